Source: an optimization exercise on an open RTL-to-GDS flow (aim: small area). Production flows keep margins and buffers that such runs may drop.
Only simulation tests tie the RTL to the original design; equivalence was not proved.
Runs are listed by start time; runs that overlapped did not see each other's results, and the first one shown may already differ from the original design.
The series may have gaps, and a smaller design here may also do less where the tests do not look.

`flow/run.sh`:
```
#!/bin/bash
# synth_recipe.tcl (not shown) runs the flow's synth.tcl, then flattens the netlist and writes it again
# the make line also repeats each setting of config.mk as NAME=value (left out here)
make -C /OpenROAD-flow-scripts/flow DESIGN_CONFIG=/design/flow/config.mk WORK_HOME=/design/flow/orfs CLKGATE_MAP_FILE= SYNTH_SCRIPT=/design/flow/synth_recipe.tcl finish
```
`flow/config.mk`:
```
export PLATFORM = sky130hd
export DESIGN_NAME = robotSensorTop
export DESIGN_NICKNAME = robotSensorTop
export VERILOG_FILES = /design/flow/design.v
export SDC_FILE = /design/flow/constraint.sdc
export NUM_CORES = 4
export LEC_CHECK = 0
export CAP_MARGIN = 20
export CORE_MARGIN = 2
export CORE_UTILIZATION = 40
export SLEW_MARGIN = 20
```
`flow/constraint.sdc`:
```
create_clock -name core_clock -period 20.0 [get_ports {CLOCK_50}]
set_input_delay 4.0000 -clock core_clock [delete_from_list [all_inputs] [get_ports {CLOCK_50}]]
set_output_delay 4.0000 -clock core_clock [all_outputs]
set_load 0.01 [all_outputs]
```
`flow/design.v`:
```
`timescale 1ns/1ns
module inputSync (
	input  logic        CLOCK_50,
	input  logic        reset,
	input  logic [3:0]    encA,
	input  logic [3:0]    encB,
	input  logic        turretEncA,
	input  logic        laserSync,
	input  logic        laserSign,
	output logic [3:0]    axisARise,   
	output logic [3:0]    axisBRise,   
	output logic [3:0]    axisBLevel,  
	output logic        turretTick,  
	output logic        turretSync,  
	output logic        beamSign     
);
	localparam int NumAxes = 4;  
	localparam int NumLines = 2 * NumAxes + 3;
	logic [NumLines-1:0] rawIn;
	logic [NumLines-1:0] meta;     
	logic [NumLines-1:0] stable;   
	logic [NumLines-1:0] delayed;  
	logic [NumLines-1:0] rise;
	assign rawIn = {laserSign, laserSync, turretEncA, encB, encA};
	always_ff @(posedge CLOCK_50, posedge reset) begin
		if (reset) begin
			meta    <= '0;
			stable  <= '0;
			delayed <= '0;
			rise    <= '0;
		end else begin
			meta    <= rawIn;
			stable  <= meta;
			delayed <= stable;
			rise    <= stable & ~delayed;
		end
	end
	assign axisARise  = rise[NumAxes-1:0];
	assign axisBRise  = rise[2*NumAxes-1:NumAxes];
	assign axisBLevel = delayed[2*NumAxes-1:NumAxes];
	assign turretTick = rise[2*NumAxes];
	assign turretSync = rise[2*NumAxes+1];
	assign beamSign   = delayed[2*NumAxes+2];  
endmodule
`timescale 1ns/1ns
module windowTimer #(
	parameter int WindowCycles = 500000  
) (
	input  logic CLOCK_50,
	input  logic reset,
	output logic windowEnd
);
	localparam int CountWidth = (WindowCycles > 1) ? $clog2(WindowCycles) : 1;
	localparam logic [CountWidth-1:0] LastCount = WindowCycles - 1;
	logic [CountWidth-1:0] cycleCount;
	assign windowEnd = (cycleCount == LastCount);
	always_ff @(posedge CLOCK_50, posedge reset) begin
		if (reset) begin
			cycleCount <= '0;
		end else if (windowEnd) begin
			cycleCount <= '0;  
		end else begin
			cycleCount <= cycleCount + 1'b1;
		end
	end
endmodule
`timescale 1ns/1ns
module axisSpeed #(
	parameter logic [3:0] DirInvert = '0  
) (
	input  logic      CLOCK_50,
	input  logic      reset,
	input  logic [3:0]  axisARise,
	input  logic [3:0]  axisBRise,
	input  logic [3:0]  axisBLevel,
	input  logic      windowEnd,
	output logic [63:0] speed,  
	output logic [3:0]  direction
);
	localparam int NumAxes = 4;  
	logic [15:0] countA [NumAxes];
	logic [15:0] countB [NumAxes];
	function automatic logic [15:0] halfSum(input logic [15:0] a, input logic [15:0] b);
		logic [16:0] total;
		total = a + b;
		halfSum = total[16:1];
	endfunction
	always_ff @(posedge CLOCK_50, posedge reset) begin
		if (reset) begin
			for (int i = 0; i < NumAxes; i++) begin
				countA[i] <= '0;
				countB[i] <= '0;
			end
		end else begin
			for (int i = 0; i < NumAxes; i++) begin
				if (windowEnd) begin
					countA[i] <= {15'd0, axisARise[i]};
					countB[i] <= {15'd0, axisBRise[i]};
				end else begin
					countA[i] <= countA[i] + {15'd0, axisARise[i]};
					countB[i] <= countB[i] + {15'd0, axisBRise[i]};
				end
			end
		end
	end
	always_ff @(posedge CLOCK_50, posedge reset) begin
		if (reset) begin
			for (int i = 0; i < NumAxes; i++) begin
				speed[i*16 +: 16] <= '0;
			end
		end else if (windowEnd) begin
			for (int i = 0; i < NumAxes; i++) begin
				speed[i*16 +: 16] <= halfSum(countA[i], countB[i]);
			end
		end
	end
	always_ff @(posedge CLOCK_50, posedge reset) begin
		if (reset) begin
			direction <= '0;
		end else begin
			for (int i = 0; i < NumAxes; i++) begin
				if (axisARise[i]) begin
					direction[i] <= axisBLevel[i] ^ DirInvert[i];
				end
			end
		end
	end
endmodule
`timescale 1ns/1ns
module beamFilter #(
	parameter int GapTicks = 20  
) (
	input  logic      CLOCK_50,
	input  logic      reset,
	input  logic      turretTick,
	input  logic      beamSign,
	output logic      markStart,
	output logic      markEnd,
	output logic      commit
);
	localparam logic [1:0] Idle    = 2'd0;  
	localparam logic [1:0] Receive = 2'd1;  
	localparam logic [1:0] Gap     = 2'd2;  
	logic [1:0] state;
	logic [1:0] nextState;
	logic [5:0]  gapCount;
	logic      gapDone;
	localparam logic [5:0] GapLast = GapTicks - 1;
	assign gapDone = turretTick && (gapCount == GapLast);
	always_comb begin
		nextState = state;
		markStart = 1'b0;
		markEnd   = 1'b0;
		commit    = 1'b0;
		case (state)
			Idle: begin
				if (beamSign) begin
					markStart = 1'b1;
					nextState = Receive;
				end
			end
			Receive: begin
				if (!beamSign) begin
					markEnd   = 1'b1;  
					nextState = Gap;
				end
			end
			Gap: begin
				if (beamSign) begin
					nextState = Receive;  
				end else if (gapDone) begin
					commit    = 1'b1;
					nextState = Idle;
				end
			end
			default: nextState = Idle;
		endcase
	end
	always_ff @(posedge CLOCK_50, posedge reset) begin
		if (reset) begin
			state <= Idle;
		end else begin
			state <= nextState;
		end
	end
	always_ff @(posedge CLOCK_50, posedge reset) begin
		if (reset) begin
			gapCount <= '0;
		end else if (markEnd) begin
			gapCount <= '0;
		end else if (state == Gap && turretTick && !beamSign) begin
			gapCount <= gapCount + 1'b1;
		end
	end
endmodule
`timescale 1ns/1ns
module beamCapture (
	input  logic      CLOCK_50,
	input  logic      reset,
	input  logic      turretTick,
	input  logic      turretSync,
	input  logic      markStart,
	input  logic      markEnd,
	input  logic      commit,
	output logic [15:0]     beamStart,
	output logic [15:0]     beamEnd,
	output logic      beamValid,
	output logic      newTurn
);
	logic [15:0] angle;         
	logic [15:0] pendingStart;
	logic [15:0] pendingEnd;
	always_ff @(posedge CLOCK_50, posedge reset) begin
		if (reset) begin
			angle   <= '0;
			newTurn <= 1'b0;
		end else if (turretSync) begin
			angle   <= '0;  
			newTurn <= ~newTurn;
		end else if (turretTick) begin
			angle <= angle + 1'b1;
		end
	end
	always_ff @(posedge CLOCK_50) begin
		if (markStart) begin
			pendingStart <= angle;
		end
		if (markEnd) begin
			pendingEnd <= angle;
		end
	end
	always_ff @(posedge CLOCK_50, posedge reset) begin
		if (reset) begin
			beamStart <= '0;
			beamEnd   <= '0;
			beamValid <= 1'b0;
		end else begin
			beamValid <= commit;  
			if (commit) begin
				beamStart <= pendingStart;
				beamEnd   <= pendingEnd;
			end
		end
	end
endmodule
`timescale 1ns/1ns
module robotSensorTop #(
	parameter int       WindowCycles = 500000,
	parameter int       GapTicks     = 20,
	parameter logic [3:0] DirInvert    = 4'b0110  
) (
	input  logic     CLOCK_50,
	input  logic     reset,
	input  logic [3:0] encA,
	input  logic [3:0] encB,
	input  logic     turretEncA,
	input  logic     laserSync,
	input  logic     laserSign,
	output logic [63:0] speed,  
	output logic [3:0] direction,
	output logic [15:0]    beamStart,
	output logic [15:0]    beamEnd,
	output logic     beamValid,
	output logic     newTurn
);
	logic [3:0] axisARise;
	logic [3:0] axisBRise;
	logic [3:0] axisBLevel;
	logic     turretTick;
	logic     turretSync;
	logic     beamSign;
	logic windowEnd;
	logic markStart;
	logic markEnd;
	logic commit;
	inputSync inputSync_inst (
		.CLOCK_50   (CLOCK_50),
		.reset      (reset),
		.encA       (encA),
		.encB       (encB),
		.turretEncA (turretEncA),
		.laserSync  (laserSync),
		.laserSign  (laserSign),
		.axisARise  (axisARise),
		.axisBRise  (axisBRise),
		.axisBLevel (axisBLevel),
		.turretTick (turretTick),
		.turretSync (turretSync),
		.beamSign   (beamSign)
	);
	windowTimer #(.WindowCycles(WindowCycles)) windowTimer_inst (
		.CLOCK_50  (CLOCK_50),
		.reset     (reset),
		.windowEnd (windowEnd)
	);
	axisSpeed #(.DirInvert(DirInvert)) axisSpeed_inst (
		.CLOCK_50  (CLOCK_50),
		.reset     (reset),
		.axisARise (axisARise),
		.axisBRise (axisBRise),
		.axisBLevel(axisBLevel),
		.windowEnd (windowEnd),
		.speed     (speed),
		.direction (direction)
	);
	beamFilter #(.GapTicks(GapTicks)) beamFilter_inst (
		.CLOCK_50  (CLOCK_50),
		.reset     (reset),
		.turretTick(turretTick),
		.beamSign  (beamSign),
		.markStart (markStart),
		.markEnd   (markEnd),
		.commit    (commit)
	);
	beamCapture beamCapture_inst (
		.CLOCK_50  (CLOCK_50),
		.reset     (reset),
		.turretTick(turretTick),
		.turretSync(turretSync),
		.markStart (markStart),
		.markEnd   (markEnd),
		.commit    (commit),
		.beamStart (beamStart),
		.beamEnd   (beamEnd),
		.beamValid (beamValid),
		.newTurn   (newTurn)
	);
endmodule
```
==> results of run 1 <==
area by class of cell:
| cell class | instances | share of cell area [%] |
|---|---|---|
| clock buffers | 55 | 5.61 |
| clock inverters | 16 | 1.22 |
| inverters | 25 | 0.524 |
| multi-input cells | 1177 | 37.2 |
| flip-flops and latches | 348 | 45.8 |
| well taps | 532 | 3.44 |
| repair buffers | 122 | 6.23 |
flip-flops by register name, summed over array words and instances, names as in the netlist, 16 cells and up:
register,count
axisSpeed_inst.speed,64
beamCapture_inst.beamStart,16
beamCapture_inst.pendingStart,16
beamCapture_inst.angle,16
beamCapture_inst.pendingEnd,16
beamCapture_inst.beamEnd,16
windowTimer_inst.cycleCount,19
axisSpeed_inst.countA,64
axisSpeed_inst.countB,64
worst max-delay path: stages:
cell and delay, ns:
clkdlybuf4s50_1 0.49, inv_8 0.51, buf_6 0.66, buf_4 0.76
synth_stat cells, types with 8 or more instances:
cell | instances | area (um2)
nor3_1 | 15 | 75.1
o21ai_0 | 21 | 105
a21oi_1 | 45 | 225
o21a_1 | 8 | 60.1
nand2_1 | 275 | 1030
xnor2_1 | 68 | 596
inv_1 | 23 | 86.3
a21o_1 | 21 | 158
nor2b_1 | 15 | 93.8
o21ai_1 | 67 | 335
ha_1 | 79 | 988
nand4_1 | 32 | 200
buf_2 | 15 | 75.1
and2_1 | 14 | 87.6
xor2_1 | 123 | 1080
dfrtp_1 | 316 | 7910
nor2_1 | 196 | 736
edfxtp_1 | 32 | 961
clkbuf_1 | 25 | 93.8
and3_1 | 27 | 169
or3_1 | 11 | 68.8
nand3_1 | 76 | 380
logic make-up (layout without fill, tap and decap cells):
logic type                 count (synthesis)  in the layout
and+or+nand+nor                          680            680
buffers and inverters                     70            218
muxes                                      7              7
DFF                                      348            348
xor gates and xnor gates                 191            191
adders and majority gates                 83             83
AOI/OAI and AO/OA                        216            216
stage by stage:
step	worst slack [ns]	hold slack [ns]	instance area, um2
6_report	14.04	0.347	19400
4_1_cts	13.58	0.348	19300
2_1_floorplan	7.26	0.331	16400
5_1_grt	13.62	0.354	19400
3_5_place_dp	12.99	0.335	18000
3_3_place_gp	13.04	0.334	18000
metal layers:
metal,GRT usage (%),up-vias
met5,0,-
met4,5.38,0
met3,2.81,40
met2,25.3,130
met1,21.6,5398
li1,-,5647
worst min path at each step:
stage | start | to | slack (ns)
floorplan | inputSync_inst.stable[10] | inputSync_inst.delayed[10] | 0.33
global placement | inputSync_inst.meta[4] | inputSync_inst.stable[4] | 0.33
detailed placement | inputSync_inst.meta[6] | inputSync_inst.stable[6] | 0.33
CTS | inputSync_inst.meta[9] | inputSync_inst.stable[9] | 0.35
global route | inputSync_inst.meta[6] | inputSync_inst.stable[6] | 0.35
finish | inputSync_inst.meta[9] | inputSync_inst.stable[9] | 0.35
==> impl_metrics.py, run 1 <==
metrics = {
    "run_status": {
        "status": "finished clean",
    },
    "yosys": {
        "syn_area_per_cell_um2": 10.3,
        "yosys.area_share.simple_pct": 18.3,
        "synth_compound_area_share_pct": 8.32,
        "ys_seq_elements": 348,
        "seq_area_frac_synth_pct": 54.2,
        "ys.flop_type": "dfrtp_1",
        "syn_area_um2": 16400,
        "synth_comb_area_leader": "simple AND/OR/NAND/NOR gates",
        "synthMuxAreaShare_pct": 0.451,
        "synth_xor_area_share_pct": 10.2,
        "synth_fa_ha_area_share_pct": 6.53,
        "syn_inst": 1595,
        "synth_edf_count": 32,
        "syn_nets": 1691,
        "yosysWarnings": 7,
        "synthDistinctLibCells": 64,
        "async_reset_ff_share_pct": 90.8,
    },
    "routing": {
        "drt_wl_total_mm": 32.3,
        "num_vias": 11215,
        "met1_length_mm": 15.1,
        "wl_met2_mm": 15.4,
        "antenna_left": 0,
        "wl_per_cell_um": 14.2,
        "dr.pass1.iters": 4,
        "top_layer": "met4",
        "drt_iter0_drc": 574,
        "met3_length_mm": 1.06,
        "route.detailed.drc": 0,
        "vias_per_cell": 4.93,
    },
    "final_layout": {
        "multi_input_area_um2": 7190,
        "final_common_cell": "dfrtp_1",
        "nFillCells": 3734,
        "final_cell_mix": "dfrtp_1 (316), nand2_1 (275), nor2_1 (196)",
        "layout-drive-gt1-share_pct": 5.34,
        "fin_cells": 2275,
        "ff_latch_area_um2": 8870,
        "final_util_pct": 47.7,
        "syn2layout_area_growth_pct": 18.3,
        "nets": 1809,
        "diodes": 0,
    },
    "timing": {
        "fin_tns_setup_ns": 0,
        "min_period_ns": 5.96,
        "maxSlewHeadroom_pct": 36.7,
        "worst_slew_pin_slew_ns": 0.950,
        "slew_viol_final": 0,
        "setup-violations-final": 0,
        "hold_violations": 0,
        "post-route-period-util_pct": 29.8,
        "skew_ns": 0.0123,
        "rsz0062_at_grt": "no",
        "fmax_mhz": 168,
    },
    "place": {
        "post-place-cells": 2204,
        "dpl.hpwl_mm": 21.9,
        "place.gp.congestion": 0.808,
        "port_buffers": 114,
    },
    "critical_path": {
        "endpoint": "axisSpeed_inst.speed[42]",
        "cp_max_fo": 101,
        "critPathKind": "in2async",
        "cp.required_ns": 20.59,
        "crit_path_start": "reset",
        "r2r_cells": 6,
        "critPathLaunchType": "input port",
        "endpoint_kind": "asynchronous set/reset pin",
        "r2r_start": "inputSync_inst.rise[8]",
        "cp_data_arrival_time_ns": 6.55,
        "rr_endpoint": "beamCapture_inst.beamEnd[13]",
        "rrSetupSlack_ns": 17.30,
    },
    "run": {
        "maxCapViolations": 0,
    },
    "clock_tree": {
        "clock_latency_ns": 0.56,
        "htree_levels": 2,
        "cts_sinks": 348,
        "cts_buffer_depth": 3,
        "cts_setup_buffers": 0,
        "clk_pin_slew_worst_paths_ns": 0.06,
        "postCtsResizedCells": 0,
        "cts_hold_buf": 0,
        "cts_tree": "built",
        "cts_buffers": 39,
        "cts_root_buf": "clkbuf_16",
    },
    "hold_path": {
        "hold_path.class": "reg2reg",
        "hold_depth": 0,
    },
    "die": {
        "dieArea_um2": 42500,
        "die_h_um": 206,
        "pin_count": 115,
        "core_area_um2": 40600,
        "start_util_pct": 40.3,
        "die-width_um": 206,
        "rows": 74,
    },
    "global_routing": {
        "antenna_found_initial": 0,
        "grt-ovfl-total": 0,
        "grt_pass1_vias": 11014,
        "grtUsageTotal_pct": 15.8,
        "grt_pass1_wl_mm": 54.6,
        "grt_max_degree": 102,
    },
}
Power of run 1 is not shown: the default activity estimate is doubtful for this run.
==> run 2, diff against run 1 <==
--- a/flow/design.v
+++ b/flow/design.v
@@ -16,3 +16,3 @@
 );
-	localparam int NumAxes = 4;  
+	localparam int NumAxes = 4;
 	localparam int NumLines = 2 * NumAxes + 3;
@@ -24,13 +24,18 @@
 	assign rawIn = {laserSign, laserSync, turretEncA, encB, encA};
-	always_ff @(posedge CLOCK_50, posedge reset) begin
+	logic [2:0] resetSeen;
+	logic       stableOk;   
+	logic       delayedOk;  
+	assign stableOk  = ~(resetSeen[0] | resetSeen[1]);
+	assign delayedOk = ~(resetSeen[0] | resetSeen[1] | resetSeen[2]);
+	always_ff @(posedge CLOCK_50) begin
+		resetSeen <= {resetSeen[1:0], reset};
+		meta      <= rawIn;
+		stable    <= meta;
+		delayed   <= stable;
+	end
+	always_ff @(posedge CLOCK_50) begin
 		if (reset) begin
-			meta    <= '0;
-			stable  <= '0;
-			delayed <= '0;
-			rise    <= '0;
+			rise <= '0;
 		end else begin
-			meta    <= rawIn;
-			stable  <= meta;
-			delayed <= stable;
-			rise    <= stable & ~delayed;
+			rise <= (stable & {NumLines{stableOk}}) & ~(delayed & {NumLines{delayedOk}});
 		end
@@ -42,8 +47,6 @@
 	assign turretSync = rise[2*NumAxes+1];
-	assign beamSign   = delayed[2*NumAxes+2];  
+	assign beamSign   = delayed[2*NumAxes+2] & delayedOk;  
 endmodule
 `timescale 1ns/1ns
-module windowTimer #(
-	parameter int WindowCycles = 500000  
-) (
+module windowTimer (
 	input  logic CLOCK_50,
@@ -52,13 +55,13 @@
 );
-	localparam int CountWidth = (WindowCycles > 1) ? $clog2(WindowCycles) : 1;
-	localparam logic [CountWidth-1:0] LastCount = WindowCycles - 1;
-	logic [CountWidth-1:0] cycleCount;
-	assign windowEnd = (cycleCount == LastCount);
-	always_ff @(posedge CLOCK_50, posedge reset) begin
-		if (reset) begin
-			cycleCount <= '0;
-		end else if (windowEnd) begin
-			cycleCount <= '0;  
+	localparam logic [18:0] LastState = 19'h2b44b;
+	localparam logic [18:0] Pol       = 19'h2aaaa;  
+	logic [18:0] stored;
+	logic [18:0] lfsr;
+	assign lfsr      = stored ^ Pol;
+	assign windowEnd = (lfsr == LastState);
+	always_ff @(posedge CLOCK_50) begin
+		if (reset || windowEnd) begin
+			stored <= Pol;
 		end else begin
-			cycleCount <= cycleCount + 1'b1;
+			stored <= {lfsr[17:0], ~(lfsr[18] ^ lfsr[17] ^ lfsr[16] ^ lfsr[13])} ^ Pol;
 		end
@@ -79,45 +82,47 @@
 );
-	localparam int NumAxes = 4;  
-	logic [15:0] countA [NumAxes];
-	logic [15:0] countB [NumAxes];
-	function automatic logic [15:0] halfSum(input logic [15:0] a, input logic [15:0] b);
-		logic [16:0] total;
-		total = a + b;
-		halfSum = total[16:1];
-	endfunction
-	always_ff @(posedge CLOCK_50, posedge reset) begin
-		if (reset) begin
-			for (int i = 0; i < NumAxes; i++) begin
-				countA[i] <= '0;
-				countB[i] <= '0;
+	localparam int NumAxes = 4;
+	localparam logic [15:0] Pol = 16'haaaa;
+	logic clear;  
+	assign clear = reset | windowEnd;
+	genvar i, k;
+	generate
+		for (i = 0; i < NumAxes; i++) begin : axis
+			logic [15:0] storedA, storedT;
+			logic [15:0] countA, total;
+			logic [15:0] nextA, nextT;
+			logic [16:0] lt;
+			logic a, b, c1;
+			assign countA = storedA ^ Pol;
+			assign total  = storedT ^ Pol;
+			assign a = axisARise[i];
+			assign b = axisBRise[i];
+			assign nextA[0] = ~reset & (a ^ (countA[0] & ~windowEnd));
+			assign nextT[0] = ~reset & (a ^ b ^ (total[0] & ~windowEnd));
+			assign c1 = (a & b) | (total[0] & ~windowEnd & (a ^ b));
+			assign nextT[1] = ~reset & ((total[1] & ~windowEnd) ^ c1);
+			for (k = 1; k < 16; k++) begin : bitA
+				assign nextA[k] = ~clear & (countA[k] ^ (a & (&countA[k-1:0])));
 			end
-		end else begin
-			for (int i = 0; i < NumAxes; i++) begin
-				if (windowEnd) begin
-					countA[i] <= {15'd0, axisARise[i]};
-					countB[i] <= {15'd0, axisBRise[i]};
-				end else begin
-					countA[i] <= countA[i] + {15'd0, axisARise[i]};
-					countB[i] <= countB[i] + {15'd0, axisBRise[i]};
-				end
+			for (k = 2; k < 16; k++) begin : bitT
+				assign nextT[k] = ~clear & (total[k] ^ (c1 & (&total[k-1:1])));
 			end
-		end
-	end
-	always_ff @(posedge CLOCK_50, posedge reset) begin
-		if (reset) begin
-			for (int i = 0; i < NumAxes; i++) begin
-				speed[i*16 +: 16] <= '0;
+			assign lt[0] = 1'b0;
+			for (k = 0; k < 16; k++) begin : cmp
+				assign lt[k+1] = (countA[k] & ~total[k]) | ((countA[k] | ~total[k]) & lt[k]);
 			end
-		end else if (windowEnd) begin
-			for (int i = 0; i < NumAxes; i++) begin
-				speed[i*16 +: 16] <= halfSum(countA[i], countB[i]);
+			always_ff @(posedge CLOCK_50) begin
+				storedA <= nextA ^ Pol;
+				storedT <= nextT ^ Pol;
 			end
-		end
-	end
-	always_ff @(posedge CLOCK_50, posedge reset) begin
-		if (reset) begin
-			direction <= '0;
-		end else begin
-			for (int i = 0; i < NumAxes; i++) begin
-				if (axisARise[i]) begin
+			always_ff @(posedge CLOCK_50) begin
+				if (reset) begin
+					speed[i*16 +: 16] <= '0;
+				end else if (windowEnd) begin
+					speed[i*16 +: 16] <= {lt[16], total[15:1]};
+				end
+			end
+			always_ff @(posedge CLOCK_50) begin
+				if (reset) begin
+					direction[i] <= 1'b0;
+				end else if (a) begin
 					direction[i] <= axisBLevel[i] ^ DirInvert[i];
@@ -126,8 +131,6 @@
 		end
-	end
+	endgenerate
 endmodule
 `timescale 1ns/1ns
-module beamFilter #(
-	parameter int GapTicks = 20  
-) (
+module beamFilter (
 	input  logic      CLOCK_50,
@@ -145,6 +148,5 @@
 	logic [1:0] nextState;
-	logic [5:0]  gapCount;
-	logic      gapDone;
-	localparam logic [5:0] GapLast = GapTicks - 1;
-	assign gapDone = turretTick && (gapCount == GapLast);
+	logic [4:0] gapCount;  
+	logic       gapDone;
+	assign gapDone = turretTick && (gapCount == 5'd19);
 	always_comb begin
@@ -163,3 +165,3 @@
 				if (!beamSign) begin
-					markEnd   = 1'b1;  
+					markEnd   = 1'b1;
 					nextState = Gap;
@@ -178,3 +180,3 @@
 	end
-	always_ff @(posedge CLOCK_50, posedge reset) begin
+	always_ff @(posedge CLOCK_50) begin
 		if (reset) begin
@@ -185,6 +187,4 @@
 	end
-	always_ff @(posedge CLOCK_50, posedge reset) begin
-		if (reset) begin
-			gapCount <= '0;
-		end else if (markEnd) begin
+	always_ff @(posedge CLOCK_50) begin
+		if (markEnd) begin
 			gapCount <= '0;
@@ -209,6 +209,6 @@
 );
-	logic [15:0] angle;         
+	logic [15:0] angle;
 	logic [15:0] pendingStart;
 	logic [15:0] pendingEnd;
-	always_ff @(posedge CLOCK_50, posedge reset) begin
+	always_ff @(posedge CLOCK_50) begin
 		if (reset) begin
@@ -217,3 +217,3 @@
 		end else if (turretSync) begin
-			angle   <= '0;  
+			angle   <= '0;
 			newTurn <= ~newTurn;
@@ -231,3 +231,3 @@
 	end
-	always_ff @(posedge CLOCK_50, posedge reset) begin
+	always_ff @(posedge CLOCK_50) begin
 		if (reset) begin
@@ -237,3 +237,3 @@
 		end else begin
-			beamValid <= commit;  
+			beamValid <= commit;
 			if (commit) begin
@@ -290,3 +290,3 @@
 	);
-	windowTimer #(.WindowCycles(WindowCycles)) windowTimer_inst (
+	windowTimer windowTimer_inst (
 		.CLOCK_50  (CLOCK_50),
@@ -305,3 +305,3 @@
 	);
-	beamFilter #(.GapTicks(GapTicks)) beamFilter_inst (
+	beamFilter beamFilter_inst (
 		.CLOCK_50  (CLOCK_50),
==> flow/flow/run.sh (new file) <==
#!/bin/bash
# Standard ORFS layout (standard.sh) with three changes that only
# affect area:
#  - synthesis uses an area-oriented ABC script and leaves adders to ABC
#    (flow/synth_area.tcl, flow/area.abc); registers are mapped exactly as in
#    the standard synthesis, ABC only maps the logic between them
#  - ports are buffered with sky130_fd_sc_hd__buf_1
#  - CTS clusters up to 15 sinks under clkbuf_8 leaf buffers, no dummy loads
set -euo pipefail
FLOWDIR="$(cd "$(dirname "${BASH_SOURCE[0]}")" && pwd)"
export AREA_ABC_SCRIPT="$FLOWDIR/area.abc"
bash standard.sh \
  "SYNTH_SCRIPT=$FLOWDIR/synth_area.tcl" \
  "BUFFER_PORTS_ARGS=-buffer_cell sky130_fd_sc_hd__buf_1" \
  "CTS_ARGS=-sink_clustering_enable -repair_clock_nets -dont_use_dummy_load -sink_clustering_size 15 -sink_clustering_max_diameter 60 -buf_list sky130_fd_sc_hd__clkbuf_8" \
  finish > orfs_make.log 2>&1
==> flow/flow/area.abc (new file) <==
strash
dc2
dc2
&get -n
&dch -f
&nf -R 1000
&put
strash
dc2
&get -n
&dch -f
&nf -R 1000
&put
==> flow/flow/synth_area.tcl (new file) <==
# The standard flow's synthesis script with an area-oriented ABC script and no half/full
# adder extraction (adders are left to ABC as plain logic)
proc synth {args} { yosys synth -nofsm -noshare {*}$args }
proc extract_fa {args} { puts "extract_fa skipped" }
proc abc {args} {
  set i [lsearch -exact $args -script]
  if { $i >= 0 } {
    set args [lreplace $args $i [expr {$i + 1}] -script $::env(AREA_ABC_SCRIPT)]
  }
  yosys abc {*}$args
}
source $::env(SCRIPTS_DIR)/synth.tcl
# left out here: clear keep_hierarchy, flatten, clean up, hide names made inside functions, write 1_2_yosys.v
==> flow/standard.sh (new file) <==
#!/bin/bash
# synth_recipe.tcl (not shown) runs the flow's synth.tcl, then flattens the netlist and writes it again
# the make line also repeats each setting of config.mk as NAME=value (left out here)
make -C /OpenROAD-flow-scripts/flow DESIGN_CONFIG=/design/flow/config.mk WORK_HOME=/design/flow/orfs CLKGATE_MAP_FILE= SYNTH_SCRIPT=/design/flow/synth_recipe.tcl "${@:-finish}"
removed: flow/run.sh
==> run 2 against run 1 <==
  * Utilization shrank 2.1 points
  * Worst hold slack lost 0.042 ns
  * Via count down 22%
==> impl_metrics.py, run 2 <==
metrics = {
    "clock_tree": {
        "htree_levels": 1,
        "cts_root_buf": "clkbuf_8",
        "cts_sinks": 350,
        "cts_buffer_depth": 3,
        "cts_hold_buf": 0,
        "cts_setup_buffers": 0,
        "postCtsResizedCells": 0,
        "cts_buffers": 28,
        "cts_tree": "built",
        "clock_latency_ns": 0.59,
        "clk_pin_slew_worst_paths_ns": 0.09,
    },
    "timing": {
        "post-route-period-util_pct": 28.2,
        "rsz0062_at_grt": "no",
        "fin_tns_setup_ns": 0,
        "maxSlewHeadroom_pct": 38.7,
        "worst_slew_pin_slew_ns": 0.919,
        "min_period_ns": 5.64,
        "skew_ns": 0.0523,
        "hold_violations": 0,
        "slew_viol_final": 0,
        "setup-violations-final": 0,
        "fmax_mhz": 177,
    },
    "final_layout": {
        "nets": 1409,
        "nFillCells": 2868,
        "layout-drive-gt1-share_pct": 3.37,
        "fin_cells": 1778,
        "diodes": 0,
        "final_util_pct": 45.7,
        "syn2layout_area_growth_pct": 11.9,
        "final_common_cell": "dfxtp_1",
        "top_regs": "axisSpeed_inst.axis.storedA (64), axisSpeed_inst.axis.storedT (64), axisSpeed_inst.speed (64)",
        "final_cell_mix": "dfxtp_1 (318), a21oi_1 (199), nand2_1 (197)",
    },
    "yosys": {
        "yosysTopAreaCell": "dfxtp_1",
        "yosysWarnings": 5,
        "syn_area_per_cell_um2": 9.48,
        "seq_area_frac_synth_pct": 62.2,
        "syn_area_um2": 11800,
        "synth_top_area_share_pct": 54.1,
        "syn_nets": 1255,
        "ys.flop_type": "dfxtp_1",
        "ys_top_cells_by_count": "dfxtp_1 (318), a21oi_1 (199), nand2_1 (197), o21ai_0 (166), nor2_1 (90)",
        "synth_edf_count": 32,
        "syn_inst": 1242,
        "synth_area_leaders": "dfxtp_1 (54%), a21oi_1 (8.5%), edfxtp_1 (8.2%)",
        "ys_seq_elements": 350,
        "async_reset_ff_share_pct": 0,
        "yosys.cell_count.top_type": "dfxtp_1",
        "synthDistinctLibCells": 40,
    },
    "die": {
        "rows": 62,
        "dieArea_um2": 30800,
        "core_area_um2": 28900,
        "pin_count": 115,
        "start_util_pct": 40.8,
        "die-width_um": 176,
        "die_h_um": 176,
    },
    "hold_path": {
        "hold_depth": 0,
        "hold_path.class": "reg2reg",
        "min_from": "inputSync_inst.stable[10]",
        "hold_end": "inputSync_inst.delayed[10]",
    },
    "critical_path": {
        "r2r_start": "windowTimer_inst.stored[18]",
        "rrSetupSlack_ns": 16.44,
        "endpoint_kind": "register",
        "slowest_stage": "buf_4",
        "cp_data_arrival_time_ns": 6.09,
        "cpLargestDelayFamily": "buffers and inverters",
        "path_buf_inv": 4,
        "worstPathCellList": "clkbuf_2, buf_4, nor2_4, buf_4, buf_4, o21ai_0, a21o_1",
        "cp.required_ns": 20.45,
        "critPathKind": "in2reg",
        "r2r_cells": 20,
        "crit_path_start": "reset",
        "crit_path_max_incr_delay_ns": 0.68,
        "rr_endpoint": "axisSpeed_inst.axis[0].storedT[15]",
        "cp_max_fo": 79,
        "critPathLaunchType": "input port",
        "cp_common_cell": "buf_4",
    },
    "place": {
        "dpl.hpwl_mm": 15.1,
        "port_buffers": 114,
        "place.gp.congestion": 0.746,
        "post-place-cells": 1750,
    },
    "run_status": {
        "status": "finished clean",
    },
    "global_routing": {
        "antenna_found_initial": 0,
        "grt-ovfl-total": 0,
        "grt_pass1_vias": 7982,
        "grt_max_degree": 80,
        "grtUsageTotal_pct": 14.7,
        "grt_pass1_wl_mm": 38.2,
    },
    "routing": {
        "drt_wl_total_mm": 23.0,
        "num_vias": 8752,
        "wl_per_cell_um": 12.9,
        "vias_per_cell": 4.92,
        "antenna_left": 0,
        "dr.pass1.iters": 4,
        "drt_iter0_drc": 484,
        "route.detailed.drc": 0,
    },
    "run": {
        "maxCapViolations": 0,
    },
}
run 2: cell type report:
class / instances / area, um2 / share of cell area (%)
multi-input combinational: 828 / 4240 / 32.2
tap: 384 / 480 / 3.65
timing repair buffer: 124 / 504 / 3.83
clock buffer: 28 / 385 / 2.93
sequential: 350 / 7330 / 55.6
inverter: 64 / 240 / 1.82
run 2: metrics by stage:
step	setup slack, ns	hold WS, ns	cell area, um2
floorplan	11.60	0.310	11800
global placement	13.78	0.314	12800
detailed placement	13.75	0.316	12800
CTS	14.34	0.297	13200
global route	14.15	0.307	13200
finish	14.36	0.305	13200
run 2: worst max-delay path by stage:
stage	end	slack (ns)	depth (start not counted)
2_1_floorplan	axisSpeed_inst.axis[2].storedA[11]	11.60	3
3_3_place_gp	axisSpeed_inst.axis[2].storedA[11]	13.78	7
3_5_place_dp	axisSpeed_inst.axis[2].storedA[11]	13.75	7
4_1_cts	axisSpeed_inst.axis[2].storedA[11]	14.34	7
5_1_grt	axisSpeed_inst.axis[2].storedA[11]	14.15	7
6_report	axisSpeed_inst.axis[2].storedA[11]	14.36	7
run 2: cells by family after synthesis:
group | after synthesis | synth area share (%)
compound gates | 439 | 20.6
xor+xnor | 10 | 0.744
mux | 2 | 0.170
fa+ha+maj | 13 | 1.11
buf+inv | 64 | 2.04
simple gates | 364 | 13.1
flops | 350 | 62.2
run 2: worst register-to-register path: stages (launching register included):
cell	delay [ns]
dfxtp_1	0.36
and4b_1	0.21
nand4_1	0.09
buf_4	0.27
and3_1	0.23
a21oi_1	0.08
nor2_1	0.18
nand2_1	0.11
nor2_1	0.17
nand2_1	0.11
nor2_1	0.19
nand2_1	0.12
nor2_1	0.16
nand2_1	0.11
nor2_1	0.15
nand2_1	0.11
nor2_1	0.17
nand2_1	0.11
nor2_1	0.20
and3_1	0.18
o21ai_0	0.07
run 2: per-layer routing:
layer / vias up / routed length (um) / track usage (%)
li1: 4673 / - / -
met1: 3927 / 11600 / 20.8
met2: 117 / 9980 / 23.3
met3: 35 / 956 / 2.38
met4: 0 / 456 / 3.79
met5: - / 0 / 0
Power of run 2 is not shown: the default activity estimate is doubtful for this run.
==> run 3, diff against run 2 <==
--- a/flow/design.v
+++ b/flow/design.v
@@ -83,3 +83,4 @@
 	localparam int NumAxes = 4;
-	localparam logic [15:0] Pol = 16'haaaa;
+	localparam logic [15:0] PolA = 16'hffff;
+	localparam logic [15:0] PolT = 16'h0000;
 	logic clear;  
@@ -94,4 +95,4 @@
 			logic a, b, c1;
-			assign countA = storedA ^ Pol;
-			assign total  = storedT ^ Pol;
+			assign countA = storedA ^ PolA;
+			assign total  = storedT ^ PolT;
 			assign a = axisARise[i];
@@ -113,4 +114,4 @@
 			always_ff @(posedge CLOCK_50) begin
-				storedA <= nextA ^ Pol;
-				storedT <= nextT ^ Pol;
+				storedA <= nextA ^ PolA;
+				storedT <= nextT ^ PolT;
 			end
@@ -139,9 +140,13 @@
 	input  logic      beamSign,
-	output logic      markStart,
-	output logic      markEnd,
-	output logic      commit
+	output logic      markStart,  
+	output logic      markEnd,    
+	output logic      gapHold,    
+	output logic      gapExit,    
+	output logic      commit,     
+	output logic      beamValid   
 );
-	localparam logic [1:0] Idle    = 2'd0;  
-	localparam logic [1:0] Receive = 2'd1;  
-	localparam logic [1:0] Gap     = 2'd2;  
+	localparam logic [1:0] Idle       = 2'd0;  
+	localparam logic [1:0] Receive    = 2'd1;  
+	localparam logic [1:0] Gap        = 2'd2;  
+	localparam logic [1:0] CommitSeen = 2'd3;
 	logic [1:0] state;
@@ -151,2 +156,3 @@
 	assign gapDone = turretTick && (gapCount == 5'd19);
+	assign beamValid = (state == CommitSeen);
 	always_comb begin
@@ -155,5 +161,8 @@
 		markEnd   = 1'b0;
+		gapHold   = 1'b0;
+		gapExit   = 1'b0;
 		commit    = 1'b0;
 		case (state)
-			Idle: begin
+			Idle, CommitSeen: begin
+				nextState = Idle;
 				if (beamSign) begin
@@ -171,6 +180,10 @@
 				if (beamSign) begin
+					gapExit   = 1'b1;
 					nextState = Receive;  
 				end else if (gapDone) begin
+					gapExit   = 1'b1;
 					commit    = 1'b1;
-					nextState = Idle;
+					nextState = CommitSeen;
+				end else begin
+					gapHold   = 1'b1;
 				end
@@ -203,2 +216,4 @@
 	input  logic      markEnd,
+	input  logic      gapHold,
+	input  logic      gapExit,
 	input  logic      commit,
@@ -206,3 +221,2 @@
 	output logic [15:0]     beamEnd,
-	output logic      beamValid,
 	output logic      newTurn
@@ -210,13 +224,31 @@
 	logic [15:0] angle;
+	logic [4:0]  ticks;
+	logic        sinceSync;
 	logic [15:0] pendingStart;
-	logic [15:0] pendingEnd;
+	logic        holdEnd;   
+	logic        zeroBase;  
+	logic [4:0]  addTicks;
+	logic        addTick;
+	assign holdEnd  = markEnd | gapHold;
+	assign zeroBase = reset | (turretSync & ~holdEnd) | (gapExit & sinceSync);
+	assign addTicks = (gapExit & ~turretSync & ~reset) ? ticks : 5'd0;
+	assign addTick  = turretTick & ~turretSync & ~holdEnd & ~reset;
+	always_ff @(posedge CLOCK_50) begin
+		angle <= (zeroBase ? 16'd0 : angle) + {11'd0, addTicks} + {15'd0, addTick};
+	end
+	always_ff @(posedge CLOCK_50) begin
+		if (turretSync) begin
+			ticks <= '0;
+		end else if (markEnd) begin
+			ticks <= {4'd0, turretTick};
+		end else begin
+			ticks <= ticks + {4'd0, turretTick};
+		end
+		sinceSync <= turretSync | (sinceSync & ~markEnd);
+	end
 	always_ff @(posedge CLOCK_50) begin
 		if (reset) begin
-			angle   <= '0;
 			newTurn <= 1'b0;
 		end else if (turretSync) begin
-			angle   <= '0;
 			newTurn <= ~newTurn;
-		end else if (turretTick) begin
-			angle <= angle + 1'b1;
 		end
@@ -227,5 +259,2 @@
 		end
-		if (markEnd) begin
-			pendingEnd <= angle;
-		end
 	end
@@ -235,9 +264,5 @@
 			beamEnd   <= '0;
-			beamValid <= 1'b0;
-		end else begin
-			beamValid <= commit;
-			if (commit) begin
-				beamStart <= pendingStart;
-				beamEnd   <= pendingEnd;
-			end
+		end else if (commit) begin
+			beamStart <= pendingStart;
+			beamEnd   <= angle;
 		end
@@ -275,2 +300,4 @@
 	logic commit;
+	logic gapHold;
+	logic gapExit;
 	inputSync inputSync_inst (
@@ -312,3 +339,6 @@
 		.markEnd   (markEnd),
-		.commit    (commit)
+		.gapHold   (gapHold),
+		.gapExit   (gapExit),
+		.commit    (commit),
+		.beamValid (beamValid)
 	);
@@ -321,2 +351,4 @@
 		.markEnd   (markEnd),
+		.gapHold   (gapHold),
+		.gapExit   (gapExit),
 		.commit    (commit),
@@ -324,3 +356,2 @@
 		.beamEnd   (beamEnd),
-		.beamValid (beamValid),
 		.newTurn   (newTurn)
--- a/flow/config.mk
+++ b/flow/config.mk
@@ -9,3 +9,3 @@
 export CORE_MARGIN = 2
-export CORE_UTILIZATION = 40
+export CORE_UTILIZATION = 70
 export SLEW_MARGIN = 20
==> run 3 against run 2 <==
  * Critical path depth is 12 higher
  * Synthesized cell count fell by 8.9%
  * Register-to-register slack got worse by 1.4 ns
  * Largest cell class unchanged
  * Non-clock buffer count is 2 lower
  * Sequential share of layout area shrank 0.11 points
  * First-iteration DRC count is 8.1% lower
  * Worst hold slack gained 0.023 ns
  * Still clean
  * Utilization is 33 points higher
==> impl_metrics.py, run 3 <==
metrics = {
    "timing": {
        "maxSlewHeadroom_pct": 37.0,
        "fin_tns_setup_ns": 0,
        "setup_slack_ns": 12.10,
        "rsz0062_at_grt": "no",
        "fmax_mhz": 127,
        "slew_viol_final": 0,
        "hold_violations": 0,
        "worst_slew_pin_slew_ns": 0.942,
        "post-route-period-util_pct": 39.5,
        "skew_ns": 0.0252,
        "setup-violations-final": 0,
        "min_period_ns": 7.90,
    },
    "die": {
        "dieArea_um2": 17200,
        "start_util_pct": 71.4,
        "die_h_um": 131,
        "pin_count": 115,
        "rows": 46,
        "die-width_um": 131,
        "core_area_um2": 15900,
    },
    "run": {
        "maxCapViolations": 0,
    },
    "clock_tree": {
        "cts_buffers": 26,
        "cts_root_buf": "clkbuf_8",
        "cts_sinks": 339,
        "clk_pin_slew_worst_paths_ns": 0.09,
        "cts_buffer_depth": 3,
        "cts_setup_buffers": 0,
        "cts_tree": "built",
        "htree_levels": 1,
        "clock_latency_ns": 0.55,
        "cts_hold_buf": 0,
        "postCtsResizedCells": 0,
    },
    "yosys": {
        "syn_area_per_cell_um2": 10.0,
        "syn_nets": 1145,
        "syn_area_um2": 11300,
        "ys_seq_elements": 339,
        "yosysWarnings": 5,
        "ys.flop_type": "dfxtp_1",
        "seq_area_frac_synth_pct": 61.2,
        "synthDistinctLibCells": 37,
        "synth_top_area_share_pct": 57.0,
        "yosysTopAreaCell": "dfxtp_1",
        "async_reset_ff_share_pct": 0,
        "synth_area_leaders": "dfxtp_1 (57%), a21oi_1 (7.2%), a22o_1 (4.9%)",
        "ys_top_cells_by_count": "dfxtp_1 (323), a21oi_1 (163), nand2_1 (126), o21ai_0 (93), a22o_1 (63)",
        "synth_edf_count": 16,
        "yosys.cell_count.top_type": "dfxtp_1",
        "syn_inst": 1132,
    },
    "critical_path": {
        "critPathKind": "in2reg",
        "cp.required_ns": 20.44,
        "cp_max_fo": 62,
        "slowest_stage": "nor4_1",
        "r2r_cells": 20,
        "critPathLaunchType": "input port",
        "rrSetupSlack_ns": 15.03,
        "endpoint_kind": "register",
        "cp_data_arrival_time_ns": 8.33,
        "r2r_start": "inputSync_inst.resetSeen[1]",
        "crit_path_max_incr_delay_ns": 0.83,
        "cp_common_cell": "nor2_1",
        "rr_endpoint": "beamCapture_inst.angle[15]",
        "worstPathCellList": "clkbuf_2, buf_4, nor4_1, and4_1, o21bai_1, and2_0, o21ai_0, o21ai_0, a21oi_1, nor2_1, nor2_1, maj3_1, nor2_1, nand3_1, nor2_1, nand3_1, nor2_1, nand4_1, xor2_1",
    },
    "place": {
        "dpl.hpwl_mm": 14.0,
        "port_buffers": 114,
        "place.gp.congestion": 0.783,
        "preCtsSetupSlack_ns": 11.59,
    },
    "global_routing": {
        "grtUsageTotal_pct": 24.5,
        "antenna_found_initial": 0,
        "grt-ovfl-total": 0,
        "grt_pass1_vias": 8161,
        "grt_pass1_wl_mm": 36.8,
        "grt_max_degree": 78,
    },
    "final_layout": {
        "syn2layout_area_growth_pct": 10.3,
        "layout-drive-gt1-share_pct": 3.20,
        "multi_input_area_um2": 4390,
        "final_cell_mix": "dfxtp_1 (323), a21oi_1 (163), nand2_1 (126)",
        "nFillCells": 1130,
        "ff_latch_area_um2": 6950,
        "nets": 1295,
        "diodes": 0,
        "final_common_cell": "dfxtp_1",
        "top_regs": "axisSpeed_inst.axis.storedA (64), axisSpeed_inst.axis.storedT (64), axisSpeed_inst.speed (64)",
    },
    "hold_path": {
        "hold_depth": 0,
        "min_from": "inputSync_inst.meta[6]",
        "hold_path.class": "reg2reg",
        "hold_end": "inputSync_inst.stable[6]",
    },
    "routing": {
        "drt_wl_total_mm": 21.6,
        "vias_per_cell": 5.90,
        "dr.pass1.iters": 5,
        "antenna_left": 0,
        "route.detailed.drc": 0,
        "drt_iter0_drc": 445,
        "wl_per_cell_um": 14.4,
        "num_vias": 8826,
    },
    "run_status": {
        "status": "finished clean",
    },
}
-- run 3: cell count changes in the layout (fill, tap and decap cells not counted), moves of 30 or more --
cell / before / now
o21ai_0: 166 / 93
nand2_1: 197 / 126
clkinv_1: 64 / 11
a22o_1: 23 / 63
a21oi_1: 199 / 163
nor2_1: 88 / 52
nand3_1: 1 / 31
-- run 3: cells by family after synthesis --
| family | Yosys count | share of synthesized area [%] |
|---|---|---|
| fa+ha+maj | 1 | 0.0882 |
| mux | 2 | 0.176 |
| flops | 339 | 61.2 |
| xor+xnor | 22 | 1.70 |
| simple gates | 360 | 15.2 |
| buf+inv | 11 | 0.364 |
| compound gates | 397 | 21.2 |
-- run 3: metal layers --
layer / global-route usage [%] / part of all wire, % / vias to the layer above
met3: 3.20 / 3.6 / 44
met4: 7.85 / 2.6 / 0
met2: 41.8 / 47 / 176
li1: - / - / 4473
met1: 32.8 / 46 / 4133
met5: 0 / 0 / -
-- run 3: how the worst max path moves through the flow --
stage / from / end / slack (ns) / cells after the start
3_5_place_dp: reset / beamCapture_inst.angle[15] / 11.59 / 19
5_1_grt: reset / beamCapture_inst.angle[15] / 11.49 / 19
4_1_cts: reset / beamCapture_inst.angle[15] / 12.15 / 19
6_report: reset / beamCapture_inst.angle[15] / 12.10 / 19
3_3_place_gp: reset / beamCapture_inst.angle[15] / 11.78 / 19
2_1_floorplan: reset / axisSpeed_inst.axis[0].storedT[10] / 11.40 / 3
-- run 3: critical path: cells and delay by family --
family	cells	cell delay (ns)
AOI/OAI and AO/OA	4	0.44
adders and majority gates	1	0.36
buffers and inverters	2	0.40
and+or+nand+nor	11	2.91
xor gates and xnor gates	1	0.17
-- run 3: through the flow --
stage / cell area, um2 / cells / util (%) / hold WS [ns]
after floorplan: 11300 / 1132 / - / 0.310
after detailed placement: 12100 / 1469 / 76.3 / 0.312
after CTS: 12500 / 1495 / 78.6 / 0.332
after global placement: 12100 / 1469 / 76.3 / 0.310
final: 12500 / 1496 / 78.8 / 0.328
after global routing: 12500 / 1496 / 78.8 / 0.339
-- run 3: layout make-up --
type / count / share of cell area [%]
inverter: 11 / 0.330
clock buffer: 26 / 2.86
sequential: 339 / 55.5
timing repair buffer: 122 / 4.07
tap: 216 / 2.16
multi-input combinational: 782 / 35.1
Power of run 3 is not shown: the default activity estimate is doubtful for this run.
==> run 4, diff against run 3 <==
--- a/flow/flow/run.sh
+++ b/flow/flow/run.sh
@@ -7,3 +7,3 @@
 #  - ports are buffered with sky130_fd_sc_hd__buf_1
-#  - CTS clusters up to 15 sinks under clkbuf_8 leaf buffers, no dummy loads
+#  - CTS clusters up to 20 sinks under clkbuf_8 leaf buffers, no dummy loads
 set -euo pipefail
@@ -14,3 +14,3 @@
   "BUFFER_PORTS_ARGS=-buffer_cell sky130_fd_sc_hd__buf_1" \
-  "CTS_ARGS=-sink_clustering_enable -repair_clock_nets -dont_use_dummy_load -sink_clustering_size 15 -sink_clustering_max_diameter 60 -buf_list sky130_fd_sc_hd__clkbuf_8" \
+  "CTS_ARGS=-sink_clustering_enable -repair_clock_nets -dont_use_dummy_load -sink_clustering_size 20 -sink_clustering_max_diameter 70 -buf_list sky130_fd_sc_hd__clkbuf_8" \
   finish > orfs_make.log 2>&1
--- a/flow/config.mk
+++ b/flow/config.mk
@@ -7,5 +7,5 @@
 export LEC_CHECK = 0
-export CAP_MARGIN = 20
+export CAP_MARGIN = 0
 export CORE_MARGIN = 2
 export CORE_UTILIZATION = 70
-export SLEW_MARGIN = 20
+export SLEW_MARGIN = 0
==> run 4 against run 3 <==
  * Clock skew grew 0.022 ns
  * Final cell count shrank 0.47%
  * Register-to-register slack lost 0.03 ns
  * Non-clock buffer count shrank 1
  * Worst hold slack gained 0.0055 ns
  * Area after synthesis is the same
  * Cell area shrank 0.93%
  * Critical path depth is the same
  * Count of clock-buffer cells in the layout shrank 6
  * Sequential cell count is the same
  * Global-route usage shrank 0.17 points
  * Highest routed layer unchanged
==> impl_metrics.py, run 4 <==
metrics = {
    "yosys": {
        "async_reset_ff_share_pct": 0,
        "ys_top_cells_by_count": "dfxtp_1 (323), a21oi_1 (163), nand2_1 (126), o21ai_0 (93), a22o_1 (63)",
        "yosysTopAreaCell": "dfxtp_1",
        "synth_edf_count": 16,
        "synthDistinctLibCells": 37,
        "synth_area_leaders": "dfxtp_1 (57%), a21oi_1 (7.2%), a22o_1 (4.9%)",
        "syn_inst": 1132,
        "yosys.cell_count.top_type": "dfxtp_1",
        "synth_top_area_share_pct": 57.0,
        "ys.flop_type": "dfxtp_1",
        "yosysWarnings": 5,
        "ys_seq_elements": 339,
        "syn_nets": 1145,
        "syn_area_per_cell_um2": 10.0,
        "seq_area_frac_synth_pct": 61.2,
        "syn_area_um2": 11300,
    },
    "global_routing": {
        "grt_max_degree": 78,
        "grt-ovfl-total": 0,
        "grt_pass1_wl_mm": 36.6,
        "grt_pass1_vias": 8071,
        "antenna_found_initial": 0,
        "grtUsageTotal_pct": 24.4,
    },
    "die": {
        "die_h_um": 131,
        "start_util_pct": 71.4,
        "core_area_um2": 15900,
        "dieArea_um2": 17200,
        "pin_count": 115,
        "rows": 46,
        "die-width_um": 131,
    },
    "run": {
        "maxCapViolations": 0,
    },
    "place": {
        "place.gp.congestion": 0.783,
        "dpl.hpwl_mm": 14.0,
        "dpl_cell_area_um2": 12100,
        "port_buffers": 114,
        "preCtsSetupSlack_ns": 11.59,
    },
    "critical_path": {
        "rr_endpoint": "beamCapture_inst.angle[15]",
        "endpoint_kind": "register",
        "crit_path_max_incr_delay_ns": 0.84,
        "critPathLaunchType": "input port",
        "cpLargestDelayFamily": "simple AND/OR/NAND/NOR gates",
        "critPathKind": "in2reg",
        "r2r_cells": 20,
        "slowest_stage": "nor4_1",
        "cp.required_ns": 20.42,
        "path_buf_inv": 2,
        "cp_max_fo": 62,
        "cp_common_cell": "nor2_1",
        "worstPathCellList": "clkbuf_2, buf_4, nor4_1, and4_1, o21bai_1, and2_0, o21ai_0, o21ai_0, a21oi_1, nor2_1, nor2_1, maj3_1, nor2_1, nand3_1, nor2_1, nand3_1, nor2_1, nand4_1, xor2_1",
        "r2r_start": "inputSync_inst.resetSeen[1]",
        "rrSetupSlack_ns": 15.00,
        "crit_path_start": "reset",
        "cp_data_arrival_time_ns": 8.34,
    },
    "timing": {
        "min_period_ns": 7.92,
        "worst_slew_pin_slew_ns": 1.14,
        "maxSlewHeadroom_pct": 24.1,
        "rsz0062_at_grt": "no",
        "slew_viol_final": 0,
        "setup-violations-final": 0,
        "hold_violations": 0,
        "fmax_mhz": 126,
        "skew_ns": 0.0475,
        "post-route-period-util_pct": 39.6,
        "setup_slack_ns": 12.08,
        "fin_tns_setup_ns": 0,
    },
    "final_layout": {
        "syn2layout_area_growth_pct": 9.25,
        "design_area_um2": 12400,
        "final_common_cell": "dfxtp_1",
        "final_util_pct": 78.1,
        "top_regs": "axisSpeed_inst.axis.storedA (64), axisSpeed_inst.axis.storedT (64), axisSpeed_inst.speed (64)",
        "layout-drive-gt1-share_pct": 2.51,
        "diodes": 0,
        "final_cell_mix": "dfxtp_1 (323), a21oi_1 (163), nand2_1 (126)",
        "nets": 1288,
    },
    "routing": {
        "antenna_left": 0,
        "drt_iter0_drc": 482,
        "dr.pass1.iters": 5,
        "route.detailed.drc": 0,
        "vias_per_cell": 5.90,
        "wl_per_cell_um": 14.4,
        "drt_wl_total_mm": 21.4,
        "num_vias": 8792,
    },
    "clock_tree": {
        "clk_pin_slew_worst_paths_ns": 0.11,
        "cts_sinks": 339,
        "postCtsResizedCells": 0,
        "cts_tree": "built",
        "cts_buffers": 20,
        "cts_buffer_depth": 3,
        "clock_latency_ns": 0.56,
        "htree_levels": 1,
        "cts_root_buf": "clkbuf_8",
        "cts_hold_buf": 0,
        "cts_setup_buffers": 0,
    },
    "hold_path": {
        "hold_depth": 0,
        "min_from": "inputSync_inst.meta[9]",
        "hold_end": "inputSync_inst.stable[9]",
        "hold_path.class": "reg2reg",
    },
    "run_status": {
        "status": "finished clean",
    },
}
## run 4: cell counts after synthesis
No cell type changed its count.
## run 4: per-layer routing
| metal | share of wire (%) | vias to the layer above | track usage, % |
|---|---|---|---|
| met1 | 47 | 4104 | 33.1 |
| met5 | 0 | - | 0 |
| met2 | 47 | 192 | 41.0 |
| met3 | 4.0 | 43 | 3.28 |
| li1 | - | 4453 | - |
| met4 | 2.6 | 0 | 7.61 |
## run 4: per-stage QoR
step | hold slack (ns) | instances
floorplan | 0.310 | 1132
global placement | 0.310 | 1469
detailed placement | 0.312 | 1469
CTS | 0.338 | 1489
global route | 0.345 | 1489
finish | 0.334 | 1489
## run 4: worst max path at each step
stage	endpoint	slack, ns	cells after the start
5_1_grt	beamCapture_inst.angle[15]	11.48	19
3_5_place_dp	beamCapture_inst.angle[15]	11.59	19
6_report	beamCapture_inst.angle[15]	12.08	19
3_3_place_gp	beamCapture_inst.angle[15]	11.78	19
2_1_floorplan	axisSpeed_inst.axis[0].storedT[10]	11.40	3
4_1_cts	beamCapture_inst.angle[15]	12.11	19
## run 4: layout make-up
type	count	area [um2]
Fill cell	1164	3490
Clock buffer	20	275
Sequential cell	339	6950
Multi-Input combinational cell	782	4380
Tap cell	216	270
Timing Repair Buffer	121	482
Inverter	11	41.3
## run 4: cells by family after synthesis
| kind of cell | share of synthesized area, % |
|---|---|
| AOI/OAI and AO/OA | 21.2 |
| xor gates and xnor gates | 1.70 |
| adders and majority gates | 0.0882 |
| buffers and inverters | 0.364 |
| DFF | 61.2 |
| muxes | 0.176 |
| and+or+nand+nor | 15.2 |
Power of run 4 is not shown: the default activity estimate is doubtful for this run.
==> run 5, diff against run 4 <==
==> flow/flow/area.abc (replaced) <==
strash
dc2
dc2
&get -n
&deepsyn -T 40
&put
strash
&get -n
&dch -f
&nf -R 1000
&put
strash
&get -n
&deepsyn -T 40
&put
strash
&get -n
&dch -f
&nf -R 1000
&put
==> run 5 against run 4 <==
  * Routed wire length shrank 0.96%
  * Maximum frequency increased by 0.14%
  * Critical endpoint unchanged
  * Critical path depth shrank 3
  * Synthesized cell count fell by 5.7%
  * Via count down 4.3%
  * Still clean on timing, DRC and antenna
  * Final cell count fell by 4.3%
  * Global-route usage about the same
  * Worst hold slack worse by 0.00081 ns
  * Cell area decreased by 0.75%
  * Sequential cell count unchanged
  * Die area shrank 0.91%
  * Largest cell class unchanged
==> impl_metrics.py, run 5 <==
metrics = {
    "clock_tree": {
        "htree_levels": 1,
        "cts_buffers": 20,
        "cts_hold_buf": 0,
        "clk_pin_slew_worst_paths_ns": 0.12,
        "cts_sinks": 339,
        "cts_tree": "built",
        "postCtsResizedCells": 0,
        "clock_latency_ns": 0.55,
        "cts_setup_buffers": 0,
        "cts_buffer_depth": 3,
        "cts_root_buf": "clkbuf_8",
    },
    "yosys": {
        "seq_area_frac_synth_pct": 61.8,
        "async_reset_ff_share_pct": 0,
        "yosysWarnings": 5,
        "yosys.area_share.simple_pct": 14.0,
        "syn_area_um2": 11200,
        "synth_xor_area_share_pct": 1.32,
        "synth_compound_area_share_pct": 22.2,
        "ys.flop_type": "dfxtp_1",
        "synthDistinctLibCells": 38,
        "synth_area_leaders": "dfxtp_1 (58%), a22o_1 (7.4%), a21oi_1 (5.6%)",
        "syn_nets": 1080,
        "ys_top_cells_by_count": "dfxtp_1 (323), a21oi_1 (126), o21ai_0 (97), a22o_1 (95), nand2_1 (58)",
        "yosys.cell_count.top_type": "dfxtp_1",
        "synth_fa_ha_area_share_pct": 0.178,
        "synth_edf_count": 16,
        "syn_inst": 1067,
        "yosysTopAreaCell": "dfxtp_1",
        "synth_comb_area_leader": "compound AO/OA/AOI/OAI gates",
        "ys_seq_elements": 339,
        "syn_area_per_cell_um2": 10.5,
        "synthMuxAreaShare_pct": 0.178,
        "synth_top_area_share_pct": 57.5,
    },
    "die": {
        "die_h_um": 131,
        "start_util_pct": 71.3,
        "dieArea_um2": 17100,
        "rows": 46,
        "core_area_um2": 15800,
        "pin_count": 115,
        "die-width_um": 131,
    },
    "critical_path": {
        "cp_max_fo": 33,
        "rrSetupSlack_ns": 13.74,
        "cp_data_arrival_time_ns": 8.35,
        "cp.required_ns": 20.43,
        "critPathLaunchType": "input port",
        "endpoint_kind": "register",
        "critPathKind": "in2reg",
    },
    "timing": {
        "rsz0062_at_grt": "no",
        "setup-violations-final": 0,
        "maxSlewHeadroom_pct": 28.6,
        "worst_slew_pin_slew_ns": 1.07,
        "min_period_ns": 7.91,
        "post-route-period-util_pct": 39.6,
        "fin_hold_ws_ns": 0.333,
        "fin_tns_setup_ns": 0,
        "skew_ns": 0.0270,
        "slew_viol_final": 0,
        "hold_violations": 0,
        "fmax_mhz": 126,
    },
    "routing": {
        "met3_length_um": 785,
        "route.detailed.drc": 0,
        "top_layer": "met4",
        "dr.pass1.iters": 5,
        "drt_iter0_drc": 523,
        "drt_wl_total_mm": 21.2,
        "met1_length_mm": 10.1,
        "wl_met2_mm": 9.99,
        "wl_per_cell_um": 14.9,
        "num_vias": 8414,
        "antenna_left": 0,
        "vias_per_cell": 5.90,
    },
    "final_layout": {
        "nFillCells": 1106,
        "nets": 1224,
        "final_util_pct": 78.0,
        "multi_input_area_um2": 4290,
        "diodes": 0,
        "layout-drive-gt1-share_pct": 2.89,
        "final_common_cell": "dfxtp_1",
        "top_regs": "axisSpeed_inst.axis.storedA (64), axisSpeed_inst.axis.storedT (64), axisSpeed_inst.speed (64)",
        "ff_latch_area_um2": 6950,
        "fin_cells": 1425,
        "syn2layout_area_growth_pct": 9.46,
        "final_cell_mix": "dfxtp_1 (323), a21oi_1 (126), buf_1 (113)",
    },
    "place": {
        "port_buffers": 114,
        "place.gp.congestion": 0.737,
        "dpl.hpwl_mm": 13.8,
        "post-place-cells": 1405,
    },
    "run_status": {
        "status": "finished clean",
    },
    "hold_path": {
        "hold_path.class": "reg2reg",
    },
    "global_routing": {
        "grt_pass1_wl_mm": 34.5,
        "grtUsageTotal_pct": 24.3,
        "grt_max_degree": 81,
        "grt-ovfl-total": 0,
        "antenna_found_initial": 0,
        "grt_pass1_vias": 7376,
    },
    "run": {
        "maxCapViolations": 0,
    },
}
[run 5: changes by cell type after synthesis, moves of 6 or more]
cell | before | now
nand2_1 | 126 | 58
a21oi_1 | 163 | 126
a31oi_1 | 8 | 2
a22o_1 | 63 | 95
[run 5: layout make-up]
cell class | instances | area share (%)
Timing Repair Buffer | 122 | 3.98
Clock buffer | 20 | 2.24
Sequential cell | 339 | 56.4
Inverter | 10 | 0.305
Multi-Input combinational cell | 718 | 34.8
Tap cell | 216 | 2.20
[run 5: cell families (layout without fill, tap and decap cells)]
logic type	after synthesis	in the layout
AND/OR/NAND/NOR	307	307
flip-flops	339	339
XOR/XNOR	17	17
adder cells (fa/ha/maj)	2	2
AO/OA/AOI/OAI	390	390
buffers and inverters	10	152
multiplexers	2	2
[run 5: metal layers]
| layer | global-route usage (%) | vias to the layer above |
|---|---|---|
| met2 | 40.7 | 164 |
| met3 | 2.93 | 20 |
| li1 | - | 4281 |
| met5 | 0 | - |
| met1 | 34.6 | 3949 |
| met4 | 4.82 | 0 |
[run 5: per-stage QoR]
stage | setup slack, ns | cell area (um2)
after CTS | 12.19 | 12300
after detailed placement | 11.62 | 12000
after global placement | 11.96 | 12000
after global routing | 11.67 | 12300
final | 12.09 | 12300
after floorplan | 11.34 | 11200
[run 5: final timing paths]
| path | from | end | depth (start not counted) |
|---|---|---|---|
| max | reset | beamCapture_inst.angle[15] | 16 |
| min | inputSync_inst.meta[9] | inputSync_inst.stable[9] | 0 |
| max reg2reg | inputSync_inst.resetSeen[2] | beamCapture_inst.angle[15] | 26 |
| min reg2reg | inputSync_inst.meta[9] | inputSync_inst.stable[9] | 0 |
[run 5: critical path, cell delays in order]
cell      delay (ns)
clkbuf_2        0.44
nor3b_1         0.92
a22o_1          0.23
nand2_1         0.08
nor2_1          0.14
o21ai_0         0.11
and3_1          0.21
nor3_1          0.28
o21ai_0         0.17
a21oi_1         0.34
and3_1          0.25
and2_0          0.30
nand3_1         0.14
nor2_1          0.35
nand4_1         0.19
xor2_1          0.18
Power of run 5 is not shown: the default activity estimate is doubtful for this run.
==> run 6, diff against run 5 <==
--- a/flow/design.v
+++ b/flow/design.v
@@ -50,3 +50,5 @@
 `timescale 1ns/1ns
-module windowTimer (
+module windowTimer #(
+	parameter int WindowCycles = 500000
+) (
 	input  logic CLOCK_50,
@@ -55,15 +57,31 @@
 );
-	localparam logic [18:0] LastState = 19'h2b44b;
-	localparam logic [18:0] Pol       = 19'h2aaaa;  
-	logic [18:0] stored;
-	logic [18:0] lfsr;
-	assign lfsr      = stored ^ Pol;
-	assign windowEnd = (lfsr == LastState);
-	always_ff @(posedge CLOCK_50) begin
-		if (reset || windowEnd) begin
-			stored <= Pol;
-		end else begin
-			stored <= {lfsr[17:0], ~(lfsr[18] ^ lfsr[17] ^ lfsr[16] ^ lfsr[13])} ^ Pol;
+	generate
+		if (WindowCycles == 500000) begin : lfsrCount
+			localparam logic [18:0] LastState = 19'h2b44b;
+			localparam logic [18:0] Pol       = 19'h2aaaa;  
+			logic [18:0] stored;
+			logic [18:0] lfsr;
+			assign lfsr      = stored ^ Pol;
+			assign windowEnd = (lfsr == LastState);
+			always_ff @(posedge CLOCK_50) begin
+				if (reset || windowEnd) begin
+					stored <= Pol;
+				end else begin
+					stored <= {lfsr[17:0], ~(lfsr[18] ^ lfsr[17] ^ lfsr[16] ^ lfsr[13])} ^ Pol;
+				end
+			end
+		end else begin : binaryCount
+			localparam int CountWidth = (WindowCycles > 1) ? $clog2(WindowCycles) : 1;
+			localparam logic [CountWidth-1:0] LastCount = WindowCycles - 1;
+			logic [CountWidth-1:0] cycleCount;
+			assign windowEnd = (cycleCount == LastCount);
+			always_ff @(posedge CLOCK_50) begin
+				if (reset || windowEnd) begin
+					cycleCount <= '0;
+				end else begin
+					cycleCount <= cycleCount + 1'b1;
+				end
+			end
 		end
-	end
+	endgenerate
 endmodule
@@ -135,3 +153,5 @@
 `timescale 1ns/1ns
-module beamFilter (
+module beamFilter #(
+	parameter int GapTicks = 20  
+) (
 	input  logic      CLOCK_50,
@@ -153,5 +173,7 @@
 	logic [1:0] nextState;
-	logic [4:0] gapCount;  
+	localparam int GapWidth = (GapTicks > 1) ? $clog2(GapTicks) : 1;
+	localparam logic [GapWidth-1:0] GapLast = GapTicks - 1;
+	logic [GapWidth-1:0] gapCount;  
 	logic       gapDone;
-	assign gapDone = turretTick && (gapCount == 5'd19);
+	assign gapDone = turretTick && (gapCount == GapLast);
 	assign beamValid = (state == CommitSeen);
@@ -209,3 +231,5 @@
 `timescale 1ns/1ns
-module beamCapture (
+module beamCapture #(
+	parameter int GapTicks = 20
+) (
 	input  logic      CLOCK_50,
@@ -224,3 +248,4 @@
 	logic [15:0] angle;
-	logic [4:0]  ticks;
+	localparam int TickWidth = $clog2(GapTicks + 1);
+	logic [TickWidth-1:0] ticks;
 	logic        sinceSync;
@@ -229,3 +254,3 @@
 	logic        zeroBase;  
-	logic [4:0]  addTicks;
+	logic [TickWidth-1:0] addTicks;
 	logic        addTick;
@@ -233,6 +258,6 @@
 	assign zeroBase = reset | (turretSync & ~holdEnd) | (gapExit & sinceSync);
-	assign addTicks = (gapExit & ~turretSync & ~reset) ? ticks : 5'd0;
+	assign addTicks = (gapExit & ~turretSync & ~reset) ? ticks : '0;
 	assign addTick  = turretTick & ~turretSync & ~holdEnd & ~reset;
 	always_ff @(posedge CLOCK_50) begin
-		angle <= (zeroBase ? 16'd0 : angle) + {11'd0, addTicks} + {15'd0, addTick};
+		angle <= (zeroBase ? 16'd0 : angle) + {{(16-TickWidth){1'b0}}, addTicks} + {15'd0, addTick};
 	end
@@ -242,5 +267,5 @@
 		end else if (markEnd) begin
-			ticks <= {4'd0, turretTick};
+			ticks <= {{(TickWidth-1){1'b0}}, turretTick};
 		end else begin
-			ticks <= ticks + {4'd0, turretTick};
+			ticks <= ticks + {{(TickWidth-1){1'b0}}, turretTick};
 		end
@@ -317,3 +342,3 @@
 	);
-	windowTimer windowTimer_inst (
+	windowTimer #(.WindowCycles(WindowCycles)) windowTimer_inst (
 		.CLOCK_50  (CLOCK_50),
@@ -332,3 +357,3 @@
 	);
-	beamFilter beamFilter_inst (
+	beamFilter #(.GapTicks(GapTicks)) beamFilter_inst (
 		.CLOCK_50  (CLOCK_50),
@@ -344,3 +369,3 @@
 	);
-	beamCapture beamCapture_inst (
+	beamCapture #(.GapTicks(GapTicks)) beamCapture_inst (
 		.CLOCK_50  (CLOCK_50),
==> run 6 against run 5 <==
  * Still clean
  * Area after synthesis stayed put
  * Maximum frequency stayed put
  * Routed wire length stayed put
  * Largest cell class unchanged
  * Highest routed layer unchanged
==> impl_metrics.py, run 6 <==
metrics = {
    "yosys": {
        "synth_area_leaders": "dfxtp_1 (58%), a22o_1 (7.4%), a21oi_1 (5.6%)",
        "syn_inst": 1067,
        "yosysWarnings": 5,
        "yosys.cell_count.top_type": "dfxtp_1",
        "ys_top_cells_by_count": "dfxtp_1 (323), a21oi_1 (126), o21ai_0 (97), a22o_1 (95), nand2_1 (58)",
        "synth_edf_count": 16,
        "syn_area_per_cell_um2": 10.5,
        "yosysTopAreaCell": "dfxtp_1",
        "ys_seq_elements": 339,
        "seq_area_frac_synth_pct": 61.8,
        "async_reset_ff_share_pct": 0,
        "syn_nets": 1080,
        "synth_top_area_share_pct": 57.5,
        "synthDistinctLibCells": 38,
        "ys.flop_type": "dfxtp_1",
        "syn_area_um2": 11200,
    },
    "final_layout": {
        "nets": 1224,
        "final_cell_mix": "dfxtp_1 (323), a21oi_1 (126), buf_1 (113)",
        "layout-drive-gt1-share_pct": 2.89,
        "diodes": 0,
        "syn2layout_area_growth_pct": 9.46,
        "top_regs": "axisSpeed_inst.axis.storedA (64), axisSpeed_inst.axis.storedT (64), axisSpeed_inst.speed (64)",
        "final_common_cell": "dfxtp_1",
    },
    "critical_path": {
        "cp_max_fo": 33,
        "rrSetupSlack_ns": 13.74,
        "path_buf_inv": 1,
        "cp.depth": 16,
        "slowest_stage": "nor3b_1",
        "rr_endpoint": "beamCapture_inst.angle[15]",
        "r2r_start": "inputSync_inst.resetSeen[2]",
        "critPathLaunchType": "input port",
        "crit_path_max_incr_delay_ns": 0.92,
        "critPathKind": "in2reg",
        "r2r_cells": 26,
        "endpoint_kind": "register",
        "cp.required_ns": 20.43,
        "cp_data_arrival_time_ns": 8.35,
        "cpLargestDelayFamily": "simple AND/OR/NAND/NOR gates",
        "worstPathCellList": "clkbuf_2, nor3b_1, a22o_1, nand2_1, nor2_1, o21ai_0, and3_1, nor3_1, o21ai_0, a21oi_1, and3_1, and2_0, nand3_1, nor2_1, nand4_1, xor2_1",
    },
    "clock_tree": {
        "cts_root_buf": "clkbuf_8",
        "cts_buffer_depth": 3,
        "cts_buffers": 20,
        "cts_sinks": 339,
        "htree_levels": 1,
        "cts_setup_buffers": 0,
        "clock_latency_ns": 0.55,
        "postCtsResizedCells": 0,
        "cts_tree": "built",
        "cts_hold_buf": 0,
        "clk_pin_slew_worst_paths_ns": 0.12,
    },
    "routing": {
        "drt_iter0_drc": 523,
        "drt_wl_total_mm": 21.2,
        "route.detailed.drc": 0,
        "num_vias": 8414,
        "antenna_left": 0,
        "dr.pass1.iters": 5,
        "vias_per_cell": 5.90,
        "wl_per_cell_um": 14.9,
    },
    "timing": {
        "fmax_mhz": 126,
        "post-route-period-util_pct": 39.6,
        "skew_ns": 0.0270,
        "hold_violations": 0,
        "maxSlewHeadroom_pct": 28.6,
        "fin_tns_setup_ns": 0,
        "rsz0062_at_grt": "no",
        "min_period_ns": 7.91,
        "slew_viol_final": 0,
        "setup-violations-final": 0,
        "worst_slew_pin_slew_ns": 1.07,
    },
    "global_routing": {
        "grtUsageTotal_pct": 24.3,
        "grt_max_degree": 81,
        "antenna_found_initial": 0,
        "grt-ovfl-total": 0,
        "grt_pass1_wl_mm": 34.5,
        "grt_pass1_vias": 7376,
    },
    "die": {
        "die-width_um": 131,
        "pin_count": 115,
        "rows": 46,
        "die_h_um": 131,
        "core_area_um2": 15800,
        "dieArea_um2": 17100,
        "start_util_pct": 71.3,
    },
    "place": {
        "dpl.hpwl_mm": 13.8,
        "port_buffers": 114,
        "place.gp.congestion": 0.737,
    },
    "hold_path": {
        "hold_end": "inputSync_inst.stable[9]",
        "hold_depth": 0,
        "min_from": "inputSync_inst.meta[9]",
        "hold_path.class": "reg2reg",
    },
    "run_status": {
        "status": "finished clean",
    },
    "run": {
        "maxCapViolations": 0,
    },
}
## run 6: cell families after synthesis
group,after synthesis,share of synthesized area (%)
adders and majority gates,2,0.178
and+or+nand+nor,307,14.0
DFF,339,61.8
buffers and inverters,10,0.334
muxes,2,0.178
AOI/OAI and AO/OA,390,22.2
xor gates and xnor gates,17,1.32
## run 6: worst max-delay path by stage
stage | from | endpoint
after global routing | reset | beamCapture_inst.angle[15]
after global placement | reset | beamCapture_inst.angle[15]
after floorplan | reset | axisSpeed_inst.axis[0].storedT[12]
final | reset | beamCapture_inst.angle[15]
after detailed placement | reset | beamCapture_inst.angle[14]
after CTS | reset | beamCapture_inst.angle[14]
## run 6: layer usage
layer,vias up,track usage [%],wire length (um)
met5,-,0,0
met4,0,4.82,298
met3,20,2.93,785
met2,164,40.7,9990
met1,3949,34.6,10100
li1,4281,-,-
## run 6: layout make-up
| class | count | area, um2 |
|---|---|---|
| inverter | 10 | 37.5 |
| sequential | 339 | 6950 |
| multi-input combinational | 718 | 4290 |
| clock buffer | 20 | 275 |
| fill | 1106 | 3460 |
| timing repair buffer | 122 | 489 |
| tap | 216 | 270 |
## run 6: through the flow
| stage | std cells | instance area, um2 | hold slack (ns) | worst slack, ns | utilization (%) |
|---|---|---|---|---|---|
| 6_report | 1425 | 12300 | 0.333 | 12.09 | 78.0 |
| 5_1_grt | 1425 | 12300 | 0.336 | 11.67 | 78.0 |
| 4_1_cts | 1425 | 12300 | 0.337 | 12.19 | 78.0 |
| 3_5_place_dp | 1405 | 12000 | 0.312 | 11.62 | 76.3 |
| 3_3_place_gp | 1405 | 12000 | 0.311 | 11.96 | 76.3 |
| 2_1_floorplan | 1067 | 11200 | 0.310 | 11.34 | - |
## run 6: worst register-to-register path, delay by kind of cell (launching register included)
family	cells	cell delay, ns
XOR/XNOR	1	0.18
buffers and inverters	1	0.19
AND/OR/NAND/NOR	19	4.35
flip-flops	1	0.32
AO/OA/AOI/OAI	5	1.12
Power of run 6 is not shown: the default activity estimate is doubtful for this run.

-- what the ideal ports hide --
How much do the figures lean on ideal ports? The routed layouts below were timed once more, with nothing changed but the port constraints.
Step 1 assumes that a clkbuf_16 drives the clock port and a buf_2 every other input.
Step 2 times the ports against the registers' clock, not the clock port: input delays grow and output delays shrink by t, the midpoint of the rising clock arrivals with the driver on.
a / b / c = ideal ports / drivers / drivers and shift; a / b = the first two.
| run | t (ns) | slack for setup (ns) | worst hold slack (ns) | slew at the worst register clock pin (ns) | cell pins on the clock port's net |
|---|---|---|---|---|---|
| run 1 | 0.607 | 14.042 / 14.073 / 13.467 | 0.347 / 0.347 / 0.347 | 0.06 / 0.06 | 1 |
| run 2 | 0.610 | 14.362 / 14.386 / 13.776 | 0.305 / 0.305 / 0.305 | 0.09 / 0.09 | 1 |
| run 3 | 0.579 | 12.104 / 12.121 / 11.542 | 0.328 / 0.328 / 0.328 | 0.09 / 0.09 | 1 |
| run 4 | 0.575 | 12.076 / 12.092 / 11.517 | 0.334 / 0.334 / 0.334 | 0.12 / 0.12 | 1 |
| run 5 | 0.572 | 12.087 / 12.106 / 11.534 | 0.333 / 0.333 / 0.333 | 0.12 / 0.12 | 1 |
| run 6 | 0.572 | 12.087 / 12.106 / 11.534 | 0.333 / 0.333 / 0.333 | 0.12 / 0.12 | 1 |
After both steps every run listed still meets setup and hold. For run 2, which loses most, drivers alone change the setup slack by +0.024 ns; drivers and shift together by -0.586 ns. The worst setup slack also covers recovery checks on asynchronous resets.
